Context: an optimization exercise on an open-source flow, tuned for small area. The choices shown serve that exercise and are no tape-out recipe.
Where RTL was checked, it was by simulation tests only, not by an equivalence proof against the original.
The runs stand in the order in which they began. Some may have run side by side, so a run need not build on the results above it, and the first need not be the original design.
Some runs may be left out. An edit can pass the tests and still lose a function that they never use.
For runs 2, 3 and 12, only the layout was checked, not whether the RTL still works.
No activity file was given, so power comes from the tool's default toggle rates. The flow treats the clock pin as an ideal source, which a real chip does not have.

File: run.sh
#!/bin/bash
# synth_recipe.tcl (not shown) runs the flow's synth.tcl, then flattens the netlist and writes it again
# the make line also repeats each setting of config.mk as NAME=value (left out here)
make -C /OpenROAD-flow-scripts/flow DESIGN_CONFIG=/design/flow/config.mk WORK_HOME=/design/flow/orfs CLKGATE_MAP_FILE= SYNTH_SCRIPT=/design/flow/synth_recipe.tcl finish
File: design.v
module euc_ctrl_monitor #(
    parameter int NUM_CH  = 6,
    parameter int CNT_W   = 16,
    parameter int TIMEOUT = 1024,
    localparam int SEL_W  = (NUM_CH > 1) ? $clog2(NUM_CH) : 1
) (
    input  logic              clock,
    input  logic              reset,
    input  logic [NUM_CH-1:0] ap_start,
    input  logic [NUM_CH-1:0] ap_ready,
    input  logic [NUM_CH-1:0] ap_done,
    input  logic [NUM_CH-1:0] ap_continue,
    input  logic              finish,
    input  logic              rd_req,
    input  logic [SEL_W-1:0]  rd_sel,
    output logic              rd_valid,
    output logic [CNT_W-1:0]  rd_start_cnt,
    output logic [CNT_W-1:0]  rd_done_cnt,
    output logic [CNT_W-1:0]  rd_last_lat,
    output logic [CNT_W-1:0]  rd_max_lat,
    output logic [CNT_W-1:0]  rd_stall_cnt,
    output logic [5:0]        rd_status,
    output logic              all_idle
);
    localparam int CMP_W = (CNT_W > 32) ? CNT_W : 32;
    localparam logic [CMP_W-1:0] TMO_LIM = CMP_W'(TIMEOUT);
    logic [NUM_CH-1:0] busy_q, hold_q;
    logic [CNT_W-1:0]  lat_q   [NUM_CH];
    logic [CNT_W-1:0]  start_q [NUM_CH];
    logic [CNT_W-1:0]  done_q  [NUM_CH];
    logic [CNT_W-1:0]  last_q  [NUM_CH];
    logic [CNT_W-1:0]  max_q   [NUM_CH];
    logic [CNT_W-1:0]  stall_q [NUM_CH];
    logic [NUM_CH-1:0] err_q, tmo_q;
    logic              frozen_q;
    logic              rd_valid_q;
    logic [SEL_W-1:0]  rd_sel_q;
    function automatic logic [CNT_W-1:0] sat_inc(input logic [CNT_W-1:0] v);
        sat_inc = (v == '1) ? v : v + CNT_W'(1);
    endfunction
    for (genvar i = 0; i < NUM_CH; i++) begin : g_ch
        logic acc, dn, ct, idle, act, run;
        assign acc  = ap_start[i] & ap_ready[i];
        assign dn   = ap_done[i];
        assign ct   = ap_continue[i];
        assign idle = ~busy_q[i] & ~hold_q[i];
        assign act  = busy_q[i] | (idle & acc);    
        assign run  = ~frozen_q;
        always_ff @(posedge clock) begin
            lat_q[i] <= busy_q[i] ? sat_inc(lat_q[i]) : CNT_W'(1);
        end
        always_ff @(posedge clock or posedge reset) begin
            if (reset) begin
                busy_q[i]  <= 1'b0;
                hold_q[i]  <= 1'b0;
                start_q[i] <= '0;
                done_q[i]  <= '0;
                last_q[i]  <= '0;
                max_q[i]   <= '0;
                stall_q[i] <= '0;
                err_q[i]   <= 1'b0;
                tmo_q[i]   <= 1'b0;
            end else if (run) begin
                if (acc) start_q[i] <= sat_inc(start_q[i]);
                if ((act & dn & ct) | (hold_q[i] & ct)) done_q[i] <= sat_inc(done_q[i]);
                if (hold_q[i] & ~ct) stall_q[i] <= sat_inc(stall_q[i]);
                if (act & dn) last_q[i] <= busy_q[i] ? lat_q[i] : '0;
                if (busy_q[i] & dn & (lat_q[i] > max_q[i])) max_q[i] <= lat_q[i];
                if (idle & ~acc & dn) err_q[i] <= 1'b1;
                if (busy_q[i] & (CMP_W'(lat_q[i]) >= TMO_LIM)) tmo_q[i] <= 1'b1;
                busy_q[i] <= act & ~dn;
                hold_q[i] <= (act & dn & ~ct) | (hold_q[i] & ~ct);
            end
        end
    end
    always_ff @(posedge clock or posedge reset) begin
        if (reset) begin
            frozen_q   <= 1'b0;
            rd_valid_q <= 1'b0;
        end else begin
            frozen_q   <= frozen_q | finish;
            rd_valid_q <= rd_req;
        end
    end
    always_ff @(posedge clock) begin
        rd_sel_q <= rd_sel;
    end
    always_comb begin
        rd_start_cnt = '0;
        rd_done_cnt  = '0;
        rd_last_lat  = '0;
        rd_max_lat   = '0;
        rd_stall_cnt = '0;
        rd_status    = {1'b1, frozen_q, 4'b0};
        for (int unsigned i = 0; i < NUM_CH; i++) begin
            if (rd_sel_q == SEL_W'(i)) begin
                rd_start_cnt = start_q[i];
                rd_done_cnt  = done_q[i];
                rd_last_lat  = last_q[i];
                rd_max_lat   = max_q[i];
                rd_stall_cnt = stall_q[i];
                rd_status    = {1'b0, frozen_q, err_q[i], tmo_q[i], hold_q[i], busy_q[i]};
            end
        end
    end
    assign rd_valid = rd_valid_q;
    assign all_idle = ~|(busy_q | hold_q);
endmodule
File: constraint.sdc
create_clock -name core_clock -period 5.0 [get_ports {clock}]
set_input_delay 1.0000 -clock core_clock [delete_from_list [all_inputs] [get_ports {clock}]]
set_output_delay 1.0000 -clock core_clock [all_outputs]
set_load 0.01 [all_outputs]
File: config.mk
export PLATFORM = sky130hd
export DESIGN_NAME = euc_ctrl_monitor
export DESIGN_NICKNAME = euc_ctrl_monitor
export VERILOG_FILES = /design/flow/design.v
export SDC_FILE = /design/flow/constraint.sdc
export NUM_CORES = 4
export LEC_CHECK = 0
export CAP_MARGIN = 20
export CORE_MARGIN = 2
export CORE_UTILIZATION = 40
export SLEW_MARGIN = 20
==> reports/results.tsv, run 1 <==
stage	metric	value	unit
place	dpl.hpwl	68.41	mm
synth	ys.flop_type	dfrtp_1	
synth	synth_fp_nets	3333	
synth	yosys_warnings	7	
grt	grt_first_pass_wirelength	145.0	mm
power_and_ir_drop	clkPwrFrac	49.6	%
grt	grtUsageTotal	22.53	%
timing	drv_slew	0	
clock_tree	ctsRootBufferMaster	clkbuf_16	
timing	finalSetupViolCount	0	
setup_path	r2r_setup_slack	1.80	ns
setup_path	critPathMaxFanout	55	
clock_tree	cts_buffers	72	
setup_path	r2r-start	frozen_q$_DFF_PP0_	
timing	max_slew_margin	28.97	%
outcome	status	timing/DRC/antenna clean	
setup_path	reg2reg_depth	7	
finish	nets	3442	
finish	final_common_cell	dfrtp_1	
power_and_ir_drop	total_power	11.02	mW
timing	fin_crit_sh	89.10	%
grt	grt_pass1_vias	23779	
timing	fmax	0.2245	GHz
finish	drive_above_1_share	9.871	%
setup_path	worstPathArrival	3.45	ns
synth	synth.distinct_cells	81	
grt	antenna_found_initial	3	
power_and_ir_drop	p_seq_share	45.8	%
place	numPortBuffers	118	
setup_path	startpoint	rd_sel_q[1]$_DFF_P_	
route	drtIter0Drc	2061	
grt	grt_max_degree	124	
setup_path	rr_endpoint	max_q[1][6]$_DFFE_PP0P_	
power_and_ir_drop	p_leak	16.16	nW
synth	avgSynthCellArea	10.19	um2
finish	area_delta_synth_final	14.97	%
clock_tree	clk_path_buf_depth	3	
route	drt-wirelength-per-cell	21.22	um
timing	layout_min_cycle_time	4.455	ns
job	cap_violations	0	
route	drt_drc_violations_left	0	
finish	diodes	0	
clock_tree	cts_tree	done	
finish	fin_cells	4403	
timing	tightest_slew	1.063	ns
finish	finish.utilization	46.33	%
die	dieArea	83180	um2
timing	hold_ws	0.4700	ns
hold_path	hp-class	flip-flop to flip-flop	
die	rows	104	
timing	hold_viol	0	
power_and_ir_drop	internal_power	8.449	mW
route	first_pass_iters	5	
die	die_x	288.4	um
clock_tree	cts.sinks	605	
setup_path	required	4.00	ns
clock_tree	cts_hold_buffers	0	
synth	mappedNetlistArea	32360	um2
setup_path	crit_path_end_kind	primary output	
clock_tree	clk_pin_slew	0.06	ns
synth	synth_cells	3176	
timing	fin_skew	0.02965	ns
clock_tree	post_cts_buffers	0	
setup_path	path_class	flip-flop to primary output	
die	core-area	80290	um2
finish	layout_common_cells	506 x dfrtp_1, 246 x nor2_1, 236 x nand2_1	
synth	ys_ff_latch	605	
clock_tree	worstSkewPairLatency	0.63	ns
clock_tree	cts_resized	0	
synth	ys_seq_area_share	45.26	%
power_and_ir_drop	power_density	296.2	nW/um2
setup_path	cp-endpoint	rd_status[3]	
clock_tree	ctsHtreeMaxLevel	3	
die	die_y	288.4	um
timing	fin_tns_setup	0	ns
route	vias_per_cell	5.627	
synth	synth-edff-count	0	
grt	overflow	0	
setup_path	startpoint_type	flip-flop	
die	ioPinCount	119	
route	via_count	24775	
place	place_inst	4271	
route	wirelength	93.42	mm
power_and_ir_drop	p_switching	2.571	mW
route	ant_nets	0	
power_and_ir_drop	ir_drop	219.9	uV
die	floorplan.initialDensity	40.30	%
synth	async_flop_share	83.64	%
place	gp_congestion	0.9119	
timing	grt_setup_unrepaired	no	
power_and_ir_drop	p_comb_share	4.6	%
finish	fill_cells	7468	
power_and_ir_drop	switching_share	23.33	%
==> metrics by stage <==
stage	instance area (um2)	setup WS, ns
floorplan	32360	-2.868
global placement	34730	1.243
detailed placement	34730	1.208
CTS	37200	0.5078
global route	37200	0.3366
finish	37200	0.5450
==> power groups by stage <==
stage | Clock (mW) | Sequential, mW | Combinational [mW]
after floorplan | 0 | 5.09 | 0.334
after global placement | 0 | 5.14 | 0.513
after detailed placement | 0 | 5.14 | 0.518
after CTS | 5.57 | 5.05 | 0.519
after global routing | 5.78 | 5.05 | 0.567
final | 5.46 | 5.05 | 0.512
==> flip-flops by register name, indices dropped and copies added, names as in the netlist <==
name and flops:
max_q 96, rd_sel_q 3, frozen_q 1, busy_q 6, lat_q 96, hold_q 6, stall_q 96, done_q 96
last_q 96, err_q 6, tmo_q 6, start_q 96, rd_valid_q 1
==> metal layers <==
metal  vias to the layer above  wire, um  share of wire, %  track usage (%)
li1                      11705         -                 -                -
met1                     12260     43010                46            31.83
met2                       670     42400                45            35.39
met3                       136      5451               5.8            3.878
met4                         4      2537               2.7            6.671
met5                         -        26             0.028                0
==> worst min-delay path by stage <==
stage | from | endpoint | slack, ns | cells after the start
2_1_floorplan | err_q[4]$_DFFE_PP0P_ | err_q[4]$_DFFE_PP0P_ | 0.43 | 1
3_3_place_gp | err_q[4]$_DFFE_PP0P_ | err_q[4]$_DFFE_PP0P_ | 0.44 | 1
3_5_place_dp | tmo_q[4]$_DFFE_PP0P_ | tmo_q[4]$_DFFE_PP0P_ | 0.45 | 1
4_1_cts | tmo_q[4]$_DFFE_PP0P_ | tmo_q[4]$_DFFE_PP0P_ | 0.47 | 1
5_1_grt | err_q[2]$_DFFE_PP0P_ | err_q[2]$_DFFE_PP0P_ | 0.49 | 1
6_report | tmo_q[4]$_DFFE_PP0P_ | tmo_q[4]$_DFFE_PP0P_ | 0.47 | 1
==> critical path: stages, from the launching register on <==
cell and delay (ns):
dfxtp_4 0.35, buf_4 0.59, nor3b_2 0.33, buf_4 0.51, nand2_1 0.12, o221ai_1 0.25, clkdlybuf4s50_1 0.66
==> area by class of cell <==
type / count / area, um2 / area share (%)
clock buffer: 115 / 2270 / 6.101
clock inverter: 17 / 201.4 / 0.5415
inverter: 178 / 671.9 / 1.806
multi-input combinational: 2269 / 16520 / 44.42
sequential: 605 / 14660 / 39.40
tap: 1060 / 1326 / 3.565
timing repair buffer: 159 / 1551 / 4.171
==> synth_stat cells (all sizes together), types with 58 or more instances <==
cell,count,area (um2)
mux2,105,1216
clkbuf,87,326.6
xnor2,186,1629
dfrtp,506,12660
nand3,141,705.7
ha,126,1577
nor2,246,923.4
xor2,101,884.6
a22o,96,840.8
nand4,117,738.2
nor3,81,420.4
and3,58,362.9
inv,176,660.6
a21oi,136,680.7
o221ai,58,508.0
nand2,236,885.9
mux2i,171,1712
dfxtp,99,1982
==> cell families after synthesis <==
logic type               count (synthesis)  synth area share (%)
XOR/XNOR                               287                 7.769
adder cells (fa/ha/maj)                126                 4.872
AO/OA/AOI/OAI                          491                 10.84
buffers and inverters                  302                 3.739
AND/OR/NAND/NOR                       1063                 16.66
multiplexers                           302                 10.86
flip-flops                             605                 45.26
==> run 2: changes to the inputs <==
--- a/design.v
+++ b/design.v
@@ -31,12 +31,17 @@
     logic [CNT_W-1:0]  last_q  [NUM_CH];
     logic [CNT_W-1:0]  max_q   [NUM_CH];
     logic [CNT_W-1:0]  stall_q [NUM_CH];
-    logic [NUM_CH-1:0] err_q, tmo_q;
+    logic [NUM_CH-1:0] err_q, tmo_q, gt_q;
     logic              frozen_q;
     logic              rd_valid_q;
-    logic [SEL_W-1:0]  rd_sel_q;
-    function automatic logic [CNT_W-1:0] sat_inc(input logic [CNT_W-1:0] v);
-        sat_inc = (v == '1) ? v : v + CNT_W'(1);
+    logic [NUM_CH-1:0] rd_hit_q;    
+    function automatic logic [CNT_W-1:0] sat_inc_en(input logic [CNT_W-1:0] v, input logic en);
+        logic c;
+        c = en & ~(&v);
+        for (int b = 0; b < CNT_W; b++) begin
+            sat_inc_en[b] = v[b] ^ c;
+            c = v[b] & c;
+        end
     endfunction
     for (genvar i = 0; i < NUM_CH; i++) begin : g_ch
         logic acc, dn, ct, idle, act, run;
@@ -47,8 +52,15 @@
         assign act  = busy_q[i] | (idle & acc);    
         assign run  = ~frozen_q;
         always_ff @(posedge clock) begin
-            lat_q[i] <= busy_q[i] ? sat_inc(lat_q[i]) : CNT_W'(1);
+            lat_q[i] <= busy_q[i] ? sat_inc_en(lat_q[i], 1'b1) : CNT_W'(1);
+            gt_q[i]  <= busy_q[i] ? (gt_q[i] | (lat_q[i] == max_q[i])) : (max_q[i] == '0);
         end
+        logic inc_start, inc_done, inc_stall, ld_last, ld_max;
+        assign inc_start = run & acc;
+        assign inc_done  = run & ct & ((act & dn) | hold_q[i]);
+        assign inc_stall = run & hold_q[i] & ~ct;
+        assign ld_last   = run & act & dn;
+        assign ld_max    = run & busy_q[i] & dn & gt_q[i];
         always_ff @(posedge clock or posedge reset) begin
             if (reset) begin
                 busy_q[i]  <= 1'b0;
@@ -60,16 +72,16 @@
                 stall_q[i] <= '0;
                 err_q[i]   <= 1'b0;
                 tmo_q[i]   <= 1'b0;
-            end else if (run) begin
-                if (acc) start_q[i] <= sat_inc(start_q[i]);
-                if ((act & dn & ct) | (hold_q[i] & ct)) done_q[i] <= sat_inc(done_q[i]);
-                if (hold_q[i] & ~ct) stall_q[i] <= sat_inc(stall_q[i]);
-                if (act & dn) last_q[i] <= busy_q[i] ? lat_q[i] : '0;
-                if (busy_q[i] & dn & (lat_q[i] > max_q[i])) max_q[i] <= lat_q[i];
-                if (idle & ~acc & dn) err_q[i] <= 1'b1;
-                if (busy_q[i] & (CMP_W'(lat_q[i]) >= TMO_LIM)) tmo_q[i] <= 1'b1;
-                busy_q[i] <= act & ~dn;
-                hold_q[i] <= (act & dn & ~ct) | (hold_q[i] & ~ct);
+            end else begin
+                start_q[i] <= sat_inc_en(start_q[i], inc_start);
+                done_q[i]  <= sat_inc_en(done_q[i], inc_done);
+                stall_q[i] <= sat_inc_en(stall_q[i], inc_stall);
+                if (ld_last) last_q[i] <= busy_q[i] ? lat_q[i] : '0;
+                if (ld_max) max_q[i] <= lat_q[i];
+                err_q[i] <= err_q[i] | (run & idle & ~acc & dn);
+                tmo_q[i] <= tmo_q[i] | (run & busy_q[i] & (CMP_W'(lat_q[i]) >= TMO_LIM));
+                busy_q[i] <= run ? (act & ~dn) : busy_q[i];
+                hold_q[i] <= run ? ((act & dn & ~ct) | (hold_q[i] & ~ct)) : hold_q[i];
             end
         end
     end
@@ -83,7 +95,7 @@
         end
     end
     always_ff @(posedge clock) begin
-        rd_sel_q <= rd_sel;
+        for (int unsigned i = 0; i < NUM_CH; i++) rd_hit_q[i] <= (rd_sel == SEL_W'(i));
     end
     always_comb begin
         rd_start_cnt = '0;
@@ -91,16 +103,14 @@
         rd_last_lat  = '0;
         rd_max_lat   = '0;
         rd_stall_cnt = '0;
-        rd_status    = {1'b1, frozen_q, 4'b0};
+        rd_status    = {~|rd_hit_q, frozen_q, 4'b0};
         for (int unsigned i = 0; i < NUM_CH; i++) begin
-            if (rd_sel_q == SEL_W'(i)) begin
-                rd_start_cnt = start_q[i];
-                rd_done_cnt  = done_q[i];
-                rd_last_lat  = last_q[i];
-                rd_max_lat   = max_q[i];
-                rd_stall_cnt = stall_q[i];
-                rd_status    = {1'b0, frozen_q, err_q[i], tmo_q[i], hold_q[i], busy_q[i]};
-            end
+            rd_start_cnt = rd_start_cnt | ({CNT_W{rd_hit_q[i]}} & start_q[i]);
+            rd_done_cnt  = rd_done_cnt  | ({CNT_W{rd_hit_q[i]}} & done_q[i]);
+            rd_last_lat  = rd_last_lat  | ({CNT_W{rd_hit_q[i]}} & last_q[i]);
+            rd_max_lat   = rd_max_lat   | ({CNT_W{rd_hit_q[i]}} & max_q[i]);
+            rd_stall_cnt = rd_stall_cnt | ({CNT_W{rd_hit_q[i]}} & stall_q[i]);
+            rd_status    = rd_status    | ({6{rd_hit_q[i]}} & {2'b0, err_q[i], tmo_q[i], hold_q[i], busy_q[i]});
         end
     end
     assign rd_valid = rd_valid_q;
==> reports/results.tsv, run 2 <==
stage	metric	value	unit	change
timing	finalSetupViolCount	0		unchanged
power_and_ir_drop	total_power	10.38	mW	was 11.02 mW
route	ant_nets	0		unchanged
setup_path	path_class	flip-flop to flip-flop		was flip-flop to primary output
timing	drv_slew	0		unchanged
power_and_ir_drop	p_comb_share	2.9	%	was 4.6%
clock_tree	clk_path_buf_depth	3		unchanged
clock_tree	cts_buffers	68		was 72
finish	fin_cells	3282		was 4,403
power_and_ir_drop	power_density	319.9	nW/um2	was 296.2 nW/um2
power_and_ir_drop	clkPwrFrac	47.9	%	was 49.6%
timing	layout_min_cycle_time	4.586	ns	was 4.455 ns
die	ioPinCount	119		unchanged
clock_tree	cts.sinks	614		was 605
clock_tree	clk_pin_slew	0.06	ns	about the same
grt	grtUsageTotal	22.54	%	was 22.53%
setup_path	startpoint_type	flip-flop		unchanged
die	rows	96		was 104
setup_path	worstPathArrival	5.07	ns	was 3.45 ns
synth	yosysTopAreaCellShare	45.44	%	was 39.13%
die	die_y	267.9	um	was 288.4 um
power_and_ir_drop	p_leak	16.56	nW	was 16.16 nW
timing	tightest_slew	1.178	ns	was 1.063 ns
grt	grt_max_degree	99		was 124
finish	drive_above_1_share	12.17	%	was 9.871%
finish	layout_common_cells	505 x dfrtp_1, 360 x ha_1, 256 x a22oi_1		was 506 x dfrtp_1, 246 x nor2_1, 236 x nand2_1
die	dieArea	71790	um2	was 83,180 um2
synth	mappedNetlistArea	27860	um2	was 32,360 um2
synth	yosysTopAreaCell	dfrtp_1		unchanged
clock_tree	post_cts_buffers	0		unchanged
finish	nets	2691		was 3,442
clock_tree	cts_resized	0		unchanged
synth	synth_cells	2170		was 3,176
grt	grt_first_pass_wirelength	121.9	mm	was 145.0 mm
route	first_pass_iters	7		was 5
finish	final_cell_area	32440	um2	was 37,200 um2
setup_path	crit_path_end_kind	flip-flop		was primary output
grt	overflow	0		unchanged
power_and_ir_drop	internal_power	8.045	mW	was 8.449 mW
finish	diodes	0		unchanged
hold_path	hp-class	flip-flop to flip-flop		unchanged
route	top_layer	met4		was met5
clock_tree	cts_tree	done		unchanged
synth	ys.flop_type	dfrtp_1		unchanged
synth	avgSynthCellArea	12.84	um2	was 10.19 um2
synth	ys_ff_latch	614		was 605
timing	max_slew_margin	21.46	%	was 28.97%
power_and_ir_drop	switching_share	22.48	%	was 23.33%
outcome	status	timing/DRC/antenna clean		unchanged
job	cap_violations	0		unchanged
synth	synth_fp_nets	2561		was 3,333
power_and_ir_drop	p_switching	2.334	mW	was 2.571 mW
place	dpl.hpwl	57.78	mm	was 68.41 mm
route	wirelength	79.73	mm	was 93.42 mm
route	drt_drc_violations_left	0		unchanged
timing	fin_crit_sh	91.72	%	was 89.10%
setup_path	required	5.48	ns	was 4.00 ns
timing	fin_skew	0.02314	ns	was 0.02965 ns
die	core-area	68830	um2	was 80,290 um2
clock_tree	worstSkewPairLatency	0.60	ns	was 0.63 ns
place	gp_congestion	0.9249		was 0.9119
clock_tree	cts_hold_buffers	0		unchanged
synth	synth-edff-count	0		unchanged
route	vias_per_cell	5.851		was 5.627
synth	synth.area.top_cells	dfrtp_1 45%, ha_1 16%, dfxtp_1 7.8%		was dfrtp_1 39%, dfxtp_1 6.1%, mux2i_1 5.3%
synth	post-synth-top-count-cell	dfrtp_1		unchanged
clock_tree	ctsRootBufferMaster	clkbuf_16		unchanged
synth	yosys_warnings	7		unchanged
route	drtIter0Drc	1805		was 2,061
setup_path	critPathMaxFanout	3		was 55
synth	ys_seq_area_share	53.20	%	was 45.26%
place	numPortBuffers	118		unchanged
route	drt-wirelength-per-cell	24.29	um	was 21.22 um
synth	synthTopCellsByCount	506 x dfrtp_1, 360 x ha_1, 256 x a22oi_1		was 506 x dfrtp_1, 246 x nor2_1, 236 x nand2_1
synth	async_flop_share	82.41	%	was 83.64%
route	dr_wl_met3	4.655	mm	was 5.451 mm
place	place_inst	3158		was 4,271
die	floorplan.initialDensity	40.49	%	was 40.30%
route	met1_length	34.71	mm	was 43.01 mm
die	die_x	267.9	um	was 288.4 um
place	placed_cell_area	30150	um2	was 34,730 um2
route	via_count	19204		was 24,775
synth	synth.distinct_cells	42		was 81
grt	antenna_found_initial	0		was 3
timing	grt_setup_unrepaired	no		unchanged
grt	grt_pass1_vias	19586		was 23,779
finish	final_common_cell	dfrtp_1		unchanged
route	met2WireLength	37.68	mm	was 42.40 mm
finish	area_delta_synth_final	16.43	%	was 14.97%
finish	fill_cells	6103		was 7,468
timing	hold_viol	0		unchanged
power_and_ir_drop	ir_drop	230.1	uV	was 219.9 uV
timing	fmax	0.2181	GHz	was 0.2245 GHz
finish	finish.utilization	47.14	%	was 46.33%
clock_tree	ctsHtreeMaxLevel	3		unchanged
power_and_ir_drop	p_seq_share	49.1	%	was 45.8%
run 2: cell count changes after synthesis, moves of 58 or more:
cell      delta
and3_1      -58
nor3_1      -67
xnor2_1    -102
nand2_1    -218
nor2_1     -211
ha_1       +234
o221ai_1    -58
a22oi_1    +256
inv_1      -169
xor2_1      -65
mux2i_1    -171
a21oi_1    -122
and2_1      +73
run 2: final cells by class:
type	instances	area [um2]	area share (%)
clock inverters	15	112.6	0.3471
clock buffers	106	2098	6.468
multi-input cells	1442	12530	38.63
repair buffers	166	1652	5.091
inverters	8	33.78	0.1041
flip-flops and latches	614	14850	45.77
well taps	931	1165	3.591
run 2: layer usage:
layer,global-route usage [%],vias up
met1,30.64,9896
met3,3.537,134
met2,36.61,641
met5,0,-
met4,7.972,0
li1,-,8533
run 2: critical path: stages (launching register included):
cell and delay [ns]:
dfrtp_1 0.38, nand4_1 0.15, nor4_1 0.55, buf_4 0.22
nor4_1 0.04, buf_4 0.18, ha_1 0.18, ha_1 0.18
ha_1 0.18, ha_1 0.18, ha_1 0.19, ha_1 0.19
ha_1 0.19, ha_1 0.20, ha_1 0.19, ha_1 0.20
ha_1 0.19, ha_1 0.18, ha_1 0.18, ha_1 0.18
ha_1 0.18, xor2_1 0.14
run 2: stage by stage:
stage	hold WS, ns	setup WS (ns)	setup TNS [ns]
floorplan	0.4422	-2.868	-1451.41
global placement	0.4523	0.02962	0
detailed placement	0.4602	0.01033	0
CTS	0.4752	0.3275	0
global route	0.4944	0.1734	0
finish	0.4757	0.4140	0
run 2: power groups by stage:
| stage | combinational, mW | sequential [mW] | clock [mW] |
|---|---|---|---|
| floorplan | 0.183 | 5.14 | 0 |
| global placement | 0.276 | 5.21 | 0 |
| detailed placement | 0.285 | 5.21 | 0 |
| CTS | 0.286 | 5.12 | 5.07 |
| global route | 0.339 | 5.10 | 5.27 |
| finish | 0.302 | 5.10 | 4.98 |
run 2: worst paths after layout:
check                                         start                  endpoint  slack (ns)  cells past startpoint
setup / recovery           stall_q[3][11]$_DFF_PP0_  stall_q[3][15]$_DFF_PP0_        0.41                     21
min in group asynchronous                     reset   stall_q[4][4]$_DFF_PP0_        0.85                      2
max in group asynchronous                     reset   max_q[3][5]$_DFFE_PP0P_        3.17                      3
setup reg to reg           stall_q[3][11]$_DFF_PP0_  stall_q[3][15]$_DFF_PP0_        0.41                     21
hold / removal                   err_q[1]$_DFF_PP0_        err_q[1]$_DFF_PP0_        0.48                      1
hold reg to reg                  err_q[1]$_DFF_PP0_        err_q[1]$_DFF_PP0_        0.48                      1
run 2: cell families (layout without fill, tap and decap cells):
family	count (synthesis)	count (layout)	share of synthesized area, %
buf+inv	114	295	1.837
simple gates	468	468	9.811
xor+xnor	120	120	3.772
mux	96	96	4.149
compound gates	398	398	11.06
flops	614	614	53.20
fa+ha+maj	360	360	16.17
==> run 3: changes to the inputs <==
--- a/config.mk
+++ b/config.mk
@@ -8,4 +8,5 @@
 export CAP_MARGIN = 20
 export CORE_MARGIN = 2
 export CORE_UTILIZATION = 40
+export CTS_BUF_LIST = sky130_fd_sc_hd__clkbuf_4
 export SLEW_MARGIN = 20
==> reports/results.tsv, run 3 <==
stage	metric	value	unit	change
setup_path	cpMostUsedCell	ha_1		unchanged
route	drt-wirelength-per-cell	23.35	um	was 24.29 um
synth	post-synth-top-count-cell	dfrtp_1		unchanged
grt	grt_max_degree	99		unchanged
route	vias_per_cell	5.736		was 5.851
synth	synth_compound_area_share	11.06	%	unchanged
timing	fin_crit_sh	93.32	%	was 91.72%
setup_path	r2r-start	stall_q[3][11]$_DFF_PP0_		unchanged
die	core-area	68830	um2	unchanged
setup_path	required	5.89	ns	was 5.48 ns
route	ant_nets	0		unchanged
setup_path	path_class	flip-flop to flip-flop		unchanged
die	rows	96		unchanged
route	drt_drc_violations_left	0		unchanged
grt	overflow	0		unchanged
route	via_count	19853		was 19,204
place	gp_congestion	0.9249		unchanged
hold_path	hp-class	input pin to asynchronous set/reset pin		was flip-flop to flip-flop
clock_tree	post_cts_buffers	0		unchanged
place	place_ws	0.01033	ns	unchanged
synth	yosysTopAreaCell	dfrtp_1		unchanged
finish	final-seq-area	14850	um2	unchanged
grt	grt_first_pass_wirelength	123.9	mm	was 121.9 mm
synth	synth_fa_ha_area_share	16.17	%	unchanged
synth	yosysTopAreaCellShare	45.44	%	unchanged
timing	max_slew_margin	22.31	%	was 21.46%
finish	layout_common_cells	505 x dfrtp_1, 360 x ha_1, 256 x a22oi_1		unchanged
setup_path	cpPeakStageDelay	0.59	ns	was 0.55 ns
timing	hold_viol	0		unchanged
synth	synth_fp_nets	2561		unchanged
clock_tree	ctsRootBufferMaster	clkbuf_4		was clkbuf_16
timing	grt_setup_unrepaired	no		unchanged
die	die_x	267.9	um	unchanged
clock_tree	worstSkewPairLatency	1.02	ns	was 0.60 ns
power_and_ir_drop	ir_drop	157.2	uV	was 230.1 uV
die	dieArea	71790	um2	unchanged
synth	synth.distinct_cells	42		unchanged
timing	fin_skew	0.05935	ns	was 0.02314 ns
synth	synth_comb_area_leader	adder cells		unchanged
setup_path	rr_endpoint	stall_q[3][15]$_DFF_PP0_		unchanged
power_and_ir_drop	p_leak	16.71	nW	was 16.56 nW
clock_tree	clk_path_buf_depth	3		unchanged
synth	yosys_warnings	7		unchanged
clock_tree	cts_hold_buffers	0		unchanged
setup_path	startpoint_type	flip-flop		unchanged
grt	antenna_found_initial	1		was 0
finish	nets	2786		was 2,691
setup_path	r2r_setup_slack	0.33	ns	was 0.41 ns
die	die_y	267.9	um	unchanged
timing	tightest_slew	1.165	ns	was 1.178 ns
clock_tree	cts_tree	done		unchanged
clock_tree	ctsHtreeMaxLevel	4		was 3
die	ioPinCount	119		unchanged
timing	hold_ws	0.4442	ns	was 0.4757 ns
place	dpl.hpwl	57.78	mm	unchanged
clock_tree	cts.sinks	614		unchanged
clock_tree	cts_buffers	163		was 68
finish	fin_cells	3461		was 3,282
synth	synth.area.top_cells	dfrtp_1 45%, ha_1 16%, dfxtp_1 7.8%		unchanged
power_and_ir_drop	power_density	304.0	nW/um2	was 319.9 nW/um2
synth	synthTopCellsByCount	506 x dfrtp_1, 360 x ha_1, 256 x a22oi_1		unchanged
die	floorplan.initialDensity	40.49	%	unchanged
route	first_pass_iters	8		was 7
setup_path	critPathMaxFanout	3		unchanged
synth	ys.flop_type	dfrtp_1		unchanged
route	drtIter0Drc	1945		was 1,805
outcome	status	timing/DRC/antenna clean		unchanged
place	place_inst	3158		unchanged
job	cap_violations	0		unchanged
synth	avgSynthCellArea	12.84	um2	unchanged
place	numPortBuffers	118		unchanged
synth	synth_cells	2170		unchanged
synth	async_flop_share	82.41	%	unchanged
clock_tree	cts_resized	0		unchanged
finish	final_cell_area	32300	um2	was 32,440 um2
grt	grtUsageTotal	23.03	%	was 22.54%
synth	mappedNetlistArea	27860	um2	unchanged
setup_path	crit_chain	nand4_1 > nor4_1 > buf_4 > nor4_1 > buf_4 > ha_1 > ha_1 > ha_1 > ha_1 > ha_1 > ha_1 > ha_1 > ha_1 > ha_1 > ha_1 > ha_1 > ha_1 > ha_1 > ha_1 > ha_1 > xor2_1		unchanged
grt	grt_pass1_vias	20289		was 19,586
clock_tree	clk_pin_slew	0.06	ns	about the same
finish	multi_input_area	12530	um2	unchanged
finish	drive_above_1_share	17.34	%	was 12.17%
finish	final_common_cell	dfrtp_1		unchanged
finish	area_delta_synth_final	15.93	%	was 16.43%
setup_path	cp-endpoint	stall_q[3][15]$_DFF_PP0_		unchanged
route	wirelength	80.83	mm	was 79.73 mm
timing	fin_ws	0.3338	ns	was 0.4140 ns
timing	finalSetupViolCount	0		unchanged
finish	finish.utilization	46.93	%	was 47.14%
synth	synth_xor_area_share	3.772	%	unchanged
synth	ys_ff_latch	614		unchanged
synth	synthMuxAreaShare	4.149	%	unchanged
setup_path	reg2reg_depth	21		unchanged
finish	fill_cells	6252		was 6,103
place	placed_cell_area	30150	um2	unchanged
setup_path	critPathSlowestCell	nor4_1		unchanged
timing	fmax	0.2143	GHz	was 0.2181 GHz
setup_path	crit_path_end_kind	flip-flop		unchanged
synth	synth-simple-area-share	9.811	%	unchanged
timing	layout_min_cycle_time	4.666	ns	was 4.586 ns
timing	drv_slew	0		unchanged
setup_path	startpoint	stall_q[3][11]$_DFF_PP0_		unchanged
synth	synth-edff-count	0		unchanged
synth	ys_seq_area_share	53.20	%	unchanged
setup_path	worstPathArrival	5.56	ns	was 5.07 ns
## run 3: cell types whose count changed in the layout (fill, tap and decap cells not counted)
cell / before / now
diode_2: 0 / 4
clkbuf_16: 71 / 0
clkbuf_8: 19 / 0
inv_2: 0 / 3
clkbuf_4: 0 / 243
clkinvlp_4: 3 / 1
inv_6: 2 / 0
clkbuf_1: 16 / 0
clkinv_1: 1 / 40
## run 3: power by group
group          total (mW)  internal (mW)  switching [mW]  leakage, nW
sequential           5.10           5.00          0.0933         7.88
combinational       0.303          0.104           0.199         7.58
clock                4.42           2.28            2.14         1.25
## run 3: cells by family after synthesis
| family | Yosys count |
|---|---|
| xor+xnor | 120 |
| flops | 614 |
| mux | 96 |
| buf+inv | 114 |
| simple gates | 468 |
| compound gates | 398 |
| fa+ha+maj | 360 |
## run 3: critical path: cells and delay by family, from the launching register on
kind                       cells  cell delay (ns)
adders and majority gates     15             2.82
buffers and inverters          2             0.41
and+or+nand+nor                3             0.80
DFF                            1             0.38
xor gates and xnor gates       1             0.14
## run 3: layout make-up
type | count | area share [%]
sequential | 614 | 45.97
multi-input combinational | 1442 | 38.80
clock buffer | 243 | 5.647
timing repair buffer | 166 | 5.113
tap | 931 | 3.606
clock inverter | 53 | 0.7359
inverter | 8 | 0.1046
antenna | 4 | 0.03099
## run 3: through the flow
stage	power (mW)	setup TNS, ns
2_1_floorplan	5.325	-1451.41
3_3_place_gp	5.486	0
3_5_place_dp	5.497	0
4_1_cts	9.955	0
5_1_grt	10.28	0
6_report	9.819	0
## run 3: worst min path at each step
| stage | startpoint | endpoint | cells after the start |
|---|---|---|---|
| after CTS | rd_req | rd_valid_q$_DFF_PP0_ | 1 |
| after floorplan | err_q[1]$_DFF_PP0_ | err_q[1]$_DFF_PP0_ | 1 |
| after global placement | err_q[1]$_DFF_PP0_ | err_q[1]$_DFF_PP0_ | 1 |
| final | reset | stall_q[4][3]$_DFF_PP0_ | 2 |
| after detailed placement | tmo_q[5]$_DFF_PP0_ | tmo_q[5]$_DFF_PP0_ | 1 |
| after global routing | rd_req | rd_valid_q$_DFF_PP0_ | 1 |
## run 3: metal layers
metal | GRT usage [%] | wire, um | up-vias
met5 | 0 | 0 | -
met4 | 10.42 | 2924 | 0
met3 | 4.893 | 5754 | 160
met2 | 36.70 | 38030 | 826
met1 | 30.20 | 34120 | 10042
li1 | - | - | 8825
==> run 4: changes to the inputs <==
--- a/design.v
+++ b/design.v
@@ -32,9 +32,11 @@
     logic [CNT_W-1:0]  max_q   [NUM_CH];
     logic [CNT_W-1:0]  stall_q [NUM_CH];
     logic [NUM_CH-1:0] err_q, tmo_q, gt_q;
+    logic [NUM_CH-1:0] rec_q;       
     logic              frozen_q;
     logic              rd_valid_q;
-    logic [NUM_CH-1:0] rd_hit_q;    
+    logic [SEL_W-1:0]  rd_sel_q;    
+    logic [NUM_CH-1:0] rd_hit;
     function automatic logic [CNT_W-1:0] sat_inc_en(input logic [CNT_W-1:0] v, input logic en);
         logic c;
         c = en & ~(&v);
@@ -51,24 +53,25 @@
         assign idle = ~busy_q[i] & ~hold_q[i];
         assign act  = busy_q[i] | (idle & acc);    
         assign run  = ~frozen_q;
-        always_ff @(posedge clock) begin
-            lat_q[i] <= busy_q[i] ? sat_inc_en(lat_q[i], 1'b1) : CNT_W'(1);
-            gt_q[i]  <= busy_q[i] ? (gt_q[i] | (lat_q[i] == max_q[i])) : (max_q[i] == '0);
-        end
         logic inc_start, inc_done, inc_stall, ld_last, ld_max;
         assign inc_start = run & acc;
         assign inc_done  = run & ct & ((act & dn) | hold_q[i]);
         assign inc_stall = run & hold_q[i] & ~ct;
         assign ld_last   = run & act & dn;
         assign ld_max    = run & busy_q[i] & dn & gt_q[i];
+        always_ff @(posedge clock) begin
+            lat_q[i] <= busy_q[i] ? sat_inc_en(lat_q[i], 1'b1) : CNT_W'(1);
+            last_q[i] <= (last_q[i] & {CNT_W{~ld_last}}) | (lat_q[i] & {CNT_W{ld_last & busy_q[i]}});
+            if (ld_max) max_q[i] <= lat_q[i];
+            gt_q[i]  <= busy_q[i] ? (gt_q[i] | (lat_q[i] == max_q[i])) : ~rec_q[i];
+        end
         always_ff @(posedge clock or posedge reset) begin
             if (reset) begin
                 busy_q[i]  <= 1'b0;
                 hold_q[i]  <= 1'b0;
                 start_q[i] <= '0;
                 done_q[i]  <= '0;
-                last_q[i]  <= '0;
-                max_q[i]   <= '0;
+                rec_q[i]   <= 1'b0;
                 stall_q[i] <= '0;
                 err_q[i]   <= 1'b0;
                 tmo_q[i]   <= 1'b0;
@@ -76,8 +79,7 @@
                 start_q[i] <= sat_inc_en(start_q[i], inc_start);
                 done_q[i]  <= sat_inc_en(done_q[i], inc_done);
                 stall_q[i] <= sat_inc_en(stall_q[i], inc_stall);
-                if (ld_last) last_q[i] <= busy_q[i] ? lat_q[i] : '0;
-                if (ld_max) max_q[i] <= lat_q[i];
+                rec_q[i]   <= rec_q[i] | (run & busy_q[i] & dn);
                 err_q[i] <= err_q[i] | (run & idle & ~acc & dn);
                 tmo_q[i] <= tmo_q[i] | (run & busy_q[i] & (CMP_W'(lat_q[i]) >= TMO_LIM));
                 busy_q[i] <= run ? (act & ~dn) : busy_q[i];
@@ -95,7 +97,10 @@
         end
     end
     always_ff @(posedge clock) begin
-        for (int unsigned i = 0; i < NUM_CH; i++) rd_hit_q[i] <= (rd_sel == SEL_W'(i));
+        rd_sel_q <= rd_sel;
+    end
+    always_comb begin
+        for (int unsigned i = 0; i < NUM_CH; i++) rd_hit[i] = (rd_sel_q == SEL_W'(i));
     end
     always_comb begin
         rd_start_cnt = '0;
@@ -103,14 +108,14 @@
         rd_last_lat  = '0;
         rd_max_lat   = '0;
         rd_stall_cnt = '0;
-        rd_status    = {~|rd_hit_q, frozen_q, 4'b0};
+        rd_status    = {~|rd_hit, frozen_q, 4'b0};
         for (int unsigned i = 0; i < NUM_CH; i++) begin
-            rd_start_cnt = rd_start_cnt | ({CNT_W{rd_hit_q[i]}} & start_q[i]);
-            rd_done_cnt  = rd_done_cnt  | ({CNT_W{rd_hit_q[i]}} & done_q[i]);
-            rd_last_lat  = rd_last_lat  | ({CNT_W{rd_hit_q[i]}} & last_q[i]);
-            rd_max_lat   = rd_max_lat   | ({CNT_W{rd_hit_q[i]}} & max_q[i]);
-            rd_stall_cnt = rd_stall_cnt | ({CNT_W{rd_hit_q[i]}} & stall_q[i]);
-            rd_status    = rd_status    | ({6{rd_hit_q[i]}} & {2'b0, err_q[i], tmo_q[i], hold_q[i], busy_q[i]});
+            rd_start_cnt = rd_start_cnt | ({CNT_W{rd_hit[i]}} & start_q[i]);
+            rd_done_cnt  = rd_done_cnt  | ({CNT_W{rd_hit[i]}} & done_q[i]);
+            rd_last_lat  = rd_last_lat  | ({CNT_W{rd_hit[i] & rec_q[i]}} & last_q[i]);
+            rd_max_lat   = rd_max_lat   | ({CNT_W{rd_hit[i] & rec_q[i]}} & max_q[i]);
+            rd_stall_cnt = rd_stall_cnt | ({CNT_W{rd_hit[i]}} & stall_q[i]);
+            rd_status    = rd_status    | ({6{rd_hit[i]}} & {2'b0, err_q[i], tmo_q[i], hold_q[i], busy_q[i]});
         end
     end
     assign rd_valid = rd_valid_q;
==> flow/run.sh (new file) <==
#!/bin/bash
# Layout flow: the standard ORFS flow (standard.sh), built with three
# changes to how the layout is made:
#  1. Synthesis is the standard synthesis script with ABC's mapping script
#     replaced by the area-oriented flow/area.abc (flow/synth_area.tcl). The
#     registers are those of the standard synthesis; the standard synthesis is
#     also run on its own (into std/) so that flow/regnames.py can give every
#     register the instance name the standard synthesis gave it. If that
#     pairing fails, the flow falls back to the standard synthesis.
#  2. Port buffers use the smallest buffer cell (buf_1).
#  3. The clock tree uses larger sink clusters, one buffer type and no dummy
#     loads.
# Logs: std_synth.log, area_synth.log, regnames.log and flow.log here, and
# each ORFS step's own log under orfs/logs and std/logs.
set -euo pipefail
here=$(pwd)
res="$here/orfs/results/sky130hd/euc_ctrl_monitor/base"
export BUFFER_PORTS_ARGS="-buffer_cell sky130_fd_sc_hd__buf_1"
export CTS_ARGS="-sink_clustering_enable -repair_clock_nets -sink_clustering_size 16 -sink_clustering_max_diameter 200 -buf_list sky130_fd_sc_hd__clkbuf_8 -dont_use_dummy_load"
export AREA_ABC_SCRIPT="$here/flow/area.abc"

bash standard.sh WORK_HOME="$here/std" synth > std_synth.log 2>&1
synth=(SYNTH_SCRIPT="$here/flow/synth_area.tcl")
if bash standard.sh "${synth[@]}" "$res/1_2_yosys.v" > area_synth.log 2>&1 &&
   python3 flow/regnames.py "$here/std/results/sky130hd/euc_ctrl_monitor/base/1_2_yosys.v" "$res/1_2_yosys.v" > regnames.log 2>&1; then
  echo "area synthesis used" >> regnames.log
else
  echo "falling back to the standard synthesis" >> regnames.log
  rm -rf "$here/orfs"
  synth=()
fi
bash standard.sh "${synth[@]}" finish > flow.log 2>&1
==> flow/area.abc (new file) <==
&get -n
&st
&dch
&nf -R 1000 -p -F 8 -A 4 -a
&put
==> flow/regnames.py (new file) <==
#!/usr/bin/env python3
"""Give the registers of an area-mapped netlist the instance names that the
standard synthesis gave them, pairing registers by the net on their Q pin.

usage: regnames.py STANDARD.v AREA.v   (AREA.v is rewritten in place)
Exits non-zero, leaving AREA.v untouched, if the registers do not pair one to
one with the same cell types."""
import re
import sys

CELL = re.compile(r'^(\s*)(sky130_fd_sc_hd__\w+)\s+(\S+)\s*\((.*?)\);', re.M | re.S)
QPIN = re.compile(r'\.Q\((.*?)\)', re.S)
FLOP = re.compile(r'sky130_fd_sc_hd__(s?e?df\w+)')


def flops(text):
    out = {}
    for m in CELL.finditer(text):
        kind, name, body = m.group(2), m.group(3), m.group(4)
        if not FLOP.fullmatch(kind):
            continue
        q = QPIN.search(body)
        if not q:
            sys.exit(f'{name}: no Q pin')
        net = q.group(1).strip()
        if net in out:
            sys.exit(f'{net}: two registers')
        out[net] = (name, re.sub(r'_\d+$', '', kind))
    return out


std_text = open(sys.argv[1]).read()
area_text = open(sys.argv[2]).read()
std = flops(std_text)
area = flops(area_text)
if set(std) != set(area):
    sys.exit('register Q nets differ')
rename = {}
for net, (name, kind) in area.items():
    sname, skind = std[net]
    if skind != kind:
        sys.exit(f'{net}: cell {kind} vs {skind}')
    if sname != name:
        rename[name] = sname
targets = set(rename.values())
names = [m.group(3) for m in CELL.finditer(area_text)]
used = set(names) | targets
n = 0
for name in names:
    if name in targets and name not in rename:
        # a non-register (or unrenamed) instance holds a name a register needs
        while f'_area{n}_' in used:
            n += 1
        rename[name] = f'_area{n}_'
        used.add(rename[name])
for old, new in rename.items():
    if '/' in new or ':' in new:
        sys.exit(f'bad name {new}')


def sub(m):
    name = m.group(3)
    return m.group(0) if name not in rename else m.group(0).replace(
        f'{m.group(2)} {name}', f'{m.group(2)} {rename[name]}', 1)


new_text = CELL.sub(sub, area_text)
check = flops(new_text)
assert all(check[net][0] == std[net][0] for net in std), 'rename failed'
inst = [m.group(3) for m in CELL.finditer(new_text)]
assert len(inst) == len(set(inst)), 'duplicate instance names'
open(sys.argv[2], 'w').write(new_text)
print(f'renamed {len(rename)} instances; {len(std)} registers pair by name')
==> flow/synth_area.tcl (new file) <==
# synth_recipe.tcl, with ABC's mapping script replaced by flow/area.abc.
proc synth {args} { yosys synth -nofsm -noshare {*}$args }
proc abc {args} {
  set i [lsearch -exact $args -script]
  if {$i >= 0} { lset args [expr {$i + 1}] $::env(AREA_ABC_SCRIPT) }
  puts "abc with script $::env(AREA_ABC_SCRIPT)"
  yosys abc {*}$args
}
source $::env(SCRIPTS_DIR)/synth.tcl
# left out here: clear keep_hierarchy, flatten, clean up, hide names made inside functions, write 1_2_yosys.v
==> standard.sh (new file) <==
#!/bin/bash
# synth_recipe.tcl (not shown) runs the flow's synth.tcl, then flattens the netlist and writes it again
# the make line also repeats each setting of config.mk as NAME=value (left out here)
make -C /OpenROAD-flow-scripts/flow DESIGN_CONFIG=/design/flow/config.mk WORK_HOME=/design/flow/orfs CLKGATE_MAP_FILE= SYNTH_SCRIPT=/design/flow/synth_recipe.tcl "${@:-finish}"
==> config.mk (replaced) <==
export PLATFORM = sky130hd
export DESIGN_NAME = euc_ctrl_monitor
export DESIGN_NICKNAME = euc_ctrl_monitor
export VERILOG_FILES = /design/flow/design.v
export SDC_FILE = /design/flow/constraint.sdc
export NUM_CORES = 4
export LEC_CHECK = 0
export CAP_MARGIN = 10
export CORE_MARGIN = 2
export CORE_UTILIZATION = 60
export SLEW_MARGIN = 10
removed: run.sh
==> reports/results.tsv, run 4 <==
stage	metric	value	unit	change
grt	grt_max_degree	177		was 99
clock_tree	post_cts_buffers	0		unchanged
setup_path	crit_path_end_kind	flip-flop		unchanged
synth	mappedNetlistArea	25890	um2	was 27,860 um2
setup_path	required	5.53	ns	was 5.89 ns
setup_path	critPathMaxFanout	5		was 3
setup_path	crit_chain	clkinv_1 > a31oi_1 > clkinv_1 > a21oi_1 > nor3b_1 > ha_1 > ha_1 > ha_1 > ha_1 > ha_1 > ha_1 > ha_1 > ha_1 > ha_1 > ha_1 > ha_1 > ha_1 > ha_1 > ha_1 > ha_1 > xor2_1		was nand4_1 > nor4_1 > buf_4 > nor4_1 > buf_4 > ha_1 > ha_1 > ha_1 > ha_1 > ha_1 > ha_1 > ha_1 > ha_1 > ha_1 > ha_1 > ha_1 > ha_1 > ha_1 > ha_1 > ha_1 > xor2_1
finish	final-seq-area	14920	um2	was 14,850 um2
power_and_ir_drop	p_seq_share	65.9	%	was 51.9%
die	floorplan.initialDensity	60.50	%	was 40.49%
synth	yosys_warnings	7		unchanged
timing	fin_skew	0.03707	ns	was 0.05935 ns
synth	post-synth-top-count-cell	ha_1		was dfrtp_1
timing	fin_crit_sh	87.49	%	was 93.32%
finish	multi_input_area	10990	um2	was 12,530 um2
power_and_ir_drop	clkPwrFrac	28.9	%	was 45.0%
finish	drive_above_1_share	4.055	%	was 17.34%
grt	grtUsageTotal	30.50	%	was 23.03%
power_and_ir_drop	p_comb_share	5.2	%	was 3.1%
synth	synth_fa_ha_area_share	17.40	%	was 16.17%
synth	avgSynthCellArea	13.61	um2	was 12.84 um2
power_and_ir_drop	p_leak	13.50	nW	was 16.71 nW
finish	area_delta_synth_final	7.946	%	was 15.93%
route	ant_nets	0		unchanged
timing	fmax	0.2286	GHz	was 0.2143 GHz
synth	synthTopCellsByCount	360 x ha_1, 320 x dfrtp_1, 201 x dfxtp_1		was 506 x dfrtp_1, 360 x ha_1, 256 x a22oi_1
synth	synth-simple-area-share	10.15	%	was 9.811%
place	dpl.hpwl	49.31	mm	was 57.78 mm
setup_path	worstPathArrival	4.90	ns	was 5.56 ns
synth	ys.flop_type	dfrtp_1		unchanged
synth	synthMuxAreaShare	0	%	was 4.149%
die	die_x	211.7	um	was 267.9 um
clock_tree	worstSkewPairLatency	0.66	ns	was 1.02 ns
outcome	status	timing/DRC/antenna clean		unchanged
synth	synth_cells	1902		was 2,170
grt	grt_first_pass_wirelength	102.7	mm	was 123.9 mm
timing	finalSetupViolCount	0		unchanged
synth	ys_ff_latch	617		was 614
die	core-area	42790	um2	was 68,830 um2
finish	final_common_cell	ha_1		was dfrtp_1
synth	synth.distinct_cells	32		was 42
timing	drv_slew	0		unchanged
setup_path	cpPeakStageDelay	0.52	ns	was 0.59 ns
synth	ys_seq_area_share	57.61	%	was 53.20%
synth	async_flop_share	51.86	%	was 82.41%
clock_tree	cts.sinks	617		was 614
clock_tree	cts_buffers	44		was 163
synth	synth_compound_area_share	10.84	%	was 11.06%
setup_path	startpoint_type	flip-flop		unchanged
synth	synth-edff-count	96		was 0
route	wirelength	66.83	mm	was 80.83 mm
finish	layout_common_cells	360 x ha_1, 319 x dfrtp_1, 201 x dfxtp_1		was 505 x dfrtp_1, 360 x ha_1, 256 x a22oi_1
synth	synth.area.top_cells	dfrtp_1 31%, ha_1 17%, dfxtp_1 16%		was dfrtp_1 45%, ha_1 16%, dfxtp_1 7.8%
finish	nets	2489		was 2,786
synth	yosysTopAreaCell	dfrtp_1		unchanged
hold_path	hp-class	input pin to flip-flop		was input pin to asynchronous set/reset pin
job	cap_violations	0		unchanged
timing	max_slew_margin	29.61	%	was 22.31%
die	rows	76		was 96
clock_tree	cts_resized	0		unchanged
place	placed_cell_area	27340	um2	was 30,150 um2
grt	antenna_found_initial	5		was 1
die	ioPinCount	119		unchanged
synth	synth_fp_nets	2293		was 2,561
power_and_ir_drop	internal_power	6.100	mW	was 7.385 mW
route	first_pass_iters	13		was 8
finish	fill_cells	3353		was 6,252
setup_path	path_class	flip-flop to flip-flop		unchanged
clock_tree	cts_hold_buffers	0		unchanged
timing	layout_min_cycle_time	4.375	ns	was 4.666 ns
timing	fin_tns_setup	0	ns	unchanged
grt	overflow	0		unchanged
route	drt_drc_violations_left	0		unchanged
synth	synth_comb_area_leader	adder cells		unchanged
setup_path	cpMostUsedCell	ha_1		unchanged
place	gp_congestion	0.8765		was 0.9249
power_and_ir_drop	ir_drop	226.2	uV	was 157.2 uV
power_and_ir_drop	p_switching	1.934	mW	was 2.435 mW
die	dieArea	44830	um2	was 71,790 um2
synth	yosysTopAreaCellShare	30.93	%	was 45.44%
die	die_y	211.7	um	was 267.9 um
timing	hold_viol	0		unchanged
grt	grt_pass1_vias	17292		was 20,289
clock_tree	ctsHtreeMaxLevel	2		was 4
power_and_ir_drop	power_density	287.5	nW/um2	was 304.0 nW/um2
power_and_ir_drop	switching_share	24.08	%	was 24.79%
clock_tree	ctsRootBufferMaster	clkbuf_8		was clkbuf_4
synth	synth_xor_area_share	3.857	%	was 3.772%
route	vias_per_cell	6.624		was 5.736
place	numPortBuffers	118		unchanged
timing	grt_setup_unrepaired	no		unchanged
route	via_count	17513		was 19,853
finish	final_cell_area	27950	um2	was 32,300 um2
clock_tree	cts_tree	done		unchanged
clock_tree	clk_path_buf_depth	3		unchanged
timing	tightest_slew	1.055	ns	was 1.165 ns
route	drtIter0Drc	2395		was 1,945
route	drt-wirelength-per-cell	25.28	um	was 23.35 um
clock_tree	clk_pin_slew	0.11	ns	was 0.06 ns
setup_path	critPathSlowestCell	dfrtp_1		was nor4_1
[run 4: layer usage]
layer  track usage [%]  share of wire (%)
met5                 0              0.055
met2             50.08                 48
met4             12.07                4.1
met1             41.35                 42
met3             4.124                6.2
[run 4: stage by stage]
| stage | power [mW] | cells | worst slack, ns | util (%) | hold WS, ns |
|---|---|---|---|---|---|
| floorplan | 5.607 | 1902 | 0.3505 | - | 0.4360 |
| global placement | 5.801 | 2598 | 0.3009 | 63.88 | 0.4601 |
| detailed placement | 5.822 | 2598 | 0.2248 | 63.88 | 0.4574 |
| CTS | 8.112 | 2642 | 0.6132 | 65.30 | 0.3891 |
| global route | 8.353 | 2643 | 0.3421 | 65.30 | 0.4097 |
| finish | 8.034 | 2644 | 0.6254 | 65.31 | 0.4349 |
[run 4: final timing paths]
path,startpoint,end,slack (ns),cells after the start
worst max-delay path,hold_q[5]$_DFFE_PP0N_,done_q[5][15]$_DFF_PP0_,0.63,21
worst min-delay path,rd_req,rd_valid_q$_DFF_PP0_,0.43,1
worst max register to register,hold_q[5]$_DFFE_PP0N_,done_q[5][15]$_DFF_PP0_,0.63,21
worst min register to register,rec_q[0]$_DFF_PP0_,gt_q[0]$_DFF_P_,0.48,1
max in group asynchronous,reset,done_q[5][12]$_DFF_PP0_,3.23,3
min in group asynchronous,reset,rd_valid_q$_DFF_PP0_,0.57,2
[run 4: cell type report]
type / count / area share [%]
Sequential cell: 617 / 53.37
Clock buffer: 44 / 2.167
Tap cell: 546 / 2.445
Inverter: 8 / 0.1522
Multi-Input combinational cell: 1276 / 39.33
Timing Repair Buffer: 151 / 2.516
Antenna cell: 2 / 0.01791
[run 4: cell families (layout without fill, tap and decap cells)]
group,Yosys count,count (layout)
flops,617,617
other cells,0,2
xor+xnor,114,114
fa+ha+maj,360,360
buf+inv,9,203
simple gates,484,484
compound gates,318,318
[run 4: critical path: cells and delay by family, from the launching register on]
| kind | cells | cell delay, ns |
|---|---|---|
| AO/OA/AOI/OAI | 2 | 0.46 |
| XOR/XNOR | 1 | 0.14 |
| adder cells (fa/ha/maj) | 15 | 2.77 |
| buffers and inverters | 2 | 0.29 |
| flip-flops | 1 | 0.52 |
| AND/OR/NAND/NOR | 1 | 0.08 |
[run 4: power groups by stage]
| stage | registers (mW) | clock network, mW | logic, mW |
|---|---|---|---|
| 2_1_floorplan | 5.38 | 0 | 0.231 |
| 3_3_place_gp | 5.39 | 0 | 0.407 |
| 3_5_place_dp | 5.40 | 0 | 0.423 |
| 4_1_cts | 5.29 | 2.40 | 0.424 |
| 5_1_grt | 5.31 | 2.57 | 0.474 |
| 6_report | 5.29 | 2.32 | 0.420 |
==> run 5: changes to the inputs <==
--- a/flow/run.sh
+++ b/flow/run.sh
@@ -16,7 +16,7 @@
 here=$(pwd)
 res="$here/orfs/results/sky130hd/euc_ctrl_monitor/base"
 export BUFFER_PORTS_ARGS="-buffer_cell sky130_fd_sc_hd__buf_1"
-export CTS_ARGS="-sink_clustering_enable -repair_clock_nets -sink_clustering_size 16 -sink_clustering_max_diameter 200 -buf_list sky130_fd_sc_hd__clkbuf_8 -dont_use_dummy_load"
+export CTS_ARGS="-sink_clustering_enable -repair_clock_nets -sink_clustering_size 30 -sink_clustering_max_diameter 200 -buf_list sky130_fd_sc_hd__clkbuf_16 -dont_use_dummy_load"
 export AREA_ABC_SCRIPT="$here/flow/area.abc"
 
 bash standard.sh WORK_HOME="$here/std" synth > std_synth.log 2>&1
==> reports/results.tsv, run 5 <==
stage	metric	value	unit	change
outcome	status	timing/DRC/antenna clean		unchanged
power_and_ir_drop	power_density	288.5	nW/um2	was 287.5 nW/um2
synth	synth.area.top_cells	dfrtp_1 31%, ha_1 17%, dfxtp_1 16%		unchanged
synth	synth_compound_area_share	10.84	%	unchanged
grt	grt_max_degree	177		unchanged
job	cap_violations	0		unchanged
synth	yosysTopAreaCell	dfrtp_1		unchanged
timing	max_slew_margin	27.47	%	was 29.61%
finish	final-seq-area	14920	um2	unchanged
finish	nets	2469		was 2,489
die	die_y	211.7	um	unchanged
route	wirelength	66.32	mm	was 66.83 mm
power_and_ir_drop	ir_drop	256.9	uV	was 226.2 uV
finish	fill_cells	3320		was 3,353
synth	synth-edff-count	96		unchanged
hold_path	hp-class	input pin to flip-flop		unchanged
hold_path	holdPathStages	1		unchanged
timing	fin_crit_sh	87.03	%	was 87.49%
finish	multi_input_area	10990	um2	unchanged
setup_path	critPathMaxFanout	5		unchanged
setup_path	rr_endpoint	done_q[5][15]$_DFF_PP0_		unchanged
clock_tree	ctsHtreeMaxLevel	1		was 2
power_and_ir_drop	switching_share	23.36	%	was 24.08%
place	dpl.hpwl	49.31	mm	unchanged
die	core-area	42790	um2	unchanged
finish	finish.utilization	65.29	%	was 65.31%
timing	fin_skew	0.03935	ns	was 0.03707 ns
die	die_x	211.7	um	unchanged
power_and_ir_drop	p_seq_share	65.7	%	was 65.9%
synth	synth_fa_ha_area_share	17.40	%	unchanged
synth	synth_cells	1902		unchanged
synth	yosysTopAreaCellShare	30.93	%	unchanged
die	ioPinCount	119		unchanged
route	drt_drc_violations_left	0		unchanged
clock_tree	cts_tree	done		unchanged
clock_tree	worstSkewPairLatency	0.59	ns	was 0.66 ns
die	dieArea	44830	um2	unchanged
timing	grt_setup_unrepaired	no		unchanged
timing	drv_slew	0		unchanged
route	via_count	17313		was 17,513
setup_path	worstPathArrival	4.83	ns	was 4.90 ns
route	first_pass_iters	14		was 13
finish	drive_above_1_share	3.131	%	was 4.055%
power_and_ir_drop	internal_power	6.177	mW	was 6.100 mW
place	place_ws	0.2248	ns	unchanged
timing	fin_tns_setup	0	ns	unchanged
timing	finalSetupViolCount	0		unchanged
hold_path	min-delay-start	rd_sel[2]		was rd_req
synth	ys.flop_type	dfrtp_1		unchanged
timing	hold_viol	0		unchanged
setup_path	path_class	flip-flop to flip-flop		unchanged
synth	synth-simple-area-share	10.15	%	unchanged
timing	layout_min_cycle_time	4.352	ns	was 4.375 ns
finish	layout_common_cells	360 x ha_1, 319 x dfrtp_1, 201 x dfxtp_1		unchanged
synth	synthTopCellsByCount	360 x ha_1, 320 x dfrtp_1, 201 x dfxtp_1		unchanged
synth	mappedNetlistArea	25890	um2	unchanged
finish	area_delta_synth_final	7.916	%	was 7.946%
timing	fin_ws	0.6484	ns	was 0.6254 ns
timing	tightest_slew	1.087	ns	was 1.055 ns
synth	synth_xor_area_share	3.857	%	unchanged
synth	synthMuxAreaShare	0	%	unchanged
grt	antenna_found_initial	5		unchanged
timing	fmax	0.2298	GHz	was 0.2286 GHz
synth	avgSynthCellArea	13.61	um2	unchanged
synth	synth_comb_area_leader	adder cells		unchanged
place	placed_cell_area	27340	um2	unchanged
synth	synth_fp_nets	2293		unchanged
grt	grt_pass1_vias	17073		was 17,292
power_and_ir_drop	p_comb_share	5.2	%	about the same
grt	grtUsageTotal	29.97	%	was 30.50%
clock_tree	cts_buffers	24		was 44
setup_path	crit_path_end_kind	flip-flop		unchanged
route	vias_per_cell	6.600		was 6.624
place	gp_congestion	0.8765		unchanged
hold_path	hold_path_end	rd_sel_q[2]$_DFF_P_		was rd_valid_q$_DFF_PP0_
route	drt-wirelength-per-cell	25.29	um	was 25.28 um
synth	yosys_warnings	7		unchanged
grt	overflow	0		unchanged
clock_tree	clk_pin_slew	0.12	ns	was 0.11 ns
synth	ys_seq_area_share	57.61	%	unchanged
route	drtIter0Drc	2324		was 2,395
power_and_ir_drop	p_leak	13.48	nW	was 13.50 nW
clock_tree	cts_hold_buffers	0		unchanged
synth	synth.distinct_cells	32		unchanged
route	ant_nets	0		unchanged
clock_tree	post_cts_buffers	0		unchanged
clock_tree	clk_path_buf_depth	3		unchanged
die	floorplan.initialDensity	60.50	%	unchanged
setup_path	reg2reg_depth	21		unchanged
setup_path	r2r_setup_slack	0.65	ns	was 0.63 ns
synth	post-synth-top-count-cell	ha_1		unchanged
clock_tree	cts_resized	0		unchanged
setup_path	r2r-start	hold_q[5]$_DFFE_PP0N_		unchanged
grt	grt_first_pass_wirelength	101.6	mm	was 102.7 mm
power_and_ir_drop	clkPwrFrac	29.1	%	was 28.9%
finish	final_cell_area	27940	um2	was 27,950 um2
clock_tree	ctsRootBufferMaster	clkbuf_16		was clkbuf_8
die	rows	76		unchanged
finish	final_common_cell	ha_1		unchanged
setup_path	required	5.48	ns	was 5.53 ns
place	numPortBuffers	118		unchanged
synth	ys_ff_latch	617		unchanged
clock_tree	cts.sinks	617		unchanged
setup_path	startpoint_type	flip-flop		unchanged
power_and_ir_drop	p_switching	1.883	mW	was 1.934 mW
synth	async_flop_share	51.86	%	unchanged
==> run 5: changes by cell type in the layout (fill, tap and decap cells not counted) <==
cell,change
clkbuf_16,+24
clkbuf_8,-44
diode_2,-1
==> run 5: worst max-delay path, cell delays in order (launching register included) <==
cell,delay (ns)
dfrtp_1,0.51
clkinv_1,0.18
a31oi_1,0.29
clkinv_1,0.11
a21oi_1,0.17
nor3b_1,0.08
ha_1,0.19
ha_1,0.19
ha_1,0.23
ha_1,0.20
ha_1,0.18
ha_1,0.18
ha_1,0.18
ha_1,0.18
ha_1,0.18
ha_1,0.18
ha_1,0.18
ha_1,0.18
ha_1,0.18
ha_1,0.18
ha_1,0.18
xor2_1,0.14
==> run 5: power groups by stage <==
stage	Combinational, mW	Clock, mW	Sequential [mW]
after global routing	0.475	2.57	5.31
after CTS	0.424	2.41	5.29
after floorplan	0.231	0	5.38
final	0.420	2.34	5.30
after global placement	0.407	0	5.39
after detailed placement	0.423	0	5.40
==> run 5: worst max path at each step <==
stage                                  startpoint                        to  slack (ns)  depth (start not counted)
after CTS                 stall_q[5][0]$_DFF_PP0_  stall_q[5][15]$_DFF_PP0_        0.61                         20
final                       hold_q[5]$_DFFE_PP0N_   done_q[5][15]$_DFF_PP0_        0.65                         21
after detailed placement              ap_ready[5]   done_q[5][15]$_DFF_PP0_        0.22                         21
after global routing      stall_q[5][0]$_DFF_PP0_  stall_q[5][15]$_DFF_PP0_        0.34                         20
after global placement                ap_ready[5]   done_q[5][15]$_DFF_PP0_        0.30                         21
after floorplan                             reset     busy_q[0]$_DFFE_PP0N_        0.35                          1
==> run 5: final cells by class <==
cell class                 count  area share (%)
antenna                        1        0.008957
clock buffer                  24           2.150
inverter                       8          0.1523
multi-input combinational   1276           39.34
sequential                   617           53.39
tap                          546           2.445
timing repair buffer         151           2.517
==> run 5: logic make-up (layout without fill, tap and decap cells) <==
logic type | after synthesis | count (layout)
compound gates | 318 | 318
simple gates | 484 | 484
flops | 617 | 617
other cells | 0 | 1
fa+ha+maj | 360 | 360
buf+inv | 9 | 183
xor+xnor | 114 | 114
==> run 5: stage by stage <==
stage	power, mW	hold slack [ns]	std cells
global route	8.359	0.4639	2623
global placement	5.801	0.4601	2598
detailed placement	5.822	0.4574	2598
finish	8.060	0.4888	2623
floorplan	5.607	0.4360	1902
CTS	8.124	0.4672	2622
==> run 5: layer usage <==
| layer | up-vias | wire length [um] | GRT usage (%) |
|---|---|---|---|
| li1 | 7864 | - | - |
| met2 | 561 | 32130 | 50.15 |
| met3 | 97 | 3813 | 3.456 |
| met4 | 8 | 2129 | 8.985 |
| met5 | - | 51 | 0 |
| met1 | 8783 | 28200 | 41.37 |
==> run 6: changes to the inputs <==
--- a/config.mk
+++ b/config.mk
@@ -8,4 +8,5 @@
 export CAP_MARGIN = 10
 export CORE_MARGIN = 2
 export CORE_UTILIZATION = 60
+export GPL_TIMING_DRIVEN = 0
 export SLEW_MARGIN = 10
==> reports/results.tsv, run 6 <==
stage	metric	value	unit	change
outcome	status	timing/DRC/antenna clean		unchanged
timing	fin_ws	0.3432	ns	was 0.6484 ns
setup_path	reg2reg_depth	19		was 21
finish	nets	2458		was 2,469
synth	synthTopCellsByCount	360 x ha_1, 320 x dfrtp_1, 201 x dfxtp_1		unchanged
route	drt-wirelength-per-cell	24.62	um	was 25.29 um
grt	overflow	0		unchanged
synth	post-synth-top-count-cell	ha_1		unchanged
timing	fin_skew	0.04297	ns	was 0.03935 ns
synth	synth.area.top_cells	dfrtp_1 31%, ha_1 17%, dfxtp_1 16%		unchanged
setup_path	startpoint	rd_sel_q[2]$_DFF_P_		was hold_q[5]$_DFFE_PP0N_
place	gp_congestion	0.8951		was 0.8765
clock_tree	cts.sinks	617		unchanged
die	die_x	211.7	um	unchanged
route	ant_nets	0		unchanged
setup_path	r2r_setup_slack	0.44	ns	was 0.65 ns
place	place_ws	0.05363	ns	was 0.2248 ns
timing	hold_viol	0		unchanged
synth	ys.flop_type	dfrtp_1		unchanged
synth	synth_fp_nets	2293		unchanged
grt	grt_first_pass_wirelength	99.10	mm	was 101.6 mm
timing	tightest_slew	1.177	ns	was 1.087 ns
finish	final_cell_area	28080	um2	was 27,940 um2
clock_tree	clk_pin_slew	0.11	ns	was 0.12 ns
finish	area_delta_synth_final	8.477	%	was 7.916%
die	core-area	42790	um2	unchanged
clock_tree	cts_tree	done		unchanged
grt	grt_max_degree	159		was 177
finish	drive_above_1_share	2.615	%	was 3.131%
grt	grtUsageTotal	29.19	%	was 29.97%
timing	fin_crit_sh	93.14	%	was 87.03%
die	rows	76		unchanged
route	vias_per_cell	6.514		was 6.600
clock_tree	cts_resized	0		unchanged
setup_path	crit_path_end_kind	primary output		was flip-flop
clock_tree	ctsHtreeMaxLevel	1		unchanged
synth	yosysTopAreaCell	dfrtp_1		unchanged
die	die_y	211.7	um	unchanged
die	dieArea	44830	um2	unchanged
finish	final_common_cell	ha_1		unchanged
job	cap_violations	0		unchanged
setup_path	critPathMaxFanout	22		was 5
clock_tree	ctsRootBufferMaster	clkbuf_16		unchanged
clock_tree	post_cts_buffers	0		unchanged
timing	grt_setup_unrepaired	no		unchanged
setup_path	path_class	flip-flop to primary output		was flip-flop to flip-flop
route	via_count	17027		was 17,313
finish	fin_cells	2614		was 2,623
synth	mappedNetlistArea	25890	um2	unchanged
timing	layout_min_cycle_time	4.657	ns	was 4.352 ns
clock_tree	clk_path_buf_depth	3		unchanged
power_and_ir_drop	p_leak	13.50	nW	was 13.48 nW
setup_path	cp-endpoint	rd_max_lat[8]		was done_q[5][15]$_DFF_PP0_
setup_path	startpoint_type	flip-flop		unchanged
synth	avgSynthCellArea	13.61	um2	unchanged
die	floorplan.initialDensity	60.50	%	unchanged
synth	ys_seq_area_share	57.61	%	unchanged
finish	layout_common_cells	360 x ha_1, 319 x dfrtp_1, 201 x dfxtp_1		unchanged
timing	finalSetupViolCount	0		unchanged
timing	fmax	0.2147	GHz	was 0.2298 GHz
clock_tree	cts_hold_buffers	0		unchanged
timing	max_slew_margin	21.51	%	was 27.47%
power_and_ir_drop	ir_drop	246.7	uV	was 256.9 uV
grt	grt_pass1_vias	16996		was 17,073
route	wirelength	64.35	mm	was 66.32 mm
clock_tree	worstSkewPairLatency	0.58	ns	was 0.59 ns
setup_path	r2r-start	done_q[1][9]$_DFF_PP0_		was hold_q[5]$_DFFE_PP0N_
timing	drv_slew	0		unchanged
clock_tree	cts_buffers	24		unchanged
setup_path	rr_endpoint	done_q[1][15]$_DFF_PP0_		was done_q[5][15]$_DFF_PP0_
grt	antenna_found_initial	9		was 5
synth	synth.distinct_cells	32		unchanged
place	place_inst	2587		was 2,598
synth	yosysTopAreaCellShare	30.93	%	unchanged
route	first_pass_iters	10		was 14
die	ioPinCount	119		unchanged
power_and_ir_drop	power_density	286.4	nW/um2	was 288.5 nW/um2
setup_path	worstPathArrival	3.66	ns	was 4.83 ns
route	drtIter0Drc	2001		was 2,324
place	numPortBuffers	118		unchanged
place	dpl.hpwl	48.88	mm	was 49.31 mm
synth	yosys_warnings	7		unchanged
synth	ys_ff_latch	617		unchanged
synth	synth-edff-count	96		unchanged
synth	async_flop_share	51.86	%	unchanged
setup_path	required	4.00	ns	was 5.48 ns
route	drt_drc_violations_left	0		unchanged
hold_path	hp-class	input pin to asynchronous set/reset pin		was input pin to flip-flop
synth	synth_cells	1902		unchanged
place	placed_cell_area	27480	um2	was 27,340 um2
-- run 6: cell counts after synthesis --
No cell type changed its count.
-- run 6: power by group --
part | internal, mW | switching [mW]
logic | 0.140 | 0.234
registers | 5.17 | 0.160
clock network | 0.870 | 1.47
-- run 6: metrics by stage --
step / power, mW / hold WS (ns) / TNS [ns] / utilization [%]
floorplan: 5.607 / 0.4360 / 0 / -
global placement: 5.764 / 0.4467 / -411.15 / 63.18
detailed placement: 5.810 / 0.4518 / 0 / 64.21
CTS: 8.102 / 0.4118 / 0 / 65.61
global route: 8.349 / 0.4408 / 0 / 65.62
finish: 8.044 / 0.4199 / 0 / 65.63
-- run 6: worst max-delay path: stages (launching register included) --
cell and delay (ns):
dfxtp_1 0.61, nor3b_4 0.78, buf_8 0.28, buf_8 0.20, and2_1 0.48, buf_16 0.22
a222oi_1 0.16, nand2_1 0.15, buf_1 0.18
-- run 6: kinds of logic after synthesis --
logic type / Yosys count / synth area share [%]
simple gates: 484 / 10.15
flops: 617 / 57.61
compound gates: 318 / 10.84
buf+inv: 9 / 0.1450
fa+ha+maj: 360 / 17.40
xor+xnor: 114 / 3.857
-- run 6: cell type report --
type / count / area (um2)
fillers: 3295 / 14710
multi-input cells: 1276 / 10990
inverters: 8 / 42.54
flip-flops and latches: 617 / 14920
clock buffers: 24 / 600.6
well taps: 546 / 683.2
plain buffers: 1 / 7.507
repair buffers: 139 / 835.8
diodes: 3 / 7.507
-- run 6: worst min path at each step --
| stage | end | start | cells after the start |
|---|---|---|---|
| floorplan | gt_q[0]$_DFF_P_ | rec_q[0]$_DFF_PP0_ | 1 |
| global placement | gt_q[5]$_DFF_P_ | rec_q[5]$_DFF_PP0_ | 1 |
| detailed placement | gt_q[5]$_DFF_P_ | rec_q[5]$_DFF_PP0_ | 1 |
| CTS | start_q[3][8]$_DFF_PP0_ | reset | 2 |
| global route | start_q[1][10]$_DFF_PP0_ | reset | 2 |
| finish | start_q[3][9]$_DFF_PP0_ | reset | 2 |
-- run 6: routing by layer --
| metal | wire length [um] | GRT usage, % |
|---|---|---|
| met5 | 82 | 0 |
| met4 | 2078 | 8.888 |
| met3 | 3349 | 3.812 |
| met2 | 31010 | 49.07 |
| met1 | 27820 | 39.72 |
==> run 7: changes to the inputs <==
--- a/config.mk
+++ b/config.mk
@@ -5,8 +5,7 @@
 export SDC_FILE = /design/flow/constraint.sdc
 export NUM_CORES = 4
 export LEC_CHECK = 0
-export CAP_MARGIN = 10
+export CAP_MARGIN = 0
 export CORE_MARGIN = 2
 export CORE_UTILIZATION = 60
-export GPL_TIMING_DRIVEN = 0
-export SLEW_MARGIN = 10
+export SLEW_MARGIN = 0
==> reports/results.tsv, run 7 <==
stage	metric	value	unit	change
synth	synth_xor_area_share	3.857	%	unchanged
power_and_ir_drop	p_leak	13.48	nW	was 13.50 nW
synth	synthTopCellsByCount	360 x ha_1, 320 x dfrtp_1, 201 x dfxtp_1		unchanged
timing	layout_min_cycle_time	4.352	ns	was 4.657 ns
clock_tree	ctsHtreeMaxLevel	1		unchanged
finish	layout_common_cells	360 x ha_1, 319 x dfrtp_1, 201 x dfxtp_1		unchanged
clock_tree	worstSkewPairLatency	0.59	ns	was 0.58 ns
finish	final_common_cell	ha_1		unchanged
timing	finalSetupViolCount	0		unchanged
route	drtIter0Drc	2324		was 2,001
synth	async_flop_share	51.86	%	unchanged
finish	drive_above_1_share	3.131	%	was 2.615%
clock_tree	cts_resized	0		unchanged
power_and_ir_drop	ir_drop	256.9	uV	was 246.7 uV
grt	grt_pass1_vias	17073		was 16,996
setup_path	r2r-start	hold_q[5]$_DFFE_PP0N_		was done_q[1][9]$_DFF_PP0_
setup_path	crit_chain	clkinv_1 > a31oi_1 > clkinv_1 > a21oi_1 > nor3b_1 > ha_1 > ha_1 > ha_1 > ha_1 > ha_1 > ha_1 > ha_1 > ha_1 > ha_1 > ha_1 > ha_1 > ha_1 > ha_1 > ha_1 > ha_1 > xor2_1		was nor3b_4 > buf_8 > buf_8 > and2_1 > buf_16 > a222oi_1 > nand2_1 > buf_1
setup_path	cpMostUsedCell	ha_1		was buf_8
route	drt-wirelength-per-cell	25.29	um	was 24.62 um
setup_path	cpPeakStageDelay	0.51	ns	was 0.78 ns
setup_path	critPathMaxFanout	5		was 22
route	first_pass_iters	14		was 10
synth	synth-simple-area-share	10.15	%	unchanged
synth	synth-edff-count	96		unchanged
grt	overflow	0		unchanged
setup_path	reg2reg_depth	21		was 19
timing	tightest_slew	1.087	ns	was 1.177 ns
clock_tree	ctsRootBufferMaster	clkbuf_16		unchanged
grt	antenna_found_initial	5		was 9
setup_path	critPathTopFamily	adder cells		was simple AND/OR/NAND/NOR gates
die	die_y	211.7	um	unchanged
setup_path	crit_path_end_kind	flip-flop		was primary output
clock_tree	cts_hold_buffers	0		unchanged
clock_tree	clk_path_buf_depth	3		unchanged
synth	synth_cells	1902		unchanged
hold_path	holdPathStages	1		
synth	ys_ff_latch	617		unchanged
setup_path	path_class	flip-flop to flip-flop		was flip-flop to primary output
route	drt_drc_violations_left	0		unchanged
hold_path	min-delay-start	rd_sel[2]		
place	dpl.hpwl	49.31	mm	was 48.88 mm
synth	synth_comb_area_leader	adder cells		unchanged
synth	yosysTopAreaCell	dfrtp_1		unchanged
route	vias_per_cell	6.600		was 6.514
synth	synth_fa_ha_area_share	17.40	%	unchanged
synth	synth_compound_area_share	10.84	%	unchanged
finish	fill_cells	3320		was 3,295
synth	synth.area.top_cells	dfrtp_1 31%, ha_1 17%, dfxtp_1 16%		unchanged
outcome	status	timing/DRC/antenna clean		unchanged
die	ioPinCount	119		unchanged
grt	grt_max_degree	177		was 159
timing	fin_tns_setup	0	ns	unchanged
timing	drv_slew	0		unchanged
finish	nets	2469		was 2,458
route	wirelength	66.32	mm	was 64.35 mm
clock_tree	post_cts_buffers	0		unchanged
timing	fin_crit_sh	87.03	%	was 93.14%
route	ant_nets	0		unchanged
setup_path	path_depth	21		was 8
setup_path	r2r_setup_slack	0.65	ns	was 0.44 ns
synth	synthMuxAreaShare	0	%	unchanged
synth	synth.distinct_cells	32		unchanged
synth	ys.flop_type	dfrtp_1		unchanged
timing	fin_skew	0.03935	ns	was 0.04297 ns
setup_path	critPathSlowestCell	dfrtp_1		was nor3b_4
timing	fmax	0.2298	GHz	was 0.2147 GHz
clock_tree	clk_pin_slew	0.12	ns	was 0.11 ns
synth	post-synth-top-count-cell	ha_1		unchanged
die	dieArea	44830	um2	unchanged
hold_path	hold_path_end	rd_sel_q[2]$_DFF_P_		
power_and_ir_drop	power_density	288.5	nW/um2	was 286.4 nW/um2
finish	area_delta_synth_final	7.916	%	was 8.477%
grt	grt_first_pass_wirelength	101.6	mm	was 99.10 mm
power_and_ir_drop	total_power	8.060	mW	was 8.044 mW
synth	avgSynthCellArea	13.61	um2	unchanged
clock_tree	cts.sinks	617		unchanged
hold_path	hp-class	input pin to flip-flop		was input pin to asynchronous set/reset pin
setup_path	worstPathArrival	4.83	ns	was 3.66 ns
synth	mappedNetlistArea	25890	um2	unchanged
job	cap_violations	0		unchanged
finish	final-seq-area	14920	um2	unchanged
synth	yosysTopAreaCellShare	30.93	%	unchanged
setup_path	startpoint_type	flip-flop		unchanged
route	via_count	17313		was 17,027
timing	grt_setup_unrepaired	no		unchanged
clock_tree	cts_tree	done		unchanged
synth	synth_fp_nets	2293		unchanged
clock_tree	cts_buffers	24		unchanged
finish	multi_input_area	10990	um2	unchanged
die	rows	76		unchanged
setup_path	required	5.48	ns	was 4.00 ns
timing	hold_viol	0		unchanged
synth	ys_seq_area_share	57.61	%	unchanged
setup_path	crit_buf_inv	2		was 4
die	floorplan.initialDensity	60.50	%	unchanged
die	die_x	211.7	um	unchanged
place	numPortBuffers	118		unchanged
setup_path	rr_endpoint	done_q[5][15]$_DFF_PP0_		was done_q[1][15]$_DFF_PP0_
grt	grtUsageTotal	29.97	%	was 29.19%
die	core-area	42790	um2	unchanged
place	gp_congestion	0.8765		was 0.8951
timing	hold_ws	0.4888	ns	was 0.4199 ns
synth	yosys_warnings	7		unchanged
timing	max_slew_margin	27.47	%	was 21.51%
## run 7: cell counts after synthesis
Identical to the previous run, type by type.
## run 7: layer usage
metal / up-vias / track usage, % / share of wire [%]
li1: 7864 / - / -
met1: 8783 / 41.37 / 43
met2: 561 / 50.15 / 48
met3: 97 / 3.456 / 5.7
met4: 8 / 8.985 / 3.2
met5: - / 0 / 0.077
## run 7: worst max path at each step
stage                                  from                       end  slack (ns)
finish                hold_q[5]$_DFFE_PP0N_   done_q[5][15]$_DFF_PP0_        0.65
global route        stall_q[5][0]$_DFF_PP0_  stall_q[5][15]$_DFF_PP0_        0.34
CTS                 stall_q[5][0]$_DFF_PP0_  stall_q[5][15]$_DFF_PP0_        0.61
detailed placement              ap_ready[5]   done_q[5][15]$_DFF_PP0_        0.22
global placement                ap_ready[5]   done_q[5][15]$_DFF_PP0_        0.30
floorplan                             reset     busy_q[0]$_DFFE_PP0N_        0.35
## run 7: report_power, final
group          internal (mW)  switching [mW]  leakage [nW]  total (mW)
Combinational          0.137           0.283          6.45       0.420
Clock                  0.869            1.48         0.296        2.34
Sequential              5.17           0.125          6.73        5.30
Total                   6.18            1.88          13.5        8.06
## run 7: area by class of cell
type                    count  area share (%)
flip-flops and latches    617           53.39
multi-input cells        1276           39.34
repair buffers            151           2.517
well taps                 546           2.445
clock buffers              24           2.150
inverters                   8          0.1523
diodes                      1        0.008957
## run 7: cells by family (layout without fill, tap and decap cells)
family,count (synthesis),in the layout
compound gates,318,318
xor+xnor,114,114
fa+ha+maj,360,360
buf+inv,9,183
flops,617,617
other cells,0,1
simple gates,484,484
## run 7: stage by stage
| stage | instance area [um2] | instances | utilization, % | setup WS [ns] |
|---|---|---|---|---|
| after floorplan | 25910 | 1902 | - | 0.3505 |
| after detailed placement | 27340 | 2598 | 63.88 | 0.2248 |
| after global placement | 27340 | 2598 | 63.88 | 0.3009 |
| after CTS | 27940 | 2622 | 65.28 | 0.6098 |
| after global routing | 27940 | 2623 | 65.29 | 0.3370 |
| final | 27940 | 2623 | 65.29 | 0.6484 |
==> run 8: changes to the inputs <==
--- a/config.mk
+++ b/config.mk
@@ -5,7 +5,7 @@
 export SDC_FILE = /design/flow/constraint.sdc
 export NUM_CORES = 4
 export LEC_CHECK = 0
-export CAP_MARGIN = 0
+export CAP_MARGIN = 10
 export CORE_MARGIN = 2
-export CORE_UTILIZATION = 60
-export SLEW_MARGIN = 0
+export CORE_UTILIZATION = 50
+export SLEW_MARGIN = 10
==> reports/results.tsv, run 8 <==
stage	metric	value	unit	change
setup_path	cpPeakStageDelay	0.52	ns	was 0.51 ns
synth	yosys_warnings	7		unchanged
hold_path	hp-class	flip-flop to flip-flop		was input pin to flip-flop
die	floorplan.initialDensity	50.46	%	was 60.50%
finish	final-seq-area	14920	um2	unchanged
die	ioPinCount	119		unchanged
synth	post-synth-top-count-cell	ha_1		unchanged
synth	synth_fp_nets	2293		unchanged
timing	drv_slew	0		unchanged
timing	tightest_slew	1.139	ns	was 1.087 ns
place	numPortBuffers	118		unchanged
clock_tree	post_cts_buffers	0		unchanged
finish	nets	2469		unchanged
route	drt-wirelength-per-cell	24.18	um	was 25.29 um
synth	synthTopCellsByCount	360 x ha_1, 320 x dfrtp_1, 201 x dfxtp_1		unchanged
die	core-area	51300	um2	was 42,790 um2
finish	final_common_cell	ha_1		unchanged
die	die_y	231.5	um	was 211.7 um
setup_path	crit_chain	clkinv_1 > a31oi_1 > clkinv_1 > a21oi_1 > nor3b_1 > ha_1 > ha_1 > ha_1 > ha_1 > ha_1 > ha_1 > ha_1 > ha_1 > ha_1 > ha_1 > ha_1 > ha_1 > ha_1 > ha_1 > ha_1 > xor2_1		unchanged
finish	area_delta_synth_final	8.564	%	was 7.916%
clock_tree	ctsRootBufferMaster	clkbuf_16		unchanged
route	drt_drc_violations_left	0		unchanged
finish	layout_common_cells	360 x ha_1, 319 x dfrtp_1, 201 x dfxtp_1		unchanged
clock_tree	cts_hold_buffers	0		unchanged
timing	fmax	0.2207	GHz	was 0.2298 GHz
synth	yosysTopAreaCell	dfrtp_1		unchanged
setup_path	r2r-start	hold_q[5]$_DFFE_PP0N_		unchanged
setup_path	path_class	flip-flop to flip-flop		unchanged
grt	grt_busiest_layer	met2		unchanged
route	via_count	17124		was 17,313
synth	async_flop_share	51.86	%	unchanged
grt	grtUsageMet3	3.593	%	was 3.456%
clock_tree	cts_tree	done		unchanged
timing	layout_min_cycle_time	4.532	ns	was 4.352 ns
grt	grt_pass1_vias	17161		was 17,073
clock_tree	cts_buffers	24		unchanged
power_and_ir_drop	power_density	287.1	nW/um2	was 288.5 nW/um2
timing	fin_skew	0.05194	ns	was 0.03935 ns
timing	finalSetupViolCount	0		unchanged
timing	fin_tns_setup	0	ns	unchanged
setup_path	rr_endpoint	done_q[5][15]$_DFF_PP0_		unchanged
timing	fin_ws	0.4681	ns	was 0.6484 ns
grt	overflow	0		unchanged
finish	drive_above_1_share	3.131	%	unchanged
grt	grt_first_pass_wirelength	102.5	mm	was 101.6 mm
route	wirelength	66.65	mm	was 66.32 mm
synth	avgSynthCellArea	13.61	um2	unchanged
hold_path	min-delay-start	rec_q[1]$_DFF_PP0_		was rd_sel[2]
clock_tree	ctsHtreeMaxLevel	1		unchanged
route	first_pass_iters	9		was 14
synth	synth.distinct_cells	32		unchanged
grt	antenna_found_initial	2		was 5
timing	max_slew_margin	24.01	%	was 27.47%
setup_path	required	5.48	ns	about the same
synth	synth-edff-count	96		unchanged
route	drtIter0Drc	2008		was 2,324
setup_path	startpoint_type	flip-flop		unchanged
outcome	status	timing/DRC/antenna clean		unchanged
synth	synth.area.top_cells	dfrtp_1 31%, ha_1 17%, dfxtp_1 16%		unchanged
timing	grt_setup_unrepaired	no		unchanged
clock_tree	worstSkewPairLatency	0.60	ns	was 0.59 ns
setup_path	crit_path_end_kind	flip-flop		unchanged
synth	ys_ff_latch	617		unchanged
clock_tree	cts_resized	0		unchanged
place	place_ws	0.1600	ns	was 0.2248 ns
place	gp_congestion	0.8612		was 0.8765
synth	ys_seq_area_share	57.61	%	unchanged
grt	use_met1	34.85	%	was 41.37%
clock_tree	cts.sinks	617		unchanged
power_and_ir_drop	ir_drop	243.4	uV	was 256.9 uV
die	die_x	231.5	um	was 211.7 um
setup_path	r2r_setup_slack	0.47	ns	was 0.65 ns
power_and_ir_drop	total_power	8.069	mW	was 8.060 mW
finish	multi_input_area	10990	um2	unchanged
setup_path	critPathSlowestCell	dfrtp_1		unchanged
synth	mappedNetlistArea	25890	um2	unchanged
setup_path	worstPathArrival	5.01	ns	was 4.83 ns
synth	synth_cells	1902		unchanged
setup_path	reg2reg_depth	21		unchanged
clock_tree	clk_path_buf_depth	3		unchanged
hold_path	hold_path_end	gt_q[1]$_DFF_P_		was rd_sel_q[2]$_DFF_P_
die	dieArea	53610	um2	was 44,830 um2
place	dpl.hpwl	50.07	mm	was 49.31 mm
finish	fill_cells	4413		was 3,320
clock_tree	clk_pin_slew	0.11	ns	was 0.12 ns
die	rows	83		was 76
setup_path	critPathMaxFanout	5		unchanged
route	ant_nets	0		unchanged
setup_path	cpMostUsedCell	ha_1		unchanged
job	cap_violations	0		unchanged
grt	grtUsageTotal	25.08	%	was 29.97%
timing	fin_crit_sh	90.64	%	was 87.03%
timing	hold_viol	0		unchanged
route	vias_per_cell	6.211		was 6.600
grt	grt_max_degree	166		was 177
hold_path	holdPathStages	1		unchanged
grt	met2_usage	41.44	%	was 50.15%
synth	ys.flop_type	dfrtp_1		unchanged
power_and_ir_drop	p_leak	13.48	nW	about the same
synth	yosysTopAreaCellShare	30.93	%	unchanged
setup_path	startpoint	hold_q[5]$_DFFE_PP0N_		unchanged
-- run 8: report_power, final --
part | internal (mW) | total (mW) | switching [mW] | leakage, nW
clock | 0.869 | 2.36 | 1.49 | 0.296
combinational | 0.134 | 0.415 | 0.281 | 6.45
sequential | 5.17 | 5.30 | 0.125 | 6.73
total | 6.17 | 8.07 | 1.89 | 13.5
-- run 8: cell type report --
cell class	instances	share of cell area [%]
Inverter	8	0.1514
Tap cell	680	3.027
Timing Repair Buffer	151	2.502
Clock buffer	24	2.137
Sequential cell	617	53.07
Multi-Input combinational cell	1276	39.10
Antenna cell	1	0.008904
-- run 8: layer usage --
metal,wire [um],vias to the layer above
met5,13,-
met4,1747,2
met3,3999,75
met2,31880,549
met1,29010,8644
li1,-,7854
-- run 8: logic make-up after synthesis --
logic type / share of synthesized area [%]
buffers and inverters: 0.1450
DFF: 57.61
xor gates and xnor gates: 3.857
adders and majority gates: 17.40
and+or+nand+nor: 10.15
AOI/OAI and AO/OA: 10.84
-- run 8: worst max path at each step --
stage	endpoint	slack (ns)	cells past startpoint
final	done_q[5][15]$_DFF_PP0_	0.47	21
after global routing	done_q[5][15]$_DFF_PP0_	0.19	21
after CTS	done_q[5][15]$_DFF_PP0_	0.44	21
after detailed placement	done_q[5][15]$_DFF_PP0_	0.16	21
after global placement	done_q[5][15]$_DFF_PP0_	0.20	21
after floorplan	busy_q[0]$_DFFE_PP0N_	0.35	1
-- run 8: critical path, delay by kind of cell (launching register included) --
family          cells  cell delay, ns
xor+xnor            1            0.14
flops               1            0.52
compound gates      2            0.55
fa+ha+maj          15            2.76
buf+inv             2            0.38
simple gates        1            0.09
-- run 8: metrics by stage --
stage | instance area [um2] | cells | utilization, % | hold slack [ns]
after floorplan | 25910 | 1902 | - | 0.4360
after global placement | 27500 | 2732 | 53.61 | 0.4509
after detailed placement | 27500 | 2732 | 53.61 | 0.4660
after CTS | 28100 | 2756 | 54.78 | 0.4724
after global routing | 28110 | 2757 | 54.79 | 0.4707
final | 28110 | 2757 | 54.79 | 0.4882
==> run 9: changes to the inputs <==
--- a/flow/run.sh
+++ b/flow/run.sh
@@ -16,7 +16,7 @@
 here=$(pwd)
 res="$here/orfs/results/sky130hd/euc_ctrl_monitor/base"
 export BUFFER_PORTS_ARGS="-buffer_cell sky130_fd_sc_hd__buf_1"
-export CTS_ARGS="-sink_clustering_enable -repair_clock_nets -sink_clustering_size 30 -sink_clustering_max_diameter 200 -buf_list sky130_fd_sc_hd__clkbuf_16 -dont_use_dummy_load"
+export CTS_ARGS="-sink_clustering_enable -repair_clock_nets -sink_clustering_size 24 -sink_clustering_max_diameter 200 -buf_list {sky130_fd_sc_hd__clkbuf_8 sky130_fd_sc_hd__clkbuf_16} -dont_use_dummy_load"
 export AREA_ABC_SCRIPT="$here/flow/area.abc"
 
 bash standard.sh WORK_HOME="$here/std" synth > std_synth.log 2>&1
--- a/config.mk
+++ b/config.mk
@@ -7,5 +7,5 @@
 export LEC_CHECK = 0
 export CAP_MARGIN = 10
 export CORE_MARGIN = 2
-export CORE_UTILIZATION = 50
+export CORE_UTILIZATION = 60
 export SLEW_MARGIN = 10
==> reports/results.tsv, run 9 <==
stage	metric	value	unit	change
outcome	status	timing/DRC/antenna clean		unchanged
timing	fin_tns_setup	0	ns	unchanged
setup_path	r2r-start	hold_q[5]$_DFFE_PP0N_		unchanged
setup_path	worstPathArrival	4.85	ns	was 5.01 ns
setup_path	startpoint_type	flip-flop		unchanged
place	dpl.hpwl	49.31	mm	was 50.07 mm
finish	fin_cells	2629		was 2,757
timing	max_slew_margin	28.66	%	was 24.01%
finish	nets	2474		was 2,469
clock_tree	cts_tree	done		unchanged
place	numPortBuffers	118		unchanged
finish	multi_input_area	10990	um2	unchanged
timing	drv_slew	0		unchanged
place	place_inst	2598		was 2,732
route	via_count	17373		was 17,124
clock_tree	ctsRootBufferMaster	clkbuf_16		unchanged
grt	grt_max_degree	177		was 166
timing	finalSetupViolCount	0		unchanged
route	vias_per_cell	6.608		was 6.211
route	first_pass_iters	11		was 9
synth	synth_cells	1902		unchanged
power_and_ir_drop	clkPwrFrac	30.8	%	was 29.2%
finish	final-seq-area	14920	um2	unchanged
route	ant_nets	0		unchanged
setup_path	path_class	flip-flop to flip-flop		unchanged
synth	synthTopCellsByCount	360 x ha_1, 320 x dfrtp_1, 201 x dfxtp_1		unchanged
clock_tree	worstSkewPairLatency	0.60	ns	about the same
die	ioPinCount	119		unchanged
synth	synth-edff-count	96		unchanged
synth	ys_ff_latch	617		unchanged
job	cap_violations	0		unchanged
power_and_ir_drop	p_leak	13.54	nW	was 13.48 nW
finish	layout_common_cells	360 x ha_1, 319 x dfrtp_1, 201 x dfxtp_1		unchanged
grt	grt_first_pass_wirelength	101.5	mm	was 102.5 mm
clock_tree	cts.sinks	617		unchanged
route	drt-wirelength-per-cell	25.28	um	was 24.18 um
clock_tree	cts_resized	0		unchanged
timing	tightest_slew	1.070	ns	was 1.139 ns
synth	yosysTopAreaCellShare	30.93	%	unchanged
finish	final_cell_area	28070	um2	was 28,110 um2
clock_tree	ctsHtreeMaxLevel	1		unchanged
clock_tree	post_cts_buffers	0		unchanged
die	die_x	211.7	um	was 231.5 um
synth	mappedNetlistArea	25890	um2	unchanged
power_and_ir_drop	ir_drop	224.8	uV	was 243.4 uV
timing	fin_crit_sh	87.18	%	was 90.64%
clock_tree	cts_buffers	29		was 24
power_and_ir_drop	p_seq_share	64.1	%	was 65.6%
setup_path	startpoint	hold_q[5]$_DFFE_PP0N_		unchanged
hold_path	hp-class	flip-flop to flip-flop		unchanged
setup_path	required	5.49	ns	was 5.48 ns
place	placed_cell_area	27340	um2	was 27,500 um2
timing	layout_min_cycle_time	4.359	ns	was 4.532 ns
timing	grt_setup_unrepaired	no		unchanged
timing	fin_skew	0.02686	ns	was 0.05194 ns
synth	ys.flop_type	dfrtp_1		unchanged
setup_path	crit_path_end_kind	flip-flop		unchanged
synth	ys_seq_area_share	57.61	%	unchanged
place	gp_congestion	0.8765		was 0.8612
die	core-area	42790	um2	was 51,300 um2
finish	drive_above_1_share	3.364	%	was 3.131%
clock_tree	clk_pin_slew	0.10	ns	was 0.11 ns
synth	yosysTopAreaCell	dfrtp_1		unchanged
timing	fmax	0.2294	GHz	was 0.2207 GHz
route	drt_drc_violations_left	0		unchanged
synth	synth.area.top_cells	dfrtp_1 31%, ha_1 17%, dfxtp_1 16%		unchanged
setup_path	critPathMaxFanout	5		unchanged
synth	yosys_warnings	7		unchanged
synth	async_flop_share	51.86	%	unchanged
grt	grt_pass1_vias	17068		was 17,161
timing	hold_viol	0		unchanged
finish	area_delta_synth_final	8.410	%	was 8.564%
route	drtIter0Drc	2348		was 2,008
clock_tree	cts_hold_buffers	0		unchanged
clock_tree	clk_path_buf_depth	3		unchanged
power_and_ir_drop	switching_share	23.18	%	was 23.48%
route	wirelength	66.45	mm	was 66.65 mm
power_and_ir_drop	p_switching	1.914	mW	was 1.895 mW
die	floorplan.initialDensity	60.50	%	was 50.46%
power_and_ir_drop	internal_power	6.341	mW	was 6.174 mW
finish	fill_cells	3306		was 4,413
die	dieArea	44830	um2	was 53,610 um2
synth	avgSynthCellArea	13.61	um2	unchanged
grt	grtUsageTotal	30.05	%	was 25.08%
finish	final_common_cell	ha_1		unchanged
synth	post-synth-top-count-cell	ha_1		unchanged
die	rows	76		was 83
die	die_y	211.7	um	was 231.5 um
synth	synth_fp_nets	2293		unchanged
grt	overflow	0		unchanged
grt	antenna_found_initial	5		was 2
power_and_ir_drop	p_comb_share	5.1	%	about the same
synth	synth.distinct_cells	32		unchanged
power_and_ir_drop	power_density	294.1	nW/um2	was 287.1 nW/um2
hold_path	min-delay-start	err_q[5]$_DFF_PP0_		was rec_q[1]$_DFF_PP0_
-- run 9: cell families (layout without fill, tap and decap cells) --
| logic type | Yosys count | in the layout | share of synthesized area (%) |
|---|---|---|---|
| other cells | 0 | 2 | 0 |
| simple gates | 484 | 484 | 10.15 |
| fa+ha+maj | 360 | 360 | 17.40 |
| compound gates | 318 | 318 | 10.84 |
| xor+xnor | 114 | 114 | 3.857 |
| flops | 617 | 617 | 57.61 |
| buf+inv | 9 | 188 | 0.1450 |
-- run 9: power by group through the flow --
stage / clock [mW] / combinational [mW] / sequential, mW
final: 2.54 / 0.421 / 5.29
after global routing: 2.78 / 0.475 / 5.31
after CTS: 2.61 / 0.425 / 5.29
after detailed placement: 0 / 0.423 / 5.40
after global placement: 0 / 0.407 / 5.39
after floorplan: 0 / 0.231 / 5.38
-- run 9: routing by layer --
metal  part of all wire, %  up-vias  track usage (%)
li1                      -     7864                -
met1                    42     8766            41.21
met2                    48      617            49.80
met3                   5.7      120            3.842
met4                   3.9        6            10.13
met5                 0.056        -                0
-- run 9: worst max-delay path, cell delays in order, from the launching register on --
cell      delay (ns)
dfrtp_1         0.52
clkinv_1        0.18
a31oi_1         0.29
clkinv_1        0.11
a21oi_1         0.17
nor3b_1         0.08
ha_1            0.19
ha_1            0.19
ha_1            0.22
ha_1            0.19
ha_1            0.18
ha_1            0.18
ha_1            0.18
ha_1            0.18
ha_1            0.18
ha_1            0.18
ha_1            0.18
ha_1            0.18
ha_1            0.18
ha_1            0.18
ha_1            0.18
xor2_1          0.14
-- run 9: metrics by stage --
stage | worst slack (ns) | power, mW | hold slack, ns | utilization [%]
floorplan | 0.3505 | 5.607 | 0.4360 | -
global placement | 0.3009 | 5.801 | 0.4601 | 63.88
detailed placement | 0.2248 | 5.822 | 0.4574 | 63.88
CTS | 0.6134 | 8.330 | 0.4586 | 65.58
global route | 0.3426 | 8.564 | 0.4611 | 65.58
finish | 0.6409 | 8.255 | 0.4816 | 65.59
-- run 9: area by class of cell --
| type | instances | area share, % |
|---|---|---|
| antenna | 2 | 0.01783 |
| multi-input combinational | 1276 | 39.16 |
| timing repair buffer | 151 | 2.505 |
| tap | 546 | 2.434 |
| clock buffer | 29 | 2.586 |
| inverter | 8 | 0.1516 |
| sequential | 617 | 53.15 |
-- run 9: worst paths after layout --
path | cells past startpoint | slack, ns | endpoint
max in group asynchronous | 3 | 3.19 | done_q[5][13]$_DFF_PP0_
max reg2reg | 21 | 0.64 | done_q[5][15]$_DFF_PP0_
max | 21 | 0.64 | done_q[5][15]$_DFF_PP0_
min in group asynchronous | 2 | 0.63 | start_q[2][4]$_DFF_PP0_
min reg2reg | 1 | 0.48 | err_q[5]$_DFF_PP0_
min | 1 | 0.48 | err_q[5]$_DFF_PP0_
==> run 10: changes to the inputs <==
--- a/flow/run.sh
+++ b/flow/run.sh
@@ -16,7 +16,7 @@
 here=$(pwd)
 res="$here/orfs/results/sky130hd/euc_ctrl_monitor/base"
 export BUFFER_PORTS_ARGS="-buffer_cell sky130_fd_sc_hd__buf_1"
-export CTS_ARGS="-sink_clustering_enable -repair_clock_nets -sink_clustering_size 24 -sink_clustering_max_diameter 200 -buf_list {sky130_fd_sc_hd__clkbuf_8 sky130_fd_sc_hd__clkbuf_16} -dont_use_dummy_load"
+export CTS_ARGS="-sink_clustering_enable -repair_clock_nets -sink_clustering_size 30 -sink_clustering_max_diameter 200 -buf_list sky130_fd_sc_hd__clkbuf_16 -dont_use_dummy_load"
 export AREA_ABC_SCRIPT="$here/flow/area.abc"
 
 bash standard.sh WORK_HOME="$here/std" synth > std_synth.log 2>&1
==> flow/area.abc (replaced) <==
strash
dch
map -a -B 0
topo
&get -n
&st
&dch
&nf -R 1000 -p -F 8 -A 4 -a -C 32 -L 8
&put
==> reports/results.tsv, run 10 <==
stage	metric	value	unit	change
outcome	status	timing/DRC/antenna clean		unchanged
die	rows	75		was 76
timing	drv_slew	0		unchanged
setup_path	crit_buf_inv	1		was 2
power_and_ir_drop	switching_share	22.99	%	was 23.18%
synth	yosys_warnings	7		unchanged
clock_tree	cts_resized	0		unchanged
finish	layout_common_cells	360 x ha_1, 320 x dfrtp_1, 201 x dfxtp_1		was 360 x ha_1, 319 x dfrtp_1, 201 x dfxtp_1
timing	layout_min_cycle_time	4.461	ns	was 4.359 ns
route	drt-wirelength-per-cell	26.74	um	was 25.28 um
die	ioPinCount	119		unchanged
setup_path	required	5.48	ns	was 5.49 ns
timing	grt_setup_unrepaired	no		unchanged
place	place_ws	0.3692	ns	was 0.2248 ns
route	wirelength	69.19	mm	was 66.45 mm
grt	antenna_found_initial	3		was 5
synth	ys.flop_type	dfrtp_1		unchanged
clock_tree	cts_hold_buffers	0		unchanged
setup_path	cpMostUsedCell	ha_1		unchanged
setup_path	startpoint_type	flip-flop		unchanged
timing	fin_tns_setup	0	ns	unchanged
synth	synthTopCellsByCount	360 x ha_1, 320 x dfrtp_1, 201 x dfxtp_1		unchanged
synth	synth_fp_nets	2252		was 2,293
power_and_ir_drop	p_leak	13.50	nW	was 13.54 nW
setup_path	worstPathArrival	4.94	ns	was 4.85 ns
clock_tree	ctsHtreeMaxLevel	1		unchanged
finish	drive_above_1_share	3.713	%	was 3.364%
clock_tree	ctsRootBufferMaster	clkbuf_16		unchanged
grt	grtUsageTotal	31.52	%	was 30.05%
hold_path	hp-class	flip-flop to flip-flop		unchanged
setup_path	critPathSlowestCell	dfrtp_1		unchanged
finish	nets	2440		was 2,474
finish	area_delta_synth_final	8.245	%	was 8.410%
die	core-area	42130	um2	was 42,790 um2
timing	fin_skew	0.03648	ns	was 0.02686 ns
setup_path	path_class	flip-flop to flip-flop		unchanged
place	gp_congestion	0.9381		was 0.8765
synth	ys_seq_area_share	57.92	%	was 57.61%
grt	grt_first_pass_wirelength	106.3	mm	was 101.5 mm
power_and_ir_drop	ir_drop	271.6	uV	was 224.8 uV
synth	mappedNetlistArea	25750	um2	was 25,890 um2
setup_path	cpPeakStageDelay	0.50	ns	was 0.52 ns
setup_path	crit_chain	nand4_1 > nor4_1 > buf_4 > a211oi_1 > ha_1 > ha_1 > ha_1 > ha_1 > ha_1 > ha_1 > ha_1 > ha_1 > ha_1 > ha_1 > ha_1 > ha_1 > ha_1 > ha_1 > ha_1 > xor2_1		was clkinv_1 > a31oi_1 > clkinv_1 > a21oi_1 > nor3b_1 > ha_1 > ha_1 > ha_1 > ha_1 > ha_1 > ha_1 > ha_1 > ha_1 > ha_1 > ha_1 > ha_1 > ha_1 > ha_1 > ha_1 > ha_1 > xor2_1
synth	post-synth-top-count-cell	ha_1		unchanged
clock_tree	cts_buffers	24		was 29
setup_path	critPathMaxFanout	2		was 5
synth	synth.area.top_cells	dfrtp_1 31%, ha_1 17%, dfxtp_1 16%		unchanged
clock_tree	clk_pin_slew	0.11	ns	was 0.10 ns
clock_tree	post_cts_buffers	0		unchanged
route	drt_drc_violations_left	0		unchanged
power_and_ir_drop	power_density	285.6	nW/um2	was 294.1 nW/um2
finish	final_common_cell	ha_1		unchanged
synth	yosysTopAreaCellShare	31.10	%	was 30.93%
grt	overflow	0		unchanged
job	cap_violations	0		unchanged
timing	fin_ws	0.5393	ns	was 0.6409 ns
route	vias_per_cell	6.760		was 6.608
power_and_ir_drop	p_switching	1.830	mW	was 1.914 mW
synth	ys_ff_latch	617		unchanged
grt	grt_pass1_vias	17482		was 17,068
grt	grt_max_degree	179		was 177
power_and_ir_drop	p_comb_share	4.4	%	was 5.1%
timing	tightest_slew	1.192	ns	was 1.070 ns
timing	hold_viol	0		unchanged
timing	finalSetupViolCount	0		unchanged
timing	fin_crit_sh	89.21	%	was 87.18%
die	die_y	211.2	um	was 211.7 um
die	floorplan.initialDensity	61.12	%	was 60.50%
route	drtIter0Drc	2604		was 2,348
clock_tree	cts.sinks	617		unchanged
route	ant_nets	0		unchanged
synth	synth-edff-count	96		unchanged
power_and_ir_drop	internal_power	6.130	mW	was 6.341 mW
timing	fmax	0.2242	GHz	was 0.2294 GHz
timing	hold_ws	0.4744	ns	was 0.4816 ns
power_and_ir_drop	p_seq_share	66.1	%	was 64.1%
synth	yosysTopAreaCell	dfrtp_1		unchanged
synth	avgSynthCellArea	13.84	um2	was 13.61 um2
synth	async_flop_share	51.86	%	unchanged
finish	fill_cells	3210		was 3,306
synth	synth_cells	1861		was 1,902
place	numPortBuffers	118		unchanged
clock_tree	clk_path_buf_depth	3		unchanged
route	first_pass_iters	11		unchanged
setup_path	critPathTopFamily	adder cells		unchanged
finish	finish.utilization	66.16	%	was 65.59%
setup_path	crit_path_end_kind	flip-flop		unchanged
place	dpl.hpwl	51.41	mm	was 49.31 mm
power_and_ir_drop	clkPwrFrac	29.6	%	was 30.8%
clock_tree	cts_tree	done		unchanged
die	die_x	211.2	um	was 211.7 um
clock_tree	worstSkewPairLatency	0.59	ns	was 0.60 ns
route	via_count	17487		was 17,373
timing	max_slew_margin	20.55	%	was 28.66%
die	dieArea	44590	um2	was 44,830 um2
synth	synth.distinct_cells	27		was 32
## run 10: cell types whose count changed after synthesis, moves of 12 or more
cell	change
a21oi_1	+17
a222oi_1	+25
a22oi_1	-25
nand2_1	-23
nand3_1	-25
nand4_1	+12
o31ai_1	-12
xnor2_1	+48
xor2_1	-48
## run 10: area by class of cell
type | count | area, um2 | area share [%]
timing repair buffer | 163 | 793.3 | 2.846
multi-input combinational | 1229 | 10820 | 38.83
clock buffer | 24 | 600.6 | 2.155
antenna | 1 | 2.502 | 0.008977
sequential | 617 | 14910 | 53.51
tap | 539 | 674.4 | 2.419
inverter | 14 | 65.06 | 0.2334
## run 10: power groups by stage
stage | registers, mW | clock network, mW | logic [mW]
3_5_place_dp | 5.36 | 0 | 0.346
3_3_place_gp | 5.36 | 0 | 0.336
5_1_grt | 5.27 | 2.56 | 0.391
6_report | 5.26 | 2.35 | 0.346
2_1_floorplan | 5.33 | 0 | 0.197
4_1_cts | 5.26 | 2.40 | 0.348
## run 10: logic make-up after synthesis
logic type | Yosys count | synth area share [%]
xor+xnor | 114 | 3.877
fa+ha+maj | 360 | 17.49
simple gates | 431 | 9.285
buf+inv | 15 | 0.2332
flops | 617 | 57.92
compound gates | 324 | 11.19
## run 10: metal layers
metal | wire [um] | vias to the layer above | GRT usage, %
li1 | - | 7781 | -
met1 | 28930 | 8852 | 44.55
met2 | 32460 | 746 | 50.87
met3 | 5418 | 104 | 4.505
met4 | 2347 | 4 | 9.568
met5 | 28 | - | 0
## run 10: worst paths after layout
path	from	to	slack, ns	cells past startpoint
max	done_q[4][15]$_DFF_PP0_	done_q[4][15]$_DFF_PP0_	0.54	20
min	rec_q[4]$_DFF_PP0_	gt_q[4]$_DFF_P_	0.47	1
min reg2reg	rec_q[4]$_DFF_PP0_	gt_q[4]$_DFF_P_	0.47	1
min in group asynchronous	reset	start_q[4][8]$_DFF_PP0_	0.68	2
max reg2reg	done_q[4][15]$_DFF_PP0_	done_q[4][15]$_DFF_PP0_	0.54	20
max in group asynchronous	reset	stall_q[0][9]$_DFF_PP0_	3.32	3
## run 10: stage by stage
step / power (mW) / cells / area, um2
after global routing: 8.221 / 2587 / 27870
after detailed placement: 5.707 / 2562 / 27270
after CTS: 8.007 / 2586 / 27870
after global placement: 5.692 / 2562 / 27270
after floorplan: 5.531 / 1861 / 25770
final: 7.960 / 2587 / 27870
==> run 11: changes to the inputs <==
--- a/flow/run.sh
+++ b/flow/run.sh
@@ -16,7 +16,7 @@
 here=$(pwd)
 res="$here/orfs/results/sky130hd/euc_ctrl_monitor/base"
 export BUFFER_PORTS_ARGS="-buffer_cell sky130_fd_sc_hd__buf_1"
-export CTS_ARGS="-sink_clustering_enable -repair_clock_nets -sink_clustering_size 30 -sink_clustering_max_diameter 200 -buf_list sky130_fd_sc_hd__clkbuf_16 -dont_use_dummy_load"
+export CTS_ARGS="-sink_clustering_enable -repair_clock_nets -sink_clustering_size 30 -sink_clustering_max_diameter 200 -buf_list sky130_fd_sc_hd__clkbuf_16 -root_buf sky130_fd_sc_hd__clkbuf_8 -tree_buf sky130_fd_sc_hd__clkbuf_8 -dont_use_dummy_load"
 export AREA_ABC_SCRIPT="$here/flow/area.abc"
 
 bash standard.sh WORK_HOME="$here/std" synth > std_synth.log 2>&1
==> reports/results.tsv, run 11 <==
stage	metric	value	unit	change
outcome	status	timing/DRC/antenna clean		unchanged
place	gp_congestion	0.9381		unchanged
timing	drv_slew	0		unchanged
synth	yosysTopAreaCell	dfrtp_1		unchanged
route	drtIter0Drc	2644		was 2,604
timing	fin_crit_sh	89.28	%	was 89.21%
place	dpl.hpwl	51.41	mm	unchanged
finish	multi_input_area	10820	um2	unchanged
setup_path	path_class	flip-flop to flip-flop		unchanged
grt	grt_max_degree	179		unchanged
synth	ys.flop_type	dfrtp_1		unchanged
timing	fmax	0.2240	GHz	was 0.2242 GHz
setup_path	worstPathArrival	5.04	ns	was 4.94 ns
die	floorplan.initialDensity	61.12	%	unchanged
timing	fin_ws	0.5359	ns	was 0.5393 ns
route	wirelength	69.12	mm	was 69.19 mm
route	ant_nets	0		unchanged
synth	synth.area.top_cells	dfrtp_1 31%, ha_1 17%, dfxtp_1 16%		unchanged
setup_path	critPathMaxFanout	3		was 2
synth	synthTopCellsByCount	360 x ha_1, 320 x dfrtp_1, 201 x dfxtp_1		unchanged
timing	finalSetupViolCount	0		unchanged
setup_path	crit_chain	nand4_1 > nor4_1 > buf_4 > a211oi_1 > ha_1 > ha_1 > ha_1 > ha_1 > ha_1 > ha_1 > ha_1 > ha_1 > ha_1 > ha_1 > ha_1 > ha_1 > ha_1 > ha_1 > ha_1 > xor2_1		unchanged
setup_path	critPathTopFamily	adder cells		unchanged
setup_path	cpPeakStageDelay	0.55	ns	was 0.50 ns
synth	async_flop_share	51.86	%	unchanged
clock_tree	ctsHtreeMaxLevel	1		unchanged
grt	grtUsageTotal	31.47	%	was 31.52%
route	vias_per_cell	6.787		was 6.760
grt	grt_first_pass_wirelength	106.1	mm	was 106.3 mm
synth	yosysTopAreaCellShare	31.10	%	unchanged
timing	fin_skew	0.04548	ns	was 0.03648 ns
power_and_ir_drop	switching_share	23.16	%	was 22.99%
timing	fin_tns_setup	0	ns	unchanged
job	cap_violations	0		unchanged
power_and_ir_drop	p_seq_share	66.6	%	was 66.1%
setup_path	required	5.57	ns	was 5.48 ns
route	drt_drc_violations_left	0		unchanged
timing	max_slew_margin	24.09	%	was 20.55%
clock_tree	cts_buffers	24		unchanged
route	drt-wirelength-per-cell	26.71	um	was 26.74 um
clock_tree	ctsRootBufferMaster	clkbuf_8		was clkbuf_16
setup_path	crit_buf_inv	1		unchanged
die	die_x	211.2	um	unchanged
synth	yosys_warnings	7		unchanged
power_and_ir_drop	ir_drop	270.3	uV	was 271.6 uV
route	via_count	17565		was 17,487
setup_path	cpMostUsedCell	ha_1		unchanged
power_and_ir_drop	clkPwrFrac	29.0	%	was 29.6%
finish	layout_common_cells	360 x ha_1, 320 x dfrtp_1, 201 x dfxtp_1		unchanged
route	first_pass_iters	13		was 11
timing	grt_setup_unrepaired	no		unchanged
power_and_ir_drop	internal_power	6.066	mW	was 6.130 mW
finish	nets	2440		unchanged
place	place_ws	0.3692	ns	unchanged
timing	tightest_slew	1.139	ns	was 1.192 ns
power_and_ir_drop	p_switching	1.828	mW	was 1.830 mW
finish	finish.utilization	66.08	%	was 66.16%
finish	fill_cells	3216		was 3,210
clock_tree	post_cts_buffers	0		unchanged
grt	antenna_found_initial	4		was 3
synth	synth.distinct_cells	27		unchanged
grt	overflow	0		unchanged
power_and_ir_drop	p_comb_share	4.4	%	about the same
clock_tree	cts.sinks	617		unchanged
synth	ys_seq_area_share	57.92	%	unchanged
power_and_ir_drop	power_density	283.5	nW/um2	was 285.6 nW/um2
timing	hold_viol	0		unchanged
die	ioPinCount	119		unchanged
timing	layout_min_cycle_time	4.464	ns	was 4.461 ns
finish	final_common_cell	ha_1		unchanged
clock_tree	cts_hold_buffers	0		unchanged
setup_path	critPathSlowestCell	nor4_1		was dfrtp_1
die	rows	75		unchanged
setup_path	startpoint_type	flip-flop		unchanged
power_and_ir_drop	p_leak	13.49	nW	was 13.50 nW
hold_path	hp-class	input pin to flip-flop		was flip-flop to flip-flop
grt	grt_pass1_vias	17414		was 17,482
synth	post-synth-top-count-cell	ha_1		unchanged
synth	synth_cells	1861		unchanged
synth	synth_fp_nets	2252		unchanged
clock_tree	cts_tree	done		unchanged
synth	mappedNetlistArea	25750	um2	unchanged
die	dieArea	44590	um2	unchanged
clock_tree	worstSkewPairLatency	0.71	ns	was 0.59 ns
synth	avgSynthCellArea	13.84	um2	unchanged
clock_tree	clk_path_buf_depth	3		unchanged
setup_path	crit_path_end_kind	flip-flop		unchanged
die	core-area	42130	um2	unchanged
finish	area_delta_synth_final	8.124	%	was 8.245%
finish	final-seq-area	14910	um2	unchanged
place	numPortBuffers	118		unchanged
finish	drive_above_1_share	3.713	%	unchanged
clock_tree	cts_resized	0		unchanged
synth	ys_ff_latch	617		unchanged
clock_tree	clk_pin_slew	0.11	ns	about the same
die	die_y	211.2	um	unchanged
synth	synth-edff-count	96		unchanged
## run 11: kinds of logic after synthesis
| family | count (synthesis) | share of synthesized area, % |
|---|---|---|
| flip-flops | 617 | 57.92 |
| adder cells (fa/ha/maj) | 360 | 17.49 |
| buffers and inverters | 15 | 0.2332 |
| AO/OA/AOI/OAI | 324 | 11.19 |
| AND/OR/NAND/NOR | 431 | 9.285 |
| XOR/XNOR | 114 | 3.877 |
## run 11: area by class of cell
class,count,share of cell area [%]
inverter,14,0.2337
timing repair buffer,163,2.849
multi-input combinational,1229,38.88
antenna,2,0.01798
clock buffer,24,2.036
tap,539,2.422
sequential,617,53.57
## run 11: path summary, 6_finish.rpt
| kind | end | depth (start not counted) | from | slack, ns |
|---|---|---|---|---|
| worst max-delay path | done_q[4][15]$_DFF_PP0_ | 20 | done_q[4][11]$_DFF_PP0_ | 0.54 |
| worst min-delay path | rd_sel_q[0]$_DFF_P_ | 1 | rd_sel[0] | 0.38 |
| worst max register to register | done_q[4][15]$_DFF_PP0_ | 20 | done_q[4][11]$_DFF_PP0_ | 0.54 |
| worst min register to register | gt_q[4]$_DFF_P_ | 1 | rec_q[4]$_DFF_PP0_ | 0.47 |
| max in group asynchronous | stall_q[0][10]$_DFF_PP0_ | 3 | reset | 3.44 |
| min in group asynchronous | start_q[1][7]$_DFF_PP0_ | 2 | reset | 0.56 |
## run 11: routing by layer
metal / vias up / GRT usage [%] / share of wire (%)
li1: 7783 / - / -
met1: 8901 / 44.44 / 42
met2: 774 / 50.81 / 47
met3: 103 / 4.564 / 7.9
met4: 4 / 9.519 / 3.3
met5: - / 0 / 0.035
## run 11: power by group through the flow
stage	Combinational, mW	Clock (mW)	Sequential, mW
2_1_floorplan	0.197	0	5.33
4_1_cts	0.347	2.33	5.26
3_5_place_dp	0.346	0	5.36
5_1_grt	0.390	2.49	5.27
6_report	0.345	2.29	5.26
3_3_place_gp	0.336	0	5.36
## run 11: stage by stage
step | hold WS [ns] | total power [mW] | instance area (um2) | instances
finish | 0.3798 | 7.895 | 27840 | 2588
global route | 0.3437 | 8.147 | 27840 | 2588
CTS | 0.3254 | 7.938 | 27840 | 2586
detailed placement | 0.4550 | 5.707 | 27270 | 2562
global placement | 0.4483 | 5.692 | 27270 | 2562
floorplan | 0.4374 | 5.531 | 25770 | 1861
==> run 12: changes to the inputs <==
--- a/design.v
+++ b/design.v
@@ -35,8 +35,7 @@
     logic [NUM_CH-1:0] rec_q;       
     logic              frozen_q;
     logic              rd_valid_q;
-    logic [SEL_W-1:0]  rd_sel_q;    
-    logic [NUM_CH-1:0] rd_hit;
+    logic [NUM_CH-1:0] rd_hit;      
     function automatic logic [CNT_W-1:0] sat_inc_en(input logic [CNT_W-1:0] v, input logic en);
         logic c;
         c = en & ~(&v);
@@ -97,10 +96,7 @@
         end
     end
     always_ff @(posedge clock) begin
-        rd_sel_q <= rd_sel;
-    end
-    always_comb begin
-        for (int unsigned i = 0; i < NUM_CH; i++) rd_hit[i] = (rd_sel_q == SEL_W'(i));
+        for (int unsigned i = 0; i < NUM_CH; i++) rd_hit[i] <= (rd_sel == SEL_W'(i));
     end
     always_comb begin
         rd_start_cnt = '0;
==> reports/results.tsv, run 12 <==
stage	metric	value	unit	change
synth	ys_ff_latch	620		was 617
clock_tree	clk_path_buf_depth	3		unchanged
grt	grt_pass1_vias	17272		was 17,414
synth	ys_seq_area_share	58.00	%	was 57.92%
synth	post-synth-top-count-cell	ha_1		unchanged
power_and_ir_drop	total_power	7.921	mW	was 7.895 mW
finish	multi_input_area	10790	um2	was 10,820 um2
grt	overflow	0		unchanged
clock_tree	cts_hold_buffers	0		unchanged
finish	fin_cells	2595		was 2,588
timing	tightest_slew	1.160	ns	was 1.139 ns
synth	yosys_warnings	7		unchanged
finish	layout_common_cells	360 x ha_1, 320 x dfrtp_1, 198 x dfxtp_1		was 360 x ha_1, 320 x dfrtp_1, 201 x dfxtp_1
finish	final-seq-area	14980	um2	was 14,910 um2
place	numPortBuffers	118		unchanged
finish	drive_above_1_share	3.895	%	was 3.713%
setup_path	required	5.59	ns	was 5.57 ns
timing	max_slew_margin	22.64	%	was 24.09%
die	die_x	211.4	um	was 211.2 um
setup_path	worstPathArrival	5.07	ns	was 5.04 ns
timing	grt_setup_unrepaired	no		unchanged
power_and_ir_drop	p_leak	13.52	nW	was 13.49 nW
synth	synth.area.top_cells	dfrtp_1 31%, ha_1 17%, dfxtp_1 16%		unchanged
route	drt-wirelength-per-cell	26.38	um	was 26.71 um
synth	synth.distinct_cells	27		unchanged
grt	grt_first_pass_wirelength	103.9	mm	was 106.1 mm
place	dpl.hpwl	50.36	mm	was 51.41 mm
finish	fill_cells	3261		was 3,216
route	ant_nets	0		unchanged
clock_tree	cts_resized	0		unchanged
grt	grt_max_degree	146		was 179
synth	synth-edff-count	96		unchanged
synth	yosysTopAreaCellShare	31.02	%	was 31.10%
job	cap_violations	0		unchanged
die	dieArea	44700	um2	was 44,590 um2
place	placed_cell_area	27320	um2	was 27,270 um2
finish	area_delta_synth_final	8.050	%	was 8.124%
die	core-area	42230	um2	was 42,130 um2
route	wirelength	68.46	mm	was 69.12 mm
clock_tree	cts.sinks	620		was 617
place	place_inst	2569		was 2,562
hold_path	hp-class	input pin to flip-flop		unchanged
setup_path	crit_path_end_kind	flip-flop		unchanged
timing	finalSetupViolCount	0		unchanged
timing	layout_min_cycle_time	4.474	ns	was 4.464 ns
timing	fin_tns_setup	0	ns	unchanged
die	rows	75		unchanged
route	first_pass_iters	14		was 13
synth	yosysTopAreaCell	dfrtp_1		unchanged
synth	ys.flop_type	dfrtp_1		unchanged
setup_path	critPathMaxFanout	21		was 3
grt	grtUsageTotal	30.82	%	was 31.47%
synth	async_flop_share	51.61	%	was 51.86%
synth	mappedNetlistArea	25820	um2	was 25,750 um2
clock_tree	worstSkewPairLatency	0.69	ns	was 0.71 ns
clock_tree	clk_pin_slew	0.12	ns	was 0.11 ns
synth	synth_fp_nets	2256		was 2,252
power_and_ir_drop	ir_drop	274.7	uV	was 270.3 uV
timing	fin_crit_sh	89.47	%	was 89.28%
clock_tree	ctsHtreeMaxLevel	1		unchanged
clock_tree	ctsRootBufferMaster	clkbuf_8		unchanged
grt	antenna_found_initial	6		was 4
clock_tree	post_cts_buffers	0		unchanged
die	die_y	211.4	um	was 211.2 um
finish	final_cell_area	27900	um2	was 27,840 um2
finish	final_common_cell	ha_1		unchanged
synth	avgSynthCellArea	13.84	um2	about the same
synth	synthTopCellsByCount	360 x ha_1, 320 x dfrtp_1, 204 x dfxtp_1		was 360 x ha_1, 320 x dfrtp_1, 201 x dfxtp_1
route	vias_per_cell	6.739		was 6.787
finish	nets	2447		was 2,440
timing	drv_slew	0		unchanged
clock_tree	cts_tree	done		unchanged
place	gp_congestion	0.8896		was 0.9381
synth	synth_cells	1865		was 1,861
timing	hold_viol	0		unchanged
timing	fin_skew	0.03136	ns	was 0.04548 ns
route	drt_drc_violations_left	0		unchanged
die	floorplan.initialDensity	61.14	%	was 61.12%
die	ioPinCount	119		unchanged
setup_path	path_class	flip-flop to flip-flop		unchanged
clock_tree	cts_buffers	24		unchanged
timing	fmax	0.2235	GHz	was 0.2240 GHz
route	drtIter0Drc	2587		was 2,644
power_and_ir_drop	power_density	284.0	nW/um2	was 283.5 nW/um2
route	via_count	17488		was 17,565
setup_path	startpoint_type	flip-flop		unchanged
outcome	status	timing/DRC/antenna clean		unchanged
[run 12: cell count changes after synthesis]
cell / before / now
nor3_1: 13 / 14
dfxtp_1: 201 / 204
or4_1: 6 / 7
and2_0: 91 / 90
[run 12: per-layer routing]
metal	up-vias	wire length, um	track usage, %	part of all wire [%]
met1	8840	29210	43.55	43
met4	8	2859	11.61	4.2
met2	721	30740	47.57	45
li1	7793	-	-	-
met5	-	50	0	0.073
met3	126	5596	5.904	8.2
[run 12: final timing paths]
kind	start	to	slack, ns	depth (start not counted)
worst max-delay path	frozen_q$_DFF_PP0_	done_q[0][15]$_DFF_PP0_	0.53	19
worst min-delay path	rd_req	rd_valid_q$_DFF_PP0_	0.40	1
worst max register to register	frozen_q$_DFF_PP0_	done_q[0][15]$_DFF_PP0_	0.53	19
worst min register to register	tmo_q[5]$_DFF_PP0_	tmo_q[5]$_DFF_PP0_	0.48	1
max in group asynchronous	reset	stall_q[3][10]$_DFF_PP0_	3.47	3
min in group asynchronous	reset	start_q[4][8]$_DFF_PP0_	0.49	2
[run 12: cell families (layout without fill, tap and decap cells)]
family	Yosys count	in the layout	share of synthesized area [%]
AO/OA/AOI/OAI	324	324	11.17
XOR/XNOR	114	114	3.867
adder cells (fa/ha/maj)	360	360	17.45
buffers and inverters	15	204	0.2326
flip-flops	620	620	58.00
other	0	2	0
AND/OR/NAND/NOR	432	432	9.286
[run 12: area by class of cell]
cell class / count / share of cell area (%)
antenna: 2 / 0.01794
clock buffer: 24 / 2.032
inverter: 14 / 0.2332
tap: 539 / 2.418
sequential: 620 / 53.71
multi-input combinational: 1230 / 38.67
timing repair buffer: 166 / 2.924
[run 12: per-stage QoR]
step	worst slack, ns	util [%]	hold WS, ns
6_report	0.5263	66.06	0.4006
3_5_place_dp	0.2554	64.71	0.4546
4_1_cts	0.5574	66.05	0.3585
3_3_place_gp	0.3195	64.71	0.4524
2_1_floorplan	0.3505	-	0.4374
5_1_grt	0.4050	66.05	0.3690
[run 12: power breakdown]
| group | switching [mW] | internal, mW |
|---|---|---|
| clock | 1.49 | 0.806 |
| sequential | 0.0994 | 5.17 |
| combinational | 0.244 | 0.109 |
[run 12: worst max-delay path: stages, from the launching register on]
cell      delay (ns)
dfrtp_1         0.91
nor2b_1         0.14
o21ai_0         0.25
a211oi_1        0.12
ha_1            0.21
ha_1            0.19
ha_1            0.19
ha_1            0.19
ha_1            0.18
ha_1            0.18
ha_1            0.18
ha_1            0.19
ha_1            0.19
ha_1            0.19
ha_1            0.20
ha_1            0.19
ha_1            0.17
ha_1            0.18
ha_1            0.18
xor2_1          0.14

[afterwards: timing with drivers on the ports]
In the flow no input, the clock included, has a driving cell. The finished layouts below were timed again as built, in two steps. Step 1, drivers: a clkbuf_16 drives clock and a buf_2 each remaining input, both assumed. Step 2 also shifts input and output timing later by t, the mid clock arrival at the registers, as if the neighbouring blocks saw the same clock. a / b / c = no drivers / after step 1 / after step 2; a / b = the first two.
run	shift t [ns]	setup slack, ns	worst setup path after step 2	worst register clock-pin slew, ns
run 1	0.674	0.545 / 0.482 / 1.131	input to register	0.06 / 0.06
run 2	0.653	0.414 / 0.414 / -0.024	input to register	0.06 / 0.06
run 3	1.052	0.334 / 0.334 / -0.013	input to register	0.08 / 0.08
run 4	0.699	0.625 / 0.625 / 0.204	input to register	0.11 / 0.11
run 5	0.631	0.648 / 0.648 / 0.226	input to register	0.12 / 0.12
run 6	0.626	0.343 / 0.284 / 0.097	input to register	0.12 / 0.12
run 7	0.631	0.648 / 0.648 / 0.226	input to register	0.12 / 0.12
run 8	0.641	0.468 / 0.468 / 0.187	input to register	0.12 / 0.12
run 9	0.645	0.641 / 0.641 / 0.236	input to register	0.10 / 0.10
run 10	0.627	0.539 / 0.539 / 0.343	input to register	0.12 / 0.12
run 11	0.743	0.536 / 0.536 / 0.334	input to register	0.12 / 0.12
run 12	0.736	0.526 / 0.526 / 0.264	input to register	0.12 / 0.12
With both steps, setup timing fails in run 2 and run 3, where it was met with ideal ports. The setup slack of run 2, which loses most, moves by 0.000 ns with the drivers and by -0.438 ns with both steps.
